Context: an optimization exercise on an open-source flow, tuned for small area. The choices shown serve that exercise and are no tape-out recipe. Where RTL was checked, it was by simulation tests only, not by an equivalence proof against the original. Runs are listed by start time; runs that overlapped did not see each other's results, and the first one shown may already differ from the original design. Some runs may be left out. An edit can pass the tests and still lose a function that they never use. Only the layout flow was run in runs 1 and 7; the RTL was not checked for function there. Power figures rest on the tool's default switching activity, not on a simulated workload.

$ cat design/flow/run.sh
#!/bin/bash
# synth_recipe.tcl (not shown) runs the flow's synth.tcl, then flattens the netlist and writes it again
# the make line also repeats each setting of config.mk as NAME=value (left out here)
make -C /OpenROAD-flow-scripts/flow DESIGN_CONFIG=/design/flow/config.mk WORK_HOME=/design/flow/orfs CLKGATE_MAP_FILE= SYNTH_SCRIPT=/design/flow/synth_recipe.tcl finish
$ cat design/flow/config.mk
export PLATFORM = sky130hd
export DESIGN_NAME = synth_unit
export DESIGN_NICKNAME = synth_unit
export VERILOG_FILES = /design/flow/design.v
export SDC_FILE = /design/flow/constraint.sdc
export NUM_CORES = 4
export LEC_CHECK = 0
export CAP_MARGIN = 20
export CORE_MARGIN = 2
export CORE_UTILIZATION = 40
export PLACE_DENSITY = 0.6
export SLEW_MARGIN = 20
$ cat design/flow/constraint.sdc
create_clock -name core_clock -period 13.0 [get_ports {clk_i}]
set_input_delay 2.6000 -clock core_clock [delete_from_list [all_inputs] [get_ports {clk_i}]]
set_output_delay 2.6000 -clock core_clock [all_outputs]
set_load 0.01 [all_outputs]
$ cat design/flow/design.v
`timescale 1ns/1ps
`default_nettype none
module voice_registers (
    input  logic clk_i,
    input  logic rst_n_i,
    input  logic write_i,
    input  logic [2:0] write_offset_i,
    input  logic [31:0] write_data_i,
    input  logic [3:0] write_strobe_i,
    input  logic [2:0] read_offset_i,
    output logic [31:0] read_data_o,
    output logic cfg_enable_o,
    output logic [1:0] cfg_wave_sel_o,
    output logic [31:0] cfg_increment_o,
    output logic [15:0] cfg_gain_o,
    output logic start_o
);
    localparam logic [2:0] VOICE_CTRL_REG = 3'd0;
    localparam logic [2:0] VOICE_INC_REG = 3'd1;
    localparam logic [2:0] VOICE_GAIN_REG = 3'd2;
    logic enable_q;  
    logic [1:0] wave_sel_q;  
    logic [31:0] inc_q;
    logic [15:0] gain_q;
    logic start_q;
    logic [31:0] ctrl_word, gain_word;
    logic [31:0] old_word, new_word;
    assign ctrl_word = {28'b0, wave_sel_q, 1'b0, enable_q};
    assign gain_word = {16'b0, gain_q};
    always_comb begin
        case (write_offset_i)  
            VOICE_CTRL_REG: old_word = ctrl_word;
            VOICE_INC_REG:  old_word = inc_q;
            VOICE_GAIN_REG: old_word = gain_word;
            default:        old_word = '0;
        endcase
        case (read_offset_i)  
            VOICE_CTRL_REG: read_data_o = ctrl_word;
            VOICE_INC_REG:  read_data_o = inc_q;
            VOICE_GAIN_REG: read_data_o = gain_word;
            default:        read_data_o = '0;
        endcase
    end
    always_comb begin
        for (int b = 0; b < 4; b++) begin
            new_word[b*8 +: 8] = write_strobe_i[b] ? write_data_i[b*8 +: 8] : old_word[b*8 +: 8];
        end
    end
    always_ff @(posedge clk_i) begin
        if (!rst_n_i) begin
            enable_q <= 1'b0;
            wave_sel_q <= '0;
            inc_q <= '0;
            gain_q <= '0;
            start_q <= 1'b0;
        end else begin
            start_q <= 1'b0;  
            if (write_i) begin
                case (write_offset_i)
                    VOICE_CTRL_REG: begin
                        enable_q <= new_word[0];
                        start_q <= new_word[1];
                        wave_sel_q <= new_word[3:2];
                    end
                    VOICE_INC_REG:  inc_q <= new_word;
                    VOICE_GAIN_REG: gain_q <= new_word[15:0];
                    default: ;
                endcase
            end
        end
    end
    assign cfg_enable_o = enable_q;
    assign cfg_wave_sel_o = wave_sel_q;
    assign cfg_increment_o = inc_q;
    assign cfg_gain_o = gain_q;
    assign start_o = start_q;
endmodule
`default_nettype wire
`timescale 1ns/1ps
`default_nettype none
module unit_registers #(
    parameter int NUM_VOICES = 4
) (
    input  logic clk_i,
    input  logic rst_n_i,
    input  logic write_i,
    input  logic [11:0] write_addr_i,
    input  logic [31:0] write_data_i,  
    input  logic [3:0] write_strobe_i,
    input  logic read_i,
    input  logic [11:0] read_addr_i,
    output logic [31:0] read_data_o,
    output logic [NUM_VOICES-1:0] cfg_enable_o,
    output logic [2*NUM_VOICES-1:0] cfg_wave_sel_o,
    output logic [32*NUM_VOICES-1:0] cfg_increment_o,
    output logic [16*NUM_VOICES-1:0] cfg_gain_o,
    output logic [NUM_VOICES-1:0] voice_start_o,
    output logic [31:0] duty_o,
    output logic run_o
);
    localparam int REG_ADDR_W = 12;  
    localparam logic [11:0] VOICE_BASE_ADDR = 12'h800;  
    localparam int VOICE_OFF_W = 3;  
    localparam logic [11:0] DUTY_ADDR = 12'h820;  
    localparam logic [11:0] RUN_ADDR = 12'h821;  
    logic [REG_ADDR_W-1:0] wr_rel, rd_rel;  
    logic [NUM_VOICES-1:0] wr_hit, rd_hit;
    logic [32*NUM_VOICES-1:0] blk_data;
    logic [31:0] duty_q, duty_new;
    logic run_q;
    assign wr_rel = write_addr_i - VOICE_BASE_ADDR;
    assign rd_rel = read_addr_i - VOICE_BASE_ADDR;
    for (genvar v = 0; v < NUM_VOICES; v++) begin : g_voice
        assign wr_hit[v] = write_i && (wr_rel[REG_ADDR_W-1:VOICE_OFF_W] == v);
        assign rd_hit[v] = (rd_rel[REG_ADDR_W-1:VOICE_OFF_W] == v);
        voice_registers u_voice (
            .clk_i           ( clk_i                          ),
            .rst_n_i         ( rst_n_i                        ),
            .write_i         ( wr_hit[v]                      ),
            .write_offset_i  ( write_addr_i[VOICE_OFF_W-1:0]  ),
            .write_data_i    ( write_data_i                   ),
            .write_strobe_i  ( write_strobe_i                 ),
            .read_offset_i   ( read_addr_i[VOICE_OFF_W-1:0]   ),
            .read_data_o     ( blk_data[32*v +: 32]           ),
            .cfg_enable_o    ( cfg_enable_o[v]                ),
            .cfg_wave_sel_o  ( cfg_wave_sel_o[2*v +: 2]       ),
            .cfg_increment_o ( cfg_increment_o[32*v +: 32]    ),
            .cfg_gain_o      ( cfg_gain_o[16*v +: 16]         ),
            .start_o         ( voice_start_o[v]               )
        );
    end
    always_comb begin
        for (int b = 0; b < 4; b++) begin
            duty_new[b*8 +: 8] = write_strobe_i[b] ? write_data_i[b*8 +: 8] : duty_q[b*8 +: 8];
        end
    end
    always_ff @(posedge clk_i) begin
        if (!rst_n_i) begin
            duty_q <= '0;
            run_q <= 1'b0;
        end else if (write_i) begin
            if (write_addr_i == DUTY_ADDR) duty_q <= duty_new;
            if (write_addr_i == RUN_ADDR && write_strobe_i[0]) run_q <= write_data_i[0];
        end
    end
    assign duty_o = duty_q;
    assign run_o = run_q;
    always_comb begin
        read_data_o = '0;
        for (int v = 0; v < NUM_VOICES; v++) begin
            if (rd_hit[v]) read_data_o = read_data_o | blk_data[32*v +: 32];
        end
        if (read_addr_i == DUTY_ADDR) read_data_o = read_data_o | duty_q;
        if (read_addr_i == RUN_ADDR) read_data_o = read_data_o | {31'b0, run_q};
        if (!read_i) read_data_o = '0;  
    end
endmodule
`default_nettype wire
`timescale 1ns/1ps
`default_nettype none
module voice_generator #(
    parameter int NUM_VOICES = 4
) (
    input  logic clk_i,
    input  logic rst_n_i,
    input  logic [NUM_VOICES-1:0] cfg_enable_i,
    input  logic [2*NUM_VOICES-1:0] cfg_wave_sel_i,  
    input  logic [32*NUM_VOICES-1:0] cfg_increment_i,  
    input  logic [16*NUM_VOICES-1:0] cfg_gain_i,  
    input  logic [NUM_VOICES-1:0] voice_start_i,
    input  logic [31:0] duty_i,
    input  logic run_i,
    output logic [32*NUM_VOICES-1:0] frame_o,
    output logic frame_valid_o,
    input  logic frame_ready_i
);
    localparam logic [1:0] WAVE_SAW = 2'd0;
    logic [31:0] phase_q [NUM_VOICES];
    logic [32*NUM_VOICES-1:0] frame_d, frame_q;
    logic valid_q;
    logic load;  
    assign load = run_i && (!valid_q || frame_ready_i);
    always_comb begin
        for (int v = 0; v < NUM_VOICES; v++) begin
            frame_d[16*v +: 16] = cfg_gain_i[16*v +: 16];
            if (!cfg_enable_i[v]) begin
                frame_d[16*(NUM_VOICES+v) +: 16] = '0;  
            end else if (cfg_wave_sel_i[2*v +: 2] == WAVE_SAW) begin
                frame_d[16*(NUM_VOICES+v) +: 16] = phase_q[v][31:16];  
            end else if (phase_q[v] < duty_i) begin
                frame_d[16*(NUM_VOICES+v) +: 16] = 16'sh7FFF;
            end else begin
                frame_d[16*(NUM_VOICES+v) +: 16] = -16'sh7FFF;  
            end
        end
    end
    always_ff @(posedge clk_i) begin
        if (!rst_n_i) begin
            for (int v = 0; v < NUM_VOICES; v++) phase_q[v] <= '0;
            valid_q <= 1'b0;
        end else begin
            for (int v = 0; v < NUM_VOICES; v++) begin
                if (voice_start_i[v]) begin
                    phase_q[v] <= '0;  
                end else if (load && cfg_enable_i[v]) begin
                    phase_q[v] <= phase_q[v] + cfg_increment_i[32*v +: 32];
                end
            end
            if (load) valid_q <= 1'b1;
            else if (frame_ready_i) valid_q <= 1'b0;  
        end
    end
    always_ff @(posedge clk_i) begin
        if (load) frame_q <= frame_d;
    end
    assign frame_o = frame_q;
    assign frame_valid_o = valid_q;
endmodule
`default_nettype wire
`timescale 1ns/1ps
`default_nettype none
module sample_fifo #(
    parameter int WIDTH = 128,
    parameter int FIFO_DEPTH = 8  
) (
    input  logic clk_i,
    input  logic rst_n_i,
    input  logic [WIDTH-1:0] in_i,
    input  logic in_valid_i,
    output logic in_ready_o,
    output logic [WIDTH-1:0] out_o,
    output logic out_valid_o,
    input  logic out_ready_i
);
    localparam int FIFO_PTR_W = $clog2(FIFO_DEPTH);
    logic [WIDTH-1:0] mem [FIFO_DEPTH];
    logic [FIFO_PTR_W-1:0] wr_ptr, rd_ptr;  
    logic [FIFO_PTR_W:0] count;  
    logic push, pop;
    assign in_ready_o = (count != (FIFO_PTR_W+1)'(FIFO_DEPTH));
    assign out_valid_o = (count != '0);
    assign push = in_valid_i && in_ready_o;
    assign pop = out_valid_o && out_ready_i;
    assign out_o = mem[rd_ptr];  
    always_ff @(posedge clk_i) begin
        if (push) mem[wr_ptr] <= in_i;
    end
    always_ff @(posedge clk_i) begin
        if (!rst_n_i) begin
            wr_ptr <= '0;
            rd_ptr <= '0;
            count <= '0;
        end else begin
            if (push) wr_ptr <= wr_ptr + 1'b1;
            if (pop) rd_ptr <= rd_ptr + 1'b1;
            case ({push, pop})
                2'b10:   count <= count + 1'b1;
                2'b01:   count <= count - 1'b1;
                default: count <= count;
            endcase
        end
    end
endmodule
`default_nettype wire
`timescale 1ns/1ps
`default_nettype none
module voice_mixer #(
    parameter int NUM_VOICES = 4
) (
    input  logic clk_i,
    input  logic rst_n_i,
    input  logic [32*NUM_VOICES-1:0] frame_i,
    input  logic frame_valid_i,
    output logic frame_ready_o,
    output logic [15:0] sample_o,
    output logic sample_valid_o,
    input  logic sample_ready_i
);
    logic signed [31:0] prod;  
    logic signed [19:0] sum;  
    logic [15:0] sat;
    logic [15:0] sample_q;
    logic valid_q;
    always_comb begin
        sum = '0;
        for (int v = 0; v < NUM_VOICES; v++) begin
            prod = $signed(frame_i[16*(NUM_VOICES+v) +: 16]) * $signed(frame_i[16*v +: 16]);
            sum = sum + 20'(prod >>> 15);  
        end
        if (sum > 20'sd32767) sat = 16'h7FFF;
        else if (sum < -20'sd32768) sat = 16'h8000;
        else sat = sum[15:0];
    end
    assign frame_ready_o = !valid_q || sample_ready_i;
    always_ff @(posedge clk_i) begin
        if (!rst_n_i) begin
            valid_q <= 1'b0;
        end else if (frame_valid_i && frame_ready_o) begin
            valid_q <= 1'b1;
        end else if (sample_ready_i) begin
            valid_q <= 1'b0;
        end
    end
    always_ff @(posedge clk_i) begin
        if (frame_valid_i && frame_ready_o) sample_q <= sat;  
    end
    assign sample_o = sample_q;
    assign sample_valid_o = valid_q;
endmodule
`default_nettype wire
`timescale 1ns/1ps
`default_nettype none
module synth_unit (
    input  logic clk_i,
    input  logic rst_n_i,
    input  logic reg_write_i,
    input  logic [11:0] reg_write_addr_i,
    input  logic [31:0] reg_write_data_i,  
    input  logic [3:0] reg_write_strobe_i,
    input  logic reg_read_i,
    input  logic [11:0] reg_read_addr_i,
    output logic [31:0] read_data_o,
    output logic [15:0] sample_o,
    output logic sample_valid_o,
    input  logic sample_ready_i
);
    localparam int NUM_VOICES = 4;  
    localparam int FIFO_DEPTH = 8;  
    logic [NUM_VOICES-1:0] cfg_enable;
    logic [2*NUM_VOICES-1:0] cfg_wave_sel;
    logic [32*NUM_VOICES-1:0] cfg_increment;
    logic [16*NUM_VOICES-1:0] cfg_gain;
    logic [NUM_VOICES-1:0] voice_start;
    logic [31:0] duty;
    logic run;
    logic [32*NUM_VOICES-1:0] gen_frame, mix_frame;  
    logic gen_valid, gen_ready, mix_valid, mix_ready;
    unit_registers #(.NUM_VOICES(NUM_VOICES)) u_regs (
        .clk_i           ( clk_i              ),
        .rst_n_i         ( rst_n_i            ),
        .write_i         ( reg_write_i        ),
        .write_addr_i    ( reg_write_addr_i   ),
        .write_data_i    ( reg_write_data_i   ),
        .write_strobe_i  ( reg_write_strobe_i ),
        .read_i          ( reg_read_i         ),
        .read_addr_i     ( reg_read_addr_i    ),
        .read_data_o     ( read_data_o        ),
        .cfg_enable_o    ( cfg_enable         ),
        .cfg_wave_sel_o  ( cfg_wave_sel       ),
        .cfg_increment_o ( cfg_increment      ),
        .cfg_gain_o      ( cfg_gain           ),
        .voice_start_o   ( voice_start        ),
        .duty_o          ( duty               ),
        .run_o           ( run                )
    );
    voice_generator #(.NUM_VOICES(NUM_VOICES)) u_gen (
        .clk_i (clk_i), .rst_n_i (rst_n_i),
        .cfg_enable_i (cfg_enable), .cfg_wave_sel_i (cfg_wave_sel),
        .cfg_increment_i (cfg_increment), .cfg_gain_i (cfg_gain),
        .voice_start_i (voice_start), .duty_i (duty), .run_i (run),
        .frame_o (gen_frame), .frame_valid_o (gen_valid), .frame_ready_i (gen_ready)
    );
    sample_fifo #(.WIDTH(32*NUM_VOICES), .FIFO_DEPTH(FIFO_DEPTH)) u_fifo (
        .clk_i (clk_i), .rst_n_i (rst_n_i),
        .in_i (gen_frame), .in_valid_i (gen_valid), .in_ready_o (gen_ready),
        .out_o (mix_frame), .out_valid_o (mix_valid), .out_ready_i (mix_ready)
    );
    voice_mixer #(.NUM_VOICES(NUM_VOICES)) u_mix (
        .clk_i (clk_i), .rst_n_i (rst_n_i),
        .frame_i (mix_frame), .frame_valid_i (mix_valid), .frame_ready_o (mix_ready),
        .sample_o (sample_o), .sample_valid_o (sample_valid_o),
        .sample_ready_i (sample_ready_i)
    );
endmodule
`default_nettype wire
==> results of run 1 <==
## state kept, by name (all words and copies together) (netlist names), named ones only
register and cells:
u_gen.valid_q 1, u_regs.run_q 1, u_fifo.rd_ptr 3, u_fifo.mem 1024, u_fifo.count 4, u_fifo.wr_ptr 3, u_regs.g_voice.u_voice.wave_sel_q 8, u_regs.g_voice.u_voice.gain_q 64
u_mix.sample_q 16, u_regs.g_voice.u_voice.inc_q 128, u_regs.g_voice.u_voice.enable_q 4, u_gen.frame_q 128, u_gen.phase_q 128, u_mix.valid_q 1, u_regs.duty_q 32, u_regs.g_voice.u_voice.start_q 4
## Yosys cell counts, types with 84 or more instances
cell	count
mux4_2	262
nand3_1	134
nand2_1	1113
o21ai_0	150
nand2b_1	84
mux2i_1	150
clkbuf_1	275
a21oi_1	329
a21o_1	197
fa_1	1068
nor2_1	607
edfxtp_1	1168
a21boi_0	214
xnor2_1	161
nor2b_1	151
inv_1	1299
a221oi_1	86
dfxtp_1	384
mux2_2	101
ha_1	605
## per-layer routing
layer  up-vias  GRT usage [%]  wire (microns)  share of wire [%]
met2      2817           37.1          147000                 45
met4         6           10.1           15700                4.8
met3       583           3.68           22900                7.0
met1     36900           33.4          142000                 43
met5         -              0              45              0.014
li1      31900              -               -                  -
## worst register-to-register path: cells and delay by family (launching register included)
kind            cells  cell delay, ns
flops               1            0.36
simple gates        5            0.50
xor+xnor            2            0.83
compound gates     17            3.77
mux                 2            0.71
buf+inv            10            1.32
fa+ha+maj          10            4.45
## path summary, 6_finish.rpt
path	start	end	cells past startpoint
max	register	u_mix.sample_q[2]	46
min	u_gen.phase_q[3][0]	u_gen.phase_q[3][0]	2
min reg2reg	u_gen.phase_q[3][0]	u_gen.phase_q[3][0]	2
max reg2reg	register	u_mix.sample_q[2]	46
## kinds of logic after synthesis
| logic type | Yosys count |
|---|---|
| adders and majority gates | 1673 |
| muxes | 513 |
| and+or+nand+nor | 2398 |
| AOI/OAI and AO/OA | 1296 |
| buffers and inverters | 1632 |
| xor gates and xnor gates | 227 |
| DFF | 1552 |
## cell type report
cell class	instances	area, sq um	area share [%]
multi-input cells	6107	59000	49.3
flip-flops and latches	1552	42800	35.7
inverters	1300	4880	4.08
clock buffers	207	4470	3.74
well taps	3552	4440	3.71
repair buffers	330	2980	2.49
clock inverters	92	1120	0.937
diodes	4	10.0	0.00836
## stage by stage
step / instances / setup WS (ns) / area (sq um) / hold WS, ns / util (%)
global placement: 12800 / 0.510 / 114000 / 0.454 / 42.5
global route: 13100 / 0.0576 / 120000 / 0.496 / 44.7
detailed placement: 12800 / 0.401 / 114000 / 0.464 / 42.5
floorplan: 9291 / 0.404 / 108000 / 0.448 / -
CTS: 13100 / 0.304 / 120000 / 0.473 / 44.6
finish: 13100 / 0.858 / 120000 / 0.471 / 44.7
## what timing repair did
| action | CTS | global route |
|---|---|---|
| setup buffers | 0 | 7 |
| resized for setup | 0 | 7 |
| setup endpoints to repair | 0 | 16 |
==> results.ini, run 1 <==
[logic_synthesis]
syn_avg_cell_area_sq_um=11.6
synthMuxAreaShare_pct=7.92
synth_compound_gate_area_share_pct=8.16
synth_top_cell_area_share_pct=32.5
ys_seq_area_share_pct=39.7
syn_inst=9291
synth_area_sq_um=108000
yosys.area.top_type=edfxtp_1
synthDistinctLibCells=86
synth_xor_area_share_pct=1.84
synth_edf_count=1168
ys_async_sr_fraction_pct=0
synthesis.nets=11000
yosys_warnings=6
synth_comb_area_leader=adder cells
synth_ff_type=edfxtp_1
yosys.area_share.adder_pct=26.9
ys_ff_latch=1552
synth-simple-area-share_pct=9.80
ys_top_cells_by_area=edfxtp_1 33%, fa_1 20%, dfxtp_1 7.1%, ha_1 7.0%, mux4_2 5.5%

[timing]
post-route-period-util_pct=93.4
clock_skew_ns=0.0784
slew_violations=0
fmax_ghz=0.0824
max-slew-margin-rel_pct=15.8
worst_pin_slew_ns=1.26
final-hold-violation-count=0
period_needed_ns=12.14
finalSetupViolCount=0
finalSetupTns_ns=0
rsz0062_at_grt=no

[global_routing]
grt_pass1_vias=73700
grt_max_degree=109
grt_pass1_wl_microns=486000
gr-total-overflow=0
antenna_found_initial=10
grtUsageTotal_pct=23.9

[setup_path]
path_buf_inv=10
crit_family=adder cells
crit_path_frequent_cell=fa_1
cp.required_ns=13.61
cp-end-kind=register
arrival_ns=12.75
cp_slowest_cell=xnor2_1
cp-start-kind=register
cpPeakStageDelay_ns=0.73
crit_fanout=25
reg2reg_slack_ns=0.86
worst-setup-path-type=register to register

[placed_design]
gp_congestion=0.997
hpwl_microns=249000
io_buffers=113

[cts]
ctsHoldBuffers=0
cts.path.max_buffers=3
clkTransAtPathRegs_ns=0.07
htreeDepth=4
cts_tree=built
clock_latency_ns=0.86
cts-buffers-inserted=165
cts_root_buffer=clkbuf_16
cts_sinks=1552

[run]
cap_violations=0

[floorplanning]
die_h_microns=523
rows=190
num_io_pins=114
initial_core_util_pct=40.2
core_sq_um=268000
die_x_microns=523
die_area_sq_um=274000

[drt]
drc=0
vias=72200
final_antenna_net_count=0
dr.pass1.iters=8
drt_iter0_markers=6526
wl_per_cell_microns=25.0
via_per_inst=5.49
wl_microns=328000

[hold_path]
hp-class=register to register

[outcome]
status=timing/DRC/antenna clean

[finish]
layout_commonest_cell=inv_1
layout_common_cells=1299 x inv_1, 1168 x edfxtp_1, 1113 x nand2_1, 1068 x fa_1, 605 x ha_1
num-fill-cells=24500
drive_above_1_share_pct=9.64
area_growth_pct=11.1
final_nets=11200

Power of run 1 is not shown: default switching activity piles up to over one toggle a cycle in this logic, so the estimate is an artifact.
==> run 2, diff against run 1 <==
==> design/flow/design.v (replaced) <==
`timescale 1ns/1ps
`default_nettype none
module voice_registers (
    input  logic clk_i,
    input  logic rst_n_i,
    input  logic write_i,
    input  logic [2:0] write_offset_i,
    input  logic [31:0] write_data_i,
    input  logic [3:0] write_strobe_i,
    input  logic [2:0] read_offset_i,
    output logic [31:0] read_data_o,
    output logic cfg_enable_o,
    output logic [1:0] cfg_wave_sel_o,
    output logic [31:0] cfg_increment_o,
    output logic [15:0] cfg_gain_o,
    output logic start_o
);
    logic enable_q;
    logic [1:0] wave_sel_q;
    logic [31:0] inc_q;
    logic [15:0] gain_q;
    logic start_q;
    always_comb begin
        case (read_offset_i)
            3'd0:    read_data_o = {28'b0, wave_sel_q, 1'b0, enable_q};
            3'd1:    read_data_o = inc_q;
            3'd2:    read_data_o = {16'b0, gain_q};
            default: read_data_o = '0;
        endcase
    end
    always_ff @(posedge clk_i) begin
        if (!rst_n_i) begin
            enable_q <= 1'b0;
            wave_sel_q <= '0;
            inc_q <= '0;
            gain_q <= '0;
            start_q <= 1'b0;
        end else begin
            start_q <= write_i && write_offset_i == 3'd0 && write_strobe_i[0] && write_data_i[1];
            if (write_i && write_offset_i == 3'd0 && write_strobe_i[0]) begin
                enable_q <= write_data_i[0];
                wave_sel_q <= write_data_i[3:2];
            end
            for (int b = 0; b < 4; b++) begin
                if (write_i && write_offset_i == 3'd1 && write_strobe_i[b])
                    inc_q[b*8 +: 8] <= write_data_i[b*8 +: 8];
            end
            for (int b = 0; b < 2; b++) begin
                if (write_i && write_offset_i == 3'd2 && write_strobe_i[b])
                    gain_q[b*8 +: 8] <= write_data_i[b*8 +: 8];
            end
        end
    end
    assign cfg_enable_o = enable_q;
    assign cfg_wave_sel_o = wave_sel_q;
    assign cfg_increment_o = inc_q;
    assign cfg_gain_o = gain_q;
    assign start_o = start_q;
endmodule
`default_nettype wire
`timescale 1ns/1ps
`default_nettype none
module unit_registers #(
    parameter int NUM_VOICES = 4
) (
    input  logic clk_i,
    input  logic rst_n_i,
    input  logic write_i,
    input  logic [11:0] write_addr_i,
    input  logic [31:0] write_data_i,
    input  logic [3:0] write_strobe_i,
    input  logic read_i,
    input  logic [11:0] read_addr_i,
    output logic [31:0] read_data_o,
    output logic [NUM_VOICES-1:0] cfg_enable_o,
    output logic [2*NUM_VOICES-1:0] cfg_wave_sel_o,
    output logic [32*NUM_VOICES-1:0] cfg_increment_o,
    output logic [16*NUM_VOICES-1:0] cfg_gain_o,
    output logic [NUM_VOICES-1:0] voice_start_o,
    output logic [31:0] duty_o,
    output logic run_o
);
    logic [NUM_VOICES-1:0] wr_hit;
    logic [32*NUM_VOICES-1:0] blk_data;
    logic [31:0] duty_q;
    logic run_q;
    logic wr_blk, rd_blk;
    assign wr_blk = write_i && (write_addr_i[11:5] == 7'b1000000);
    assign rd_blk = (read_addr_i[11:5] == 7'b1000000);
    for (genvar v = 0; v < NUM_VOICES; v++) begin : g_voice
        assign wr_hit[v] = wr_blk && (write_addr_i[4:3] == v);
        voice_registers u_voice (
            .clk_i           ( clk_i                          ),
            .rst_n_i         ( rst_n_i                        ),
            .write_i         ( wr_hit[v]                      ),
            .write_offset_i  ( write_addr_i[2:0]              ),
            .write_data_i    ( write_data_i                   ),
            .write_strobe_i  ( write_strobe_i                 ),
            .read_offset_i   ( read_addr_i[2:0]               ),
            .read_data_o     ( blk_data[32*v +: 32]           ),
            .cfg_enable_o    ( cfg_enable_o[v]                ),
            .cfg_wave_sel_o  ( cfg_wave_sel_o[2*v +: 2]       ),
            .cfg_increment_o ( cfg_increment_o[32*v +: 32]    ),
            .cfg_gain_o      ( cfg_gain_o[16*v +: 16]         ),
            .start_o         ( voice_start_o[v]               )
        );
    end
    always_ff @(posedge clk_i) begin
        if (!rst_n_i) begin
            duty_q <= '0;
            run_q <= 1'b0;
        end else if (write_i) begin
            for (int b = 0; b < 4; b++) begin
                if (write_addr_i == 12'h820 && write_strobe_i[b])
                    duty_q[b*8 +: 8] <= write_data_i[b*8 +: 8];
            end
            if (write_addr_i == 12'h821 && write_strobe_i[0]) run_q <= write_data_i[0];
        end
    end
    assign duty_o = duty_q;
    assign run_o = run_q;
    always_comb begin
        read_data_o = '0;
        if (read_i) begin
            if (rd_blk) read_data_o = blk_data[32*read_addr_i[4:3] +: 32];
            if (read_addr_i == 12'h820) read_data_o = duty_q;
            if (read_addr_i == 12'h821) read_data_o = {31'b0, run_q};
        end
    end
endmodule
`default_nettype wire
`timescale 1ns/1ps
`default_nettype none
module voice_generator #(
    parameter int NUM_VOICES = 4
) (
    input  logic clk_i,
    input  logic rst_n_i,
    input  logic [NUM_VOICES-1:0] cfg_enable_i,
    input  logic [2*NUM_VOICES-1:0] cfg_wave_sel_i,
    input  logic [32*NUM_VOICES-1:0] cfg_increment_i,
    input  logic [16*NUM_VOICES-1:0] cfg_gain_i,
    input  logic [NUM_VOICES-1:0] voice_start_i,
    input  logic [31:0] duty_i,
    input  logic run_i,
    output logic [15:0] sample_o,
    output logic sample_valid_o,
    input  logic sample_ready_i
);
    logic [31:0] phase_q [NUM_VOICES];
    logic [16*NUM_VOICES-1:0] shaped;
    logic [15:0] mixed, slot_q;
    logic valid_q;
    logic load;
    assign load = run_i && (!valid_q || sample_ready_i);
    always_comb begin
        for (int v = 0; v < NUM_VOICES; v++) begin
            if (!cfg_enable_i[v]) shaped[16*v +: 16] = '0;
            else if (cfg_wave_sel_i[2*v +: 2] == 2'd0) shaped[16*v +: 16] = phase_q[v][31:16];
            else if (phase_q[v] < duty_i) shaped[16*v +: 16] = 16'h7FFF;
            else shaped[16*v +: 16] = 16'h8001;
        end
    end
    voice_mixer #(.NUM_VOICES(NUM_VOICES)) u_mix (
        .samples_i (shaped), .gains_i (cfg_gain_i), .sample_o (mixed)
    );
    always_ff @(posedge clk_i) begin
        if (!rst_n_i) begin
            for (int v = 0; v < NUM_VOICES; v++) phase_q[v] <= '0;
            valid_q <= 1'b0;
        end else begin
            for (int v = 0; v < NUM_VOICES; v++) begin
                if (voice_start_i[v]) phase_q[v] <= '0;
                else if (load && cfg_enable_i[v]) phase_q[v] <= phase_q[v] + cfg_increment_i[32*v +: 32];
            end
            if (load) valid_q <= 1'b1;
            else if (sample_ready_i) valid_q <= 1'b0;
        end
    end
    always_ff @(posedge clk_i) begin
        if (load) slot_q <= mixed;
    end
    assign sample_o = slot_q;
    assign sample_valid_o = valid_q;
endmodule
`default_nettype wire
`timescale 1ns/1ps
`default_nettype none
module sample_fifo #(
    parameter int WIDTH = 16,
    parameter int FIFO_DEPTH = 8
) (
    input  logic clk_i,
    input  logic rst_n_i,
    input  logic [WIDTH-1:0] in_i,
    input  logic in_valid_i,
    output logic in_ready_o,
    output logic [WIDTH-1:0] out_o,
    output logic out_valid_o,
    input  logic out_ready_i
);
    localparam int FIFO_PTR_W = $clog2(FIFO_DEPTH);
    logic [WIDTH-1:0] mem [FIFO_DEPTH];
    logic [FIFO_PTR_W-1:0] wr_ptr, rd_ptr;
    logic [FIFO_PTR_W:0] count;
    logic push, pop, head_valid, take;
    logic [WIDTH-1:0] out_q;
    logic out_valid_q;
    assign in_ready_o = !count[FIFO_PTR_W];
    assign head_valid = (count != '0);
    assign take = !out_valid_q || out_ready_i;
    assign push = in_valid_i && in_ready_o;
    assign pop = head_valid && take;
    always_ff @(posedge clk_i) begin
        if (push) mem[wr_ptr] <= in_i;
    end
    always_ff @(posedge clk_i) begin
        if (!rst_n_i) begin
            wr_ptr <= '0;
            rd_ptr <= '0;
            count <= '0;
            out_valid_q <= 1'b0;
        end else begin
            if (push) wr_ptr <= wr_ptr + 1'b1;
            if (pop) rd_ptr <= rd_ptr + 1'b1;
            case ({push, pop})
                2'b10:   count <= count + 1'b1;
                2'b01:   count <= count - 1'b1;
                default: count <= count;
            endcase
            if (pop) out_valid_q <= 1'b1;
            else if (out_ready_i) out_valid_q <= 1'b0;
        end
    end
    always_ff @(posedge clk_i) begin
        if (pop) out_q <= mem[rd_ptr];
    end
    assign out_o = out_q;
    assign out_valid_o = out_valid_q;
endmodule
`default_nettype wire
`timescale 1ns/1ps
`default_nettype none
module voice_mixer #(
    parameter int NUM_VOICES = 4
) (
    input  logic [16*NUM_VOICES-1:0] samples_i,
    input  logic [16*NUM_VOICES-1:0] gains_i,
    output logic [15:0] sample_o
);
    logic signed [31:0] prod;
    logic signed [19:0] sum;
    always_comb begin
        sum = '0;
        for (int v = 0; v < NUM_VOICES; v++) begin
            prod = $signed(samples_i[16*v +: 16]) * $signed(gains_i[16*v +: 16]);
            sum = sum + 20'(prod >>> 15);
        end
        if (sum > 20'sd32767) sample_o = 16'h7FFF;
        else if (sum < -20'sd32768) sample_o = 16'h8000;
        else sample_o = sum[15:0];
    end
endmodule
`default_nettype wire
`timescale 1ns/1ps
`default_nettype none
module synth_unit (
    input  logic clk_i,
    input  logic rst_n_i,
    input  logic reg_write_i,
    input  logic [11:0] reg_write_addr_i,
    input  logic [31:0] reg_write_data_i,
    input  logic [3:0] reg_write_strobe_i,
    input  logic reg_read_i,
    input  logic [11:0] reg_read_addr_i,
    output logic [31:0] read_data_o,
    output logic [15:0] sample_o,
    output logic sample_valid_o,
    input  logic sample_ready_i
);
    localparam int NUM_VOICES = 4;
    localparam int FIFO_DEPTH = 8;
    logic [NUM_VOICES-1:0] cfg_enable;
    logic [2*NUM_VOICES-1:0] cfg_wave_sel;
    logic [32*NUM_VOICES-1:0] cfg_increment;
    logic [16*NUM_VOICES-1:0] cfg_gain;
    logic [NUM_VOICES-1:0] voice_start;
    logic [31:0] duty;
    logic run;
    logic [15:0] gen_sample;
    logic gen_valid, gen_ready;
    unit_registers #(.NUM_VOICES(NUM_VOICES)) u_regs (
        .clk_i           ( clk_i              ),
        .rst_n_i         ( rst_n_i            ),
        .write_i         ( reg_write_i        ),
        .write_addr_i    ( reg_write_addr_i   ),
        .write_data_i    ( reg_write_data_i   ),
        .write_strobe_i  ( reg_write_strobe_i ),
        .read_i          ( reg_read_i         ),
        .read_addr_i     ( reg_read_addr_i    ),
        .read_data_o     ( read_data_o        ),
        .cfg_enable_o    ( cfg_enable         ),
        .cfg_wave_sel_o  ( cfg_wave_sel       ),
        .cfg_increment_o ( cfg_increment      ),
        .cfg_gain_o      ( cfg_gain           ),
        .voice_start_o   ( voice_start        ),
        .duty_o          ( duty               ),
        .run_o           ( run                )
    );
    voice_generator #(.NUM_VOICES(NUM_VOICES)) u_gen (
        .clk_i (clk_i), .rst_n_i (rst_n_i),
        .cfg_enable_i (cfg_enable), .cfg_wave_sel_i (cfg_wave_sel),
        .cfg_increment_i (cfg_increment), .cfg_gain_i (cfg_gain),
        .voice_start_i (voice_start), .duty_i (duty), .run_i (run),
        .sample_o (gen_sample), .sample_valid_o (gen_valid), .sample_ready_i (gen_ready)
    );
    sample_fifo #(.WIDTH(16), .FIFO_DEPTH(FIFO_DEPTH)) u_fifo (
        .clk_i (clk_i), .rst_n_i (rst_n_i),
        .in_i (gen_sample), .in_valid_i (gen_valid), .in_ready_o (gen_ready),
        .out_o (sample_o), .out_valid_o (sample_valid_o), .out_ready_i (sample_ready_i)
    );
endmodule
`default_nettype wire
==> run 2 against run 1 <==
Utilization decreased by 0.81 points; critical path type unchanged; critical path depth shrank 2; hold slack improved by 0.0076 ns; cell count down 22%; non-clock buffer count down 51; synthesized area down 33%; first-iteration DRC count fell by 27%; via count shrank 22%; clock-buffer cell count fell by 111; setup slack got worse by 0.35 ns; die area down 33%.
==> results.ini, run 2 <==
[outcome]
status=timing/DRC/antenna clean

[logic_synthesis]
ys_ff_latch=541  ; -65%
synthTopCellsByCount=1320 x inv_1, 1086 x fa_1, 1071 x nand2_1, 586 x ha_1, 481 x and2_1
yosysMostFrequentCell=inv_1
ys_seq_area_share_pct=17.3  ; -22 points
synthDistinctLibCells=102  ; +19%
ys_top_cells_by_area=fa_1 30%, dfxtp_1 11%, ha_1 10%, inv_1 6.9%, edfxtp_1 6.7%
synth_ff_type=dfxtp_1
syn_inst=7879  ; -15%
yosys_warnings=6  ; unchanged
synth_edf_count=160  ; -86%
ys_async_sr_fraction_pct=0  ; unchanged
synthesis.nets=9616  ; -13%
syn_avg_cell_area_sq_um=9.10  ; -22%
yosys.area.top_type=fa_1
synth_top_cell_area_share_pct=30.3  ; -2.2 points
synth_area_sq_um=71700  ; -33%

[floorplanning]
rows=155  ; -18%
initial_core_util_pct=40.2  ; about the same
num_io_pins=114  ; unchanged
die_x_microns=427  ; -18%
core_sq_um=178000  ; -33%
die_area_sq_um=183000  ; -33%
die_h_microns=427  ; -18%

[timing]
worst_pin_slew_ns=1.32  ; +0.0590 ns
final-hold-violation-count=0  ; unchanged
slew_violations=0  ; unchanged
setup_slack_ns=0.504  ; -0.355 ns
finalSetupViolCount=0  ; unchanged
max-slew-margin-rel_pct=11.9  ; -3.9 points
clock_skew_ns=0.0444  ; -0.0340 ns
fmax_ghz=0.0800  ; -2.8%
period_needed_ns=12.50  ; +0.355 ns
post-route-period-util_pct=96.1  ; +2.7 points

[setup_path]
crit_family=adder cells
r2r-start=u_regs.duty_q[29]
reg2reg_slack_ns=0.50  ; -0.35 ns
cpPeakStageDelay_ns=0.51  ; -0.22 ns
path_buf_inv=8  ; -2
arrival_ns=12.86  ; +0.11 ns
cp-start-kind=register
crit_fanout=17  ; -32%
cp-end-kind=register
startpoint=u_regs.duty_q[29]
crit_path_frequent_cell=fa_1
r2r_cells=44  ; -4.3%
cp_slowest_cell=fa_1
worstReg2RegEnd=u_gen.slot_q[5]
cp.required_ns=13.37  ; -0.24 ns
worst-setup-path-type=register to register

[drt]
dr.pass1.iters=5  ; -3
wl_microns=233000  ; -29%
via_per_inst=5.46  ; -0.54%
drt_iter0_markers=4738  ; -27%
drc=0  ; unchanged
wl_per_cell_microns=22.6  ; -9.3%
final_antenna_net_count=0  ; unchanged
vias=56300  ; -22%

[finish]
top_regs=u_fifo.mem: 128 flops, u_gen.phase_q: 128 flops, u_regs.g_voice.u_voice.inc_q: 128 flops
final_nets=9629  ; -14%
area_growth_pct=9.01
final_core_util_pct=43.9  ; -0.81 points
layout_commonest_cell=inv_1
drive_above_1_share_pct=5.43  ; -4.2 points
fin_area_sq_um=78200  ; -35%
layout_common_cells=1320 x inv_1, 1085 x fa_1, 1071 x nand2_1, 586 x ha_1, 480 x and2_1

[cts]
cts_tree=built
cts.path.max_buffers=3  ; unchanged
cts-buffers-inserted=66  ; -60%
clkTransAtPathRegs_ns=0.06  ; about the same
cts_sinks=541  ; -65%
clock_latency_ns=0.65  ; -0.21 ns
htreeDepth=3  ; -1
cts_root_buffer=clkbuf_16

[hold_path]
whs_endpoint=u_gen.phase_q[1][0]
hp-class=register to register
hold-path-cell-count=2  ; unchanged
holdCritStartpoint=u_gen.phase_q[1][0]

[power_and_ir_drop]
seqPwrFrac_pct=44.2
clockPowerShare_pct=46.6
p_sw_w=0.00101
ir_drop_mv=0.0898
netSwitchingFraction_pct=24.9
power_frac_comb_pct=9.2
p_int_w=0.00304
leakagePower_nw=37.6
powerDensity_nw_per_um2=51.7

[placed_design]
gp_congestion=0.996  ; about the same
place_area_sq_um=75900  ; -33%
hpwl_microns=188000  ; -24%
io_buffers=113  ; unchanged
post-place-ws_ns=0.157  ; -0.244 ns

[global_routing]
antenna_found_initial=13  ; +3
grt_max_degree=94  ; -14%
gr-total-overflow=0  ; unchanged
grt_pass1_vias=57400  ; -22%
grt_pass1_wl_microns=357000  ; -26%
grtUsageTotal_pct=25.8  ; +1.9 points

[run]
cap_violations=0  ; unchanged

## run 2: cell count changes after synthesis, sizes merged, moves of 53 or more
| cell | delta |
|---|---|
| and2 | +408 |
| nor2 | -335 |
| mux2 | -84 |
| mux4 | -211 |
| mux2i | -64 |
| a221oi | -55 |
| edfxtp | -1008 |
| a21oi | +61 |
| a21o | -53 |
## run 2: metal layers
layer / track usage [%] / part of all wire [%] / vias up
met1: 34.9 / 42 / 28500
li1: - / - / 25400
met5: 0 / 0 / -
met4: 11.2 / 5.1 / 0
met2: 41.5 / 46 / 2032
met3: 3.38 / 7.5 / 433
## run 2: final cells by class
class	instances	area (sq um)
Antenna cell	10	25.0
Clock buffer	96	1910
Clock inverter	22	267
Fill cell	17300	100000
Inverter	1321	4960
Multi-Input combinational cell	5683	53300
Sequential cell	541	12400
Tap cell	2355	2950
Timing Repair Buffer	279	2410
## run 2: how the worst max path moves through the flow
stage	slack, ns	cells past startpoint	to
floorplan	1.86	46	u_gen.slot_q[4]
global placement	0.33	42	u_gen.slot_q[7]
detailed placement	0.16	43	u_gen.slot_q[7]
CTS	0.11	43	u_gen.slot_q[7]
global route	-0.003	44	u_gen.slot_q[7]
finish	0.50	44	u_gen.slot_q[5]
## run 2: power by group through the flow
stage	logic, W	registers, W	clock network, W
after floorplan	0.000196	0.00184	0
after global placement	0.000369	0.00182	0
after detailed placement	0.000373	0.00183	0
after CTS	0.000374	0.00179	0.00190
after global routing	0.000395	0.00179	0.00198
final	0.000373	0.00179	0.00189
## run 2: worst reg2reg max path, delay by kind of cell (launching register included)
kind	cells	cell delay, ns
flops	1	0.35
simple gates	6	1.88
compound gates	18	4.22
buf+inv	8	0.88
fa+ha+maj	11	4.78
xor+xnor	1	0.10
## run 2: kinds of logic after synthesis
family / share of synthesized area (%)
xor gates and xnor gates: 2.58
AOI/OAI and AO/OA: 11.9
DFF: 17.3
buffers and inverters: 8.72
and+or+nand+nor: 15.9
adders and majority gates: 40.5
muxes: 3.07
## run 2: per-stage QoR
stage	instances	setup TNS [ns]	hold WS [ns]	power, W
finish	10300	0	0.479	0.00405
global route	10300	-0.00344	0.500	0.00416
CTS	10300	0	0.478	0.00407
detailed placement	10200	0	0.471	0.00220
global placement	10200	0	0.465	0.00219
floorplan	7879	0	0.448	0.00203
## run 2: repair_timing
| action | CTS | global route |
|---|---|---|
| setup buffers | 0 | 1 |
| hold buffers | 0 | 0 |
| endpoints found under the setup margin | 0 | 16 |
| gates resized for setup | 0 | 23 |
## Run 3: large edit since run 2, in outline
design/flow/design.v: 323 -> 3608 lines; modules unchanged: 2
  voice_registers: edited, 57 -> 41 lines
  unit_registers: edited, 68 -> 69 lines
  voice_generator: edited, 52 -> 80 lines
  voice_mixer: edited, 20 -> 3292 lines, shown in part
==> module voice_registers as of run 3 <==
module voice_registers (
    input  logic clk_i,
    input  logic rst_n_i,
    input  logic write_i,
    input  logic [2:0] write_offset_i,
    input  logic [31:0] wdata_i,
    input  logic [3:0] write_strobe_i,
    output logic cfg_enable_o,
    output logic [1:0] cfg_wave_sel_o,
    output logic [31:0] cfg_increment_o,
    output logic [15:0] cfg_gain_o,
    output logic start_o
);
    logic enable_q;
    logic [1:0] wave_sel_q;
    logic [31:0] inc_q;
    logic [15:0] gain_q;
    logic start_q;
    logic wr_ctrl, wr_inc, wr_gain;
    assign wr_ctrl = write_i && write_offset_i == 3'd0;
    assign wr_inc = write_i && write_offset_i == 3'd1;
    assign wr_gain = write_i && write_offset_i == 3'd2;
    always_ff @(posedge clk_i) begin
        start_q <= wr_ctrl && write_strobe_i[0] && wdata_i[1];
        if (!rst_n_i || (wr_ctrl && write_strobe_i[0])) begin
            enable_q <= wdata_i[0];
            wave_sel_q <= wdata_i[3:2];
        end
        for (int b = 0; b < 4; b++) begin
            if (!rst_n_i || (wr_inc && write_strobe_i[b])) inc_q[b*8 +: 8] <= wdata_i[b*8 +: 8];
        end
        for (int b = 0; b < 2; b++) begin
            if (!rst_n_i || (wr_gain && write_strobe_i[b])) gain_q[b*8 +: 8] <= wdata_i[b*8 +: 8];
        end
    end
    assign cfg_enable_o = enable_q;
    assign cfg_wave_sel_o = wave_sel_q;
    assign cfg_increment_o = inc_q;
    assign cfg_gain_o = gain_q;
    assign start_o = start_q;
endmodule
==> module unit_registers as of run 3 <==
module unit_registers #(
    parameter int NUM_VOICES = 4
) (
    input  logic clk_i,
    input  logic rst_n_i,
    input  logic write_i,
    input  logic [11:0] write_addr_i,
    input  logic [31:0] write_data_i,
    input  logic [3:0] write_strobe_i,
    input  logic read_i,
    input  logic [11:0] read_addr_i,
    output logic [31:0] read_data_o,
    output logic [NUM_VOICES-1:0] cfg_enable_o,
    output logic [2*NUM_VOICES-1:0] cfg_wave_sel_o,
    output logic [32*NUM_VOICES-1:0] cfg_increment_o,
    output logic [16*NUM_VOICES-1:0] cfg_gain_o,
    output logic [NUM_VOICES-1:0] voice_start_o,
    output logic [31:0] duty_o,
    output logic run_o
);
    logic [31:0] wdata;  
    logic [31:0] duty_q;
    logic run_q;
    logic wr_blk, wr_unit, rd_blk, rd_unit;
    assign wdata = write_data_i & {32{rst_n_i}};
    assign wr_blk = write_i && rst_n_i && (write_addr_i[11:5] == 7'b1000000);
    assign wr_unit = write_i && (write_addr_i[11:1] == 11'b1000_0010_000);
    assign rd_blk = read_i && (read_addr_i[11:5] == 7'b1000000);
    assign rd_unit = read_i && (read_addr_i[11:1] == 11'b1000_0010_000);
    for (genvar v = 0; v < NUM_VOICES; v++) begin : g_voice
        voice_registers u_voice (
            .clk_i           ( clk_i                          ),
            .rst_n_i         ( rst_n_i                        ),
            .write_i         ( wr_blk && write_addr_i[4:3] == v ),
            .write_offset_i  ( write_addr_i[2:0]              ),
            .wdata_i         ( wdata                          ),
            .write_strobe_i  ( write_strobe_i                 ),
            .cfg_enable_o    ( cfg_enable_o[v]                ),
            .cfg_wave_sel_o  ( cfg_wave_sel_o[2*v +: 2]       ),
            .cfg_increment_o ( cfg_increment_o[32*v +: 32]    ),
            .cfg_gain_o      ( cfg_gain_o[16*v +: 16]         ),
            .start_o         ( voice_start_o[v]               )
        );
    end
    always_ff @(posedge clk_i) begin
        for (int b = 0; b < 4; b++) begin
            if (!rst_n_i || (wr_unit && !write_addr_i[0] && write_strobe_i[b]))
                duty_q[b*8 +: 8] <= wdata[b*8 +: 8];
        end
        if (!rst_n_i || (wr_unit && write_addr_i[0] && write_strobe_i[0])) run_q <= wdata[0];
    end
    assign duty_o = duty_q;
    assign run_o = run_q;
    always_comb begin
        read_data_o = '0;
        for (int v = 0; v < NUM_VOICES; v++) begin
            if (rd_blk && read_addr_i[4:3] == v) begin
                if (read_addr_i[2:0] == 3'd0)
                    read_data_o = read_data_o | {28'b0, cfg_wave_sel_o[2*v +: 2], 1'b0, cfg_enable_o[v]};
                if (read_addr_i[2:0] == 3'd1)
                    read_data_o = read_data_o | cfg_increment_o[32*v +: 32];
                if (read_addr_i[2:0] == 3'd2)
                    read_data_o = read_data_o | {16'b0, cfg_gain_o[16*v +: 16]};
            end
        end
        if (rd_unit && !read_addr_i[0]) read_data_o = read_data_o | duty_q;
        if (rd_unit && read_addr_i[0]) read_data_o = read_data_o | {31'b0, run_q};
    end
endmodule
==> module voice_generator as of run 3 <==
module voice_generator #(
    parameter int NUM_VOICES = 4
) (
    input  logic clk_i,
    input  logic rst_n_i,
    input  logic [NUM_VOICES-1:0] cfg_enable_i,
    input  logic [2*NUM_VOICES-1:0] cfg_wave_sel_i,
    input  logic [32*NUM_VOICES-1:0] cfg_increment_i,
    input  logic [16*NUM_VOICES-1:0] cfg_gain_i,
    input  logic [NUM_VOICES-1:0] voice_start_i,
    input  logic [31:0] duty_i,
    input  logic run_i,
    output logic [15:0] sample_o,
    output logic sample_valid_o,
    input  logic sample_ready_i
);
    localparam int RIPPLE = 24;  
    logic [31:0] phase_q [NUM_VOICES];
    logic [31:0] phase_sum [NUM_VOICES];
    logic [31:0] phase_next [NUM_VOICES];
    logic [NUM_VOICES-1:0] flip;  
    logic [16*NUM_VOICES-1:0] shaped;
    logic [15:0] mixed, slot_q;
    logic valid_q;
    logic load;
    assign load = run_i && (!valid_q || sample_ready_i);
    for (genvar v = 0; v < NUM_VOICES; v++) begin : g_add
        logic [31:0] a, b;
        logic [RIPPLE:0] c;
        logic [32:RIPPLE] c0, c1;
        assign a = phase_q[v];
        assign b = cfg_increment_i[32*v +: 32];
        assign c[0] = 1'b0;
        for (genvar i = 0; i < RIPPLE; i++) begin : g_lo
            assign phase_sum[v][i] = a[i] ^ b[i] ^ c[i];
            assign c[i+1] = (a[i] & b[i]) | (a[i] & c[i]) | (b[i] & c[i]);
        end
        assign c0[RIPPLE] = 1'b0;
        assign c1[RIPPLE] = 1'b1;
        for (genvar i = RIPPLE; i < 32; i++) begin : g_hi
            assign phase_sum[v][i] = c[RIPPLE] ? (a[i] ^ b[i] ^ c1[i]) : (a[i] ^ b[i] ^ c0[i]);
            assign c0[i+1] = (a[i] & b[i]) | (a[i] & c0[i]) | (b[i] & c0[i]);
            assign c1[i+1] = (a[i] & b[i]) | (a[i] & c1[i]) | (b[i] & c1[i]);
        end
    end
    always_comb begin
        for (int v = 0; v < NUM_VOICES; v++) begin
            if (!cfg_enable_i[v]) shaped[16*v +: 16] = '0;
            else if (cfg_wave_sel_i[2*v +: 2] == 2'd0) shaped[16*v +: 16] = phase_q[v][31:16];
            else shaped[16*v +: 16] = 16'h7FFF;
            flip[v] = cfg_enable_i[v] && cfg_wave_sel_i[2*v +: 2] != 2'd0 && !(phase_q[v] < duty_i);
        end
    end
    voice_mixer #(.NUM_VOICES(NUM_VOICES)) u_mix (
        .samples_i (shaped), .gains_i (cfg_gain_i), .flip_i (flip), .sample_o (mixed)
    );
    always_comb begin
        for (int v = 0; v < NUM_VOICES; v++) begin
            if (!rst_n_i || voice_start_i[v]) phase_next[v] = '0;
            else if (load && cfg_enable_i[v]) phase_next[v] = phase_sum[v];
            else phase_next[v] = phase_q[v];
        end
    end
    always_ff @(posedge clk_i) begin
        for (int v = 0; v < NUM_VOICES; v++) phase_q[v] <= phase_next[v];
    end
    always_ff @(posedge clk_i) begin
        if (!rst_n_i) begin
            valid_q <= 1'b0;
        end else begin
            if (load) valid_q <= 1'b1;
            else if (sample_ready_i) valid_q <= 1'b0;
        end
    end
    always_ff @(posedge clk_i) begin
        if (load) slot_q <= mixed;
    end
    assign sample_o = slot_q;
    assign sample_valid_o = valid_q;
endmodule
==> module voice_mixer, changes in run 3, first 82 of 3296 lines <==
@@ -5,14 +5,3286 @@
     input  logic [16*NUM_VOICES-1:0] gains_i,
+    input  logic [NUM_VOICES-1:0] flip_i,  
     output logic [15:0] sample_o
 );
-    logic signed [31:0] prod;
-    logic signed [19:0] sum;
+    logic neg_0_0;
+    logic one_0_0;
+    logic two_0_0;
+    logic pp_0_0_0;
+    logic pp_0_0_1;
+    logic pp_0_0_2;
+    logic pp_0_0_3;
+    logic pp_0_0_4;
+    logic pp_0_0_5;
+    logic pp_0_0_6;
+    logic pp_0_0_7;
+    logic pp_0_0_8;
+    logic pp_0_0_9;
+    logic pp_0_0_10;
+    logic pp_0_0_11;
+    logic pp_0_0_12;
+    logic pp_0_0_13;
+    logic pp_0_0_14;
+    logic pp_0_0_15;
+    logic pp_0_0_16;
+    logic neg_0_1;
+    logic one_0_1;
+    logic two_0_1;
+    logic pp_0_1_0;
+    logic pp_0_1_1;
+    logic pp_0_1_2;
+    logic pp_0_1_3;
+    logic pp_0_1_4;
+    logic pp_0_1_5;
+    logic pp_0_1_6;
+    logic pp_0_1_7;
+    logic pp_0_1_8;
+    logic pp_0_1_9;
+    logic pp_0_1_10;
+    logic pp_0_1_11;
+    logic pp_0_1_12;
+    logic pp_0_1_13;
+    logic pp_0_1_14;
+    logic pp_0_1_15;
+    logic pp_0_1_16;
+    logic neg_0_2;
+    logic one_0_2;
+    logic two_0_2;
+    logic pp_0_2_0;
+    logic pp_0_2_1;
+    logic pp_0_2_2;
+    logic pp_0_2_3;
+    logic pp_0_2_4;
+    logic pp_0_2_5;
+    logic pp_0_2_6;
+    logic pp_0_2_7;
+    logic pp_0_2_8;
+    logic pp_0_2_9;
+    logic pp_0_2_10;
+    logic pp_0_2_11;
+    logic pp_0_2_12;
+    logic pp_0_2_13;
+    logic pp_0_2_14;
+    logic pp_0_2_15;
+    logic pp_0_2_16;
+    logic neg_0_3;
+    logic one_0_3;
+    logic two_0_3;
+    logic pp_0_3_0;
+    logic pp_0_3_1;
+    logic pp_0_3_2;
+    logic pp_0_3_3;
+    logic pp_0_3_4;
+    logic pp_0_3_5;
+    logic pp_0_3_6;
+    logic pp_0_3_7;
+    logic pp_0_3_8;
+    logic pp_0_3_9;
+    logic pp_0_3_10;
+    logic pp_0_3_11;
--- a/design/flow/config.mk
+++ b/design/flow/config.mk
@@ -7,2 +7,3 @@
 export LEC_CHECK = 0
+export ABC_AREA = 1
 export CAP_MARGIN = 20
==> run 3 against run 2 <==
Critical path depth is 7 lower; first-iteration DRC count is 8.9% lower; synthesized area is 30% lower; synthesized cell count is 33% lower; clock skew is 0.013 ns higher; cell area is 29% lower; critical endpoint is now u_gen.phase_q[2][31]; largest cell class unchanged; highest routed layer is now met5.
==> results.ini, run 3 <==
[drt]
final_antenna_net_count=0  ; unchanged
wl_per_cell_microns=24.0  ; +6.2%
via_per_inst=5.64  ; +3.3%
wl_met3_microns=14600  ; -17%
dr.pass1.iters=6  ; +1
drt-met1-wl_microns=67500  ; -31%
drt_iter0_markers=4316  ; -8.9%
drc=0  ; unchanged
wl_microns=168000  ; -28%
wl_met2_microns=76400  ; -28%
vias=39500  ; -30%
highest_layer=met5

[logic_synthesis]
synthMuxAreaShare_pct=0  ; -3.1 points
synth-simple-area-share_pct=8.84  ; -7.1 points
synthesis.nets=6147  ; -36%
synth_xor_area_share_pct=11.6  ; +9.0 points
ys_top_cells_by_area=edfxtp_1 24%, fa_1 21%, ha_1 6.7%, o22ai_1 6.2%, xor2_1 5.9%
syn_avg_cell_area_sq_um=9.60  ; +5.4%
syn_inst=5270  ; -33%
yosys.area.top_type=edfxtp_1
synth_compound_gate_area_share_pct=13.9  ; +2.1 points
ys_ff_latch=541  ; unchanged
synth_edf_count=397  ; +150%
yosys.area_share.adder_pct=28.2  ; -12 points
yosys_warnings=8  ; +2
ys_seq_area_share_pct=29.3  ; +12 points
ys_async_sr_fraction_pct=0  ; unchanged
yosysMostFrequentCell=inv_1
synth_top_cell_area_share_pct=23.6  ; -6.7 points
synthDistinctLibCells=53  ; -48%
synth_ff_type=edfxtp_1
synth_area_sq_um=50600  ; -30%
synthTopCellsByCount=701 x inv_1, 543 x fa_1, 507 x nor2_1, 499 x o22ai_1, 406 x nand2_1
synth_comb_area_leader=adder cells

[timing]
hold_ws_ns=0.488  ; +0.00859 ns
max-slew-margin-rel_pct=21.4  ; +9.5 points
clock_skew_ns=0.0578  ; +0.0134 ns
final-hold-violation-count=0  ; unchanged
worst_pin_slew_ns=1.17  ; -0.146 ns
slew_violations=0  ; unchanged
fmax_ghz=0.0804  ; +0.53%
finalSetupTns_ns=0  ; unchanged
post-route-period-util_pct=95.6  ; -0.51 points
finalSetupViolCount=0  ; unchanged
period_needed_ns=12.43  ; -0.0661 ns
rsz0062_at_grt=no

[floorplanning]
die_x_microns=360  ; -16%
num_io_pins=114  ; unchanged
die_area_sq_um=129000  ; -29%
rows=130  ; -16%
initial_core_util_pct=40.3  ; about the same
die_h_microns=360  ; -16%
core_sq_um=126000  ; -30%

[placed_design]
place_area_sq_um=53600  ; -29%
hpwl_microns=128000  ; -32%
io_buffers=113  ; unchanged
gp_congestion=0.973  ; -2.3%

[cts]
cts_tree=built
htreeDepth=2  ; -1
cts-buffers-inserted=54  ; -18%
cts_sinks=541  ; unchanged
cts_root_buffer=clkbuf_16
clock_latency_ns=0.66  ; about the same
cts.path.max_buffers=3  ; unchanged
ctsHoldBuffers=0  ; unchanged
clkTransAtPathRegs_ns=0.07  ; about the same

[setup_path]
arrival_ns=12.99  ; +0.13 ns
worst-setup-path-type=register to register
cp-start-kind=register
cp_slowest_cell=fa_1
cp.required_ns=13.56  ; +0.19 ns
crit_fanout=3  ; -14
cp-end-kind=register
cpPeakStageDelay_ns=0.50  ; about the same
crit_path_frequent_cell=fa_1

[global_routing]
grt_max_degree=81  ; -14%
grtUsageTotal_pct=25.6  ; -0.21 points
gr-total-overflow=0  ; unchanged
grt_pass1_wl_microns=252000  ; -29%
antenna_found_initial=2  ; -11
grt_pass1_vias=39200  ; -32%

[finish]
top_regs=u_fifo.mem: 128 flops, u_gen.phase_q: 128 flops, u_regs.g_voice.u_voice.inc_q: 128 flops
layout_commonest_cell=inv_1
layout_common_cells=701 x inv_1, 543 x fa_1, 499 x o22ai_1, 498 x nor2_1, 406 x nand2_1
drive_above_1_share_pct=5.98  ; +0.55 points
final_nets=6185  ; -36%
fin_area_sq_um=55400  ; -29%
area_growth_pct=9.62

[hold_path]
hp-class=register to register

[run]
cap_violations=0  ; unchanged

[outcome]
status=timing/DRC/antenna clean

run 3: cell types whose count changed in the layout (fill, tap and decap cells not counted), sizes merged, moves of 237 or more:
cell / before / now
nand2: 1071 / 418
inv: 1323 / 710
fa: 1086 / 543
o22ai: 2 / 499
and2: 482 / 0
xor2: 57 / 379
ha: 586 / 269
dfxtp: 381 / 144
edfxtp: 160 / 397
run 3: logic make-up after synthesis:
group,count (synthesis)
AO/OA/AOI/OAI,1192
XOR/XNOR,604
adder cells (fa/ha/maj),812
buffers and inverters,1026
flip-flops,541
AND/OR/NAND/NOR,1095
run 3: cell type report:
class | count | area [sq um]
clock buffer | 69 | 1440
sequential | 541 | 14800
fill | 12100 | 70100
clock inverter | 33 | 357
inverter | 742 | 2790
tap | 1650 | 2060
timing repair buffer | 266 | 2280
antenna | 3 | 7.51
multi-input combinational | 3703 | 31700
run 3: critical path: cells and delay by family (launching register included):
family / cells / cell delay (ns)
AND/OR/NAND/NOR: 6 / 0.39
AO/OA/AOI/OAI: 7 / 1.19
flip-flops: 1 / 0.40
adder cells (fa/ha/maj): 24 / 10.35
run 3: routing by layer:
layer  GRT usage [%]  vias up
li1                -    17700
met5               0        -
met1            33.7    19500
met4            12.7        2
met3            4.48      390
met2            40.8     1943
run 3: worst paths after layout:
| kind | start | to | slack [ns] | depth (start not counted) |
|---|---|---|---|---|
| max | u_regs.g_voice[2].u_voice.inc_q[0] | u_gen.phase_q[2][31] | 0.57 | 37 |
| min reg2reg | u_fifo.count[0] | u_fifo.count[0] | 0.49 | 1 |
| min | u_fifo.count[0] | u_fifo.count[0] | 0.49 | 1 |
| max reg2reg | u_regs.g_voice[2].u_voice.inc_q[0] | u_gen.phase_q[2][31] | 0.57 | 37 |
run 3: repair_timing:
action,CTS,global route
setup buffers,0,3
gates resized for setup,0,2
setup endpoints to repair,0,3
run 3: per-stage QoR:
stage	util, %	std cells	worst slack (ns)
finish	44.1	7007	0.570
global route	44.1	7004	0.00174
CTS	44.1	7000	0.505
detailed placement	42.7	6898	0.592
global placement	42.7	6897	0.692
floorplan	-	5270	1.35
Power of run 3 is not shown: default switching activity piles up to over one toggle a cycle in this logic, so the estimate is an artifact.
==> run 4, diff against run 3 <==
--- a/design/flow/design.v
+++ b/design/flow/design.v
@@ -134,3 +134,3 @@
 );
-    localparam int RIPPLE = 24;  
+    localparam int RIPPLE = 20;  
     logic [31:0] phase_q [NUM_VOICES];
@@ -148,2 +148,3 @@
         logic [32:RIPPLE] c0, c1;
+        logic [31:RIPPLE] s0, s1;
         assign a = phase_q[v];
@@ -158,6 +159,8 @@
         for (genvar i = RIPPLE; i < 32; i++) begin : g_hi
-            assign phase_sum[v][i] = c[RIPPLE] ? (a[i] ^ b[i] ^ c1[i]) : (a[i] ^ b[i] ^ c0[i]);
+            assign s0[i] = a[i] ^ b[i] ^ c0[i];
             assign c0[i+1] = (a[i] & b[i]) | (a[i] & c0[i]) | (b[i] & c0[i]);
+            assign s1[i] = a[i] ^ b[i] ^ c1[i];
             assign c1[i+1] = (a[i] & b[i]) | (a[i] & c1[i]) | (b[i] & c1[i]);
         end
+        assign phase_sum[v][31:RIPPLE] = c[RIPPLE] ? s1 : s0;
     end
==> design/flow/flow/run.sh (new file) <==
#!/bin/bash
# Own layout flow: the standard flow (standard.sh) with these changes:
# - synthesis: Yosys's synth runs with -noabc, so its quick generic ABC pass
#   does not restructure the RTL's full-adder trees before extract_fa maps them
#   to adder cells; and the final ABC mapping uses ABC's area-oriented mapper
#   (amap) in place of map. Registers, names and flattening are the standard
#   flow's.
# - placement buffers every input and output port with the smallest buffer,
#   sky130_fd_sc_hd__buf_1, instead of the one buffer_ports picks itself.
# Everything else (floorplan, power grid, taps, CTS, routing) is standard.
# make's full output goes to flow_synth.log and flow_make.log here; ORFS's
# per-step logs stay under orfs/logs.
set -euo pipefail
work=$(pwd)
sed 's/yosys synth -nofsm -noshare /yosys synth -nofsm -noshare -noabc /' synth_recipe.tcl > flow_synth.tcl
grep -q -- '-noabc' flow_synth.tcl
sed 's#synth_recipe\.tcl#flow_synth.tcl#g' standard.sh > flow_standard.sh
grep -q 'flow_synth\.tcl' flow_standard.sh
# ORFS's scripts with the area ABC script changed; only synthesis reads it.
rm -rf flow_scripts
cp -r "$FLOW_HOME/scripts" flow_scripts
printf 'strash\ndch\namap\ntopo\nstime -c\nbuffer -c\nupsize -c\ndnsize -c\n' > flow_scripts/abc_area.script
bash flow_standard.sh "SCRIPTS_DIR=$work/flow_scripts" synth > flow_synth.log 2>&1
grep -q 'flow_scripts/abc_area.script' orfs/logs/*/synth_unit/base/1_2_yosys.log
bash flow_standard.sh "BUFFER_PORTS_ARGS=-buffer_cell sky130_fd_sc_hd__buf_1" finish > flow_make.log 2>&1
test -s out/final.def
==> design/flow/standard.sh (new file) <==
#!/bin/bash
# synth_recipe.tcl (not shown) runs the flow's synth.tcl, then flattens the netlist and writes it again
# the make line also repeats each setting of config.mk as NAME=value (left out here)
make -C /OpenROAD-flow-scripts/flow DESIGN_CONFIG=/design/flow/config.mk WORK_HOME=/design/flow/orfs CLKGATE_MAP_FILE= SYNTH_SCRIPT=/design/flow/synth_recipe.tcl "${@:-finish}"
--- a/design/flow/config.mk
+++ b/design/flow/config.mk
@@ -11,2 +11,4 @@
 export CORE_UTILIZATION = 40
+export CTS_CLUSTER_DIAMETER = 150
+export CTS_CLUSTER_SIZE = 20
 export PLACE_DENSITY = 0.6
removed: design/flow/run.sh
==> run 4 against run 3 <==
Setup slack got worse by 0.10 ns; clock skew is 0.026 ns lower; global-route usage up 2.2 points; critical path depth up 23; register-to-register slack worse by 0.10 ns; first-iteration DRC count increased by 9.5%; die area fell by 5.7%.
==> results.ini, run 4 <==
[cts]
htreeDepth=2  ; unchanged
cts_tree=built
clock_latency_ns=0.62  ; -0.04 ns
cts_sinks=541  ; unchanged
cts_root_buffer=clkbuf_16
cts.path.max_buffers=3  ; unchanged
clkTransAtPathRegs_ns=0.09  ; +0.02 ns
cts-buffers-inserted=34  ; -37%

[setup_path]
cp-start-kind=register
cp.required_ns=13.34  ; -0.22 ns
cp-end-kind=register
arrival_ns=12.87  ; -0.12 ns
cpPeakStageDelay_ns=0.49  ; about the same
cp_slowest_cell=fa_1
endpoint=u_gen.slot_q[8]
worstReg2RegEnd=u_gen.slot_q[8]
crit_path_frequent_cell=a21oi_1
crit_fanout=10  ; +7
r2r-start=u_regs.duty_q[3]
r2r_cells=60  ; +62%
worst-setup-path-type=register to register
startpoint=u_regs.duty_q[3]
reg2reg_slack_ns=0.47  ; -0.10 ns

[placed_design]
gp_congestion=1.02  ; +4.5%
io_buffers=113  ; unchanged
dp.cells=6505  ; -5.7%
hpwl_microns=133000  ; +4.4%

[floorplanning]
core_sq_um=118000  ; -6.0%
die_area_sq_um=122000  ; -5.7%
rows=126  ; -3.1%
initial_core_util_pct=40.4  ; +0.091 points
die_h_microns=349  ; -2.9%
die_x_microns=349  ; -2.9%
num_io_pins=114  ; unchanged

[drt]
via_per_inst=6.16  ; +9.2%
final_antenna_net_count=0  ; unchanged
dr.pass1.iters=7  ; +1
wl_met3_microns=15700  ; +7.7%
highest_layer=met5
wl_per_cell_microns=26.4  ; +9.6%
drt-met1-wl_microns=73100  ; +8.4%
drc=0  ; unchanged
wl_microns=174000  ; +3.2%
drt_iter0_markers=4724  ; +9.5%
wl_met2_microns=77300  ; +1.1%
vias=40600  ; +2.7%

[timing]
final-hold-violation-count=0  ; unchanged
finalSetupTns_ns=0  ; unchanged
fmax_ghz=0.0798  ; -0.80%
slew_violations=0  ; unchanged
clock_skew_ns=0.0322  ; -0.0256 ns
hold_ws_ns=0.483  ; -0.00505 ns
max-slew-margin-rel_pct=14.8  ; -6.6 points
post-route-period-util_pct=96.4  ; +0.77 points
period_needed_ns=12.53  ; +0.100 ns
rsz0062_at_grt=yes
worst_pin_slew_ns=1.27  ; +0.102 ns
finalSetupViolCount=0  ; unchanged

[logic_synthesis]
synth-simple-area-share_pct=9.76  ; +0.91 points
syn_inst=4947  ; -6.1%
ys_async_sr_fraction_pct=0  ; unchanged
synthDistinctLibCells=65  ; +23%
ys_ff_latch=541  ; unchanged
yosys.area.top_type=edfxtp_1
yosys_warnings=8  ; unchanged
synth_comb_area_leader=adder cells
synth_xor_area_share_pct=0.0184  ; -12 points
ys_top_cells_by_area=edfxtp_1 25%, fa_1 22%, ha_1 7.8%, o22ai_1 7.6%, dfxtp_1 6.0%
synthTopCellsByCount=577 x o22ai_1, 563 x nor2_1, 531 x fa_1, 446 x a21oi_1, 421 x nand2_1
synth_area_sq_um=47700  ; -5.8%
synth_compound_gate_area_share_pct=24.3  ; +10 points
yosysMostFrequentCell=o22ai_1
syn_avg_cell_area_sq_um=9.63  ; +0.40%
synthMuxAreaShare_pct=0  ; unchanged
synthesis.nets=5841  ; -5.0%
synth_edf_count=397  ; unchanged
ys_seq_area_share_pct=31.1  ; +1.8 points
synth_top_cell_area_share_pct=25.0  ; +1.4 points
yosys.area_share.adder_pct=30.1  ; +2.0 points
synth_ff_type=edfxtp_1

[global_routing]
grt_pass1_wl_microns=254000  ; +0.65%
grt_pass1_vias=38200  ; -2.6%
grtUsageTotal_pct=27.8  ; +2.2 points
grt_max_degree=68  ; -16%
gr-total-overflow=0  ; unchanged
antenna_found_initial=5  ; +3

[hold_path]
hp-class=register to register

[finish]
n_antenna_cell=0  ; -3
fin_cells=6594  ; -5.9%
layout_commonest_cell=o22ai_1
area_growth_pct=10.0
final_nets=5932  ; -4.1%
num-fill-cells=11200  ; -7.9%
drive_above_1_share_pct=11.5  ; +5.6 points
layout_common_cells=559 x o22ai_1, 544 x nor2_1, 530 x fa_1, 437 x a21oi_1, 421 x nand2_1
final_core_util_pct=44.4  ; +0.27 points
top_regs=u_fifo.mem: 128 flops, u_gen.phase_q: 128 flops, u_regs.g_voice.u_voice.inc_q: 128 flops

[outcome]
status=timing/DRC/antenna clean

[run]
cap_violations=0  ; unchanged

-- run 4: timing repair --
action / in CTS / in global routing
resized for setup: 6 / 89
hold buffers: 0 / 0
setup buffers: 0 / 29
pin swaps: 0 / 19
cloned: 0 / 4
endpoints found under the setup margin: 16 / 17
-- run 4: metrics by stage --
step           area [sq um]  worst slack (ns)
4_1_cts               51800            0.0289
5_1_grt               52400            -0.252
3_5_place_dp          50800            -0.470
2_1_floorplan         47700              1.75
6_report              52400             0.470
3_3_place_gp          50700            -0.419
-- run 4: worst min-delay path by stage --
stage | from | end | slack (ns) | cells past startpoint
6_report | u_fifo.count[0] | u_fifo.count[0] | 0.48 | 1
5_1_grt | u_gen.phase_q[1][0] | u_gen.phase_q[1][0] | 0.52 | 2
4_1_cts | u_fifo.count[0] | u_fifo.count[0] | 0.49 | 1
3_3_place_gp | u_gen.valid_q | u_gen.valid_q | 0.47 | 2
2_1_floorplan | u_regs.g_voice[0].u_voice.start_q | u_gen.phase_q[0][31] | 0.41 | 1
3_5_place_dp | u_fifo.count[0] | u_fifo.count[0] | 0.48 | 1
-- run 4: area by class of cell --
cell class | instances | area, sq um | area share (%)
clock buffer | 50 | 911 | 1.74
clock inverter | 6 | 77.6 | 0.148
inverter | 254 | 973 | 1.86
multi-input combinational | 3810 | 31100 | 59.3
sequential | 541 | 14800 | 28.2
tap | 1536 | 1920 | 3.66
timing repair buffer | 396 | 2620 | 5.00
timing repair inverter | 1 | 7.51 | 0.0143
-- run 4: layer usage --
layer	GRT usage (%)	up-vias
li1	-	18400
met1	38.9	19800
met2	43.4	2054
met3	4.60	330
met4	10.2	4
met5	0	-
-- run 4: cell families (layout without fill, tap and decap cells) --
logic type      after synthesis  count (layout)
simple gates               1135            1136
xor+xnor                      1               1
buf+inv                     599             707
fa+ha+maj                   829             829
flops                       541             541
compound gates             1842            1844
-- run 4: critical path, delay by kind of cell (launching register included) --
family	cells	cell delay [ns]
fa+ha+maj	13	4.79
flops	1	0.37
compound gates	25	3.94
simple gates	12	1.77
buf+inv	10	1.38
Power of run 4 is left out for the same reason.
--- run 5: outline of the changes from run 4 ---
design/flow/design.v: 3611 -> 3725 lines; modules unchanged: 5
  voice_mixer: edited, 3292 -> 3406 lines, shown in part
==> module voice_mixer, changes in run 5, first 105 of 2472 lines <==
@@ -746,129 +746,129 @@
     logic c98;
-    logic s99;
+    logic c99;
     logic c100;
-    logic s101;
+    logic c101;
     logic c102;
-    logic s103;
+    logic c103;
     logic c104;
-    logic s105;
+    logic c105;
     logic c106;
-    logic s107;
+    logic c107;
     logic c108;
-    logic s109;
+    logic c109;
     logic c110;
-    logic s111;
+    logic c111;
     logic c112;
-    logic s113;
-    logic c114;
-    logic s115;
-    logic c116;
-    logic s117;
-    logic c118;
-    logic s119;
-    logic c120;
-    logic s121;
-    logic c122;
-    logic s123;
-    logic c124;
-    logic s125;
-    logic c126;
-    logic s127;
-    logic c128;
-    logic s129;
-    logic c130;
-    logic s131;
-    logic c132;
-    logic s133;
-    logic c134;
-    logic s135;
-    logic c136;
-    logic s137;
-    logic c138;
-    logic s139;
-    logic c140;
-    logic s141;
-    logic c142;
-    logic s143;
-    logic c144;
-    logic s145;
-    logic c146;
-    logic s147;
-    logic c148;
-    logic s149;
-    logic c150;
-    logic s151;
-    logic c152;
-    logic s153;
-    logic c154;
-    logic s155;
-    logic c156;
-    logic s157;
-    logic c158;
-    logic s159;
-    logic c160;
-    logic s161;
-    logic c162;
-    logic s163;
-    logic c164;
-    logic s165;
-    logic c166;
-    logic s167;
-    logic c168;
-    logic s169;
-    logic c170;
-    logic s171;
-    logic c172;
-    logic s173;
-    logic c174;
-    logic s175;
-    logic c176;
-    logic s177;
-    logic c178;
-    logic s179;
-    logic c180;
-    logic s181;
-    logic c182;
-    logic s183;
-    logic c184;
-    logic s185;
-    logic c186;
-    logic s187;
-    logic c188;
-    logic s189;
-    logic c190;
-    logic s191;
-    logic c192;
-    logic s193;
-    logic c194;
==> run 5 against run 4 <==
Still clean; register-to-register slack gained 0.44 ns; sequential cell count is the same; cell area shrank 2.8%; clock-buffer cell count shrank 1.
==> results.ini, run 5 <==
[drt]
vias=39900  ; -1.6%
wl_per_cell_microns=26.6  ; +0.75%
via_per_inst=6.22  ; +0.91%
drt_iter0_markers=5142  ; +8.8%
drc=0  ; unchanged
dr.pass1.iters=6  ; -1
wl_microns=171000  ; -1.8%
final_antenna_net_count=0  ; unchanged

[finish]
drive_above_1_share_pct=9.75  ; -1.8 points
final-seq-area_sq_um=14800  ; about the same
multiInputGateArea_sq_um=30300  ; -2.6%
layout_commonest_cell=o22ai_1
n_antenna_cell=0  ; unchanged
layout_common_cells=550 x o22ai_1, 547 x fa_1, 540 x nor2_1, 441 x a21oi_1, 409 x o21ai_0
area_growth_pct=8.23
final_nets=5731  ; -3.4%
top_regs=u_fifo.mem: 128 flops, u_gen.phase_q: 128 flops, u_regs.g_voice.u_voice.inc_q: 128 flops
num-fill-cells=11100  ; -0.80%

[setup_path]
arrival_ns=12.41  ; -0.46 ns
worstReg2RegEnd=u_gen.slot_q[2]
cp_slowest_cell=nor3_4
cp.required_ns=13.33  ; about the same
worst-setup-path-type=register to register
cp-end-kind=register
cp-start-kind=register
r2r-start=u_regs.duty_q[0]
r2r_cells=44  ; -27%
crit_family=adder cells
path_buf_inv=9  ; -1
reg2reg_slack_ns=0.91  ; +0.44 ns
crit_path_frequent_cell=fa_1
crit_fanout=20  ; +10
cpPeakStageDelay_ns=0.65  ; +0.16 ns

[timing]
clock_skew_ns=0.0415  ; +0.00926 ns
worst_pin_slew_ns=1.18  ; -0.0895 ns
finalSetupTns_ns=0  ; unchanged
finalSetupViolCount=0  ; unchanged
slew_violations=0  ; unchanged
hold_ws_ns=0.472  ; -0.0105 ns
final-hold-violation-count=0  ; unchanged
fmax_ghz=0.0827  ; +3.7%
period_needed_ns=12.09  ; -0.444 ns
post-route-period-util_pct=93.0  ; -3.4 points
rsz0062_at_grt=no
max-slew-margin-rel_pct=20.8  ; +6.0 points

[placed_design]
io_buffers=113  ; unchanged
gp_congestion=0.987  ; -3.0%
hpwl_microns=129000  ; -2.9%

[cts]
htreeDepth=2  ; unchanged
cts.path.max_buffers=3  ; unchanged
cts-buffers-inserted=34  ; unchanged
cts_tree=built
clkTransAtPathRegs_ns=0.10  ; about the same
cts_root_buffer=clkbuf_16
cts_sinks=541  ; unchanged
clock_latency_ns=0.63  ; about the same

[hold_path]
holdCritStartpoint=u_regs.g_voice[0].u_voice.start_q
hold-path-cell-count=1  ; unchanged
whs_endpoint=u_gen.phase_q[0][31]
hp-class=register to register

[global_routing]
gr-total-overflow=0  ; unchanged
grt_max_degree=68  ; unchanged
grtUsageTotal_pct=27.6  ; -0.20 points
antenna_found_initial=3  ; -2
grt_pass1_wl_microns=251000  ; -0.95%
grt_pass1_vias=37800  ; -1.1%

[run]
cap_violations=0  ; unchanged

[logic_synthesis]
syn_avg_cell_area_sq_um=9.68  ; +0.45%
ys_ff_latch=541  ; unchanged
synth_top_cell_area_share_pct=25.3  ; +0.29 points
ys_top_cells_by_area=edfxtp_1 25%, fa_1 23%, o22ai_1 7.6%, ha_1 6.2%, dfxtp_1 6.1%
syn_inst=4868  ; -1.6%
yosys.area.top_type=edfxtp_1
yosysMostFrequentCell=o22ai_1
synthDistinctLibCells=64  ; -1.5%
synthTopCellsByCount=571 x o22ai_1, 553 x nor2_1, 547 x fa_1, 443 x a21oi_1, 420 x o21ai_0
synth_area_sq_um=47100  ; -1.2%
synth_ff_type=edfxtp_1
ys_async_sr_fraction_pct=0  ; unchanged
synth_edf_count=397  ; unchanged
ys_seq_area_share_pct=31.4  ; +0.36 points
synthesis.nets=5715  ; -2.2%
yosys_warnings=8  ; unchanged

[floorplanning]
die_h_microns=347  ; -0.57%
die_area_sq_um=121000  ; -1.1%
die_x_microns=347  ; -0.57%
initial_core_util_pct=40.4  ; +0.069 points
core_sq_um=117000  ; -1.3%
num_io_pins=114  ; unchanged
rows=125  ; -0.79%

[outcome]
status=timing/DRC/antenna clean

-- run 5: metrics by stage --
| step | cell area (sq um) | util, % | std cells | setup WS (ns) |
|---|---|---|---|---|
| after global routing | 51000 | 43.8 | 6427 | 0.0587 |
| final | 51000 | 43.8 | 6427 | 0.914 |
| after detailed placement | 49800 | 42.7 | 6358 | 0.790 |
| after CTS | 50800 | 43.6 | 6413 | 0.739 |
| after global placement | 49800 | 42.7 | 6357 | 1.02 |
| after floorplan | 47100 | - | 4868 | 1.84 |
-- run 5: worst max path at each step --
stage	slack (ns)	end	cells after the start	start
6_report	0.91	u_gen.slot_q[2]	44	u_regs.duty_q[0]
3_5_place_dp	0.79	u_gen.slot_q[2]	42	u_regs.duty_q[3]
2_1_floorplan	1.84	u_gen.phase_q[1][31]	45	u_regs.g_voice[1].u_voice.inc_q[0]
4_1_cts	0.74	u_gen.slot_q[2]	42	u_regs.duty_q[3]
5_1_grt	0.06	u_gen.slot_q[2]	51	u_regs.duty_q[0]
3_3_place_gp	1.02	u_gen.slot_q[2]	43	u_regs.duty_q[5]
-- run 5: cell type report --
class                   instances  area share [%]
clock buffers                  49            1.80
repair buffers                312            3.81
clock inverters                 6           0.152
repair inverters                8          0.0785
inverters                     253            1.93
well taps                    1524            3.74
multi-input cells            3734            59.4
flip-flops and latches        541            29.0
-- run 5: routing by layer --
| metal | track usage [%] | part of all wire [%] | up-vias |
|---|---|---|---|
| met5 | 0 | 0.028 | - |
| met4 | 8.83 | 3.4 | 6 |
| met3 | 5.03 | 10 | 324 |
| met2 | 43.7 | 45 | 2165 |
| met1 | 38.4 | 41 | 19500 |
| li1 | - | - | 18000 |
-- run 5: worst reg2reg max path: cells and delay by family, from the launching register on --
kind | cells | cell delay (ns)
AO/OA/AOI/OAI | 20 | 4.13
adder cells (fa/ha/maj) | 10 | 4.32
buffers and inverters | 9 | 1.50
flip-flops | 1 | 0.52
AND/OR/NAND/NOR | 5 | 1.34
-- run 5: timing repair --
| action | 4_1_cts | 5_1_grt |
|---|---|---|
| resized for setup | 0 | 19 |
| setup endpoints to repair | 0 | 15 |
| hold buffers | 0 | 0 |
| setup buffers | 0 | 3 |
-- run 5: logic make-up (layout without fill, tap and decap cells) --
family | Yosys count | count (layout) | share of synthesized area, %
fa+ha+maj | 782 | 782 | 29.5
flops | 541 | 541 | 31.4
buf+inv | 594 | 628 | 4.74
compound gates | 1857 | 1858 | 24.7
simple gates | 1094 | 1094 | 9.61
Power of run 5 is left out for the same reason.
==> run 6, diff against run 5 <==
--- a/design/flow/config.mk
+++ b/design/flow/config.mk
@@ -8,3 +8,3 @@
 export ABC_AREA = 1
-export CAP_MARGIN = 20
+export CAP_MARGIN = 5
 export CORE_MARGIN = 2
@@ -14,2 +14,2 @@
 export PLACE_DENSITY = 0.6
-export SLEW_MARGIN = 20
+export SLEW_MARGIN = 5
==> run 6 against run 5 <==
Still clean; cell count fell by 0.11%; clock skew rose by 0.038 ns; global-route usage barely moved; clock-buffer cell count did not move; sequential share of layout area rose by 0.064 points; cell area fell by 0.24%; hold slack got worse by 0.0016 ns; wire length fell by 0.52%; critical path depth fell by 3; sequential cell count did not move; die area did not move.
==> results.ini, run 6 <==
[setup_path]
r2r_cells=41  ; -6.8%
cp.required_ns=13.34  ; about the same
cp-end-kind=register
arrival_ns=12.44  ; +0.03 ns
crit_path_frequent_cell=fa_1
worstReg2RegEnd=u_gen.slot_q[0]
crit_fanout=34  ; +70%
r2r-start=u_regs.duty_q[5]
reg2reg_slack_ns=0.90  ; about the same
cp_slowest_cell=a2111oi_0
cp-start-kind=register
worst-setup-path-type=register to register
cpPeakStageDelay_ns=0.88  ; +0.23 ns

[logic_synthesis]
ys_seq_area_share_pct=31.4  ; unchanged
yosysMostFrequentCell=o22ai_1
syn_avg_cell_area_sq_um=9.68  ; unchanged
synthTopCellsByCount=571 x o22ai_1, 553 x nor2_1, 547 x fa_1, 443 x a21oi_1, 420 x o21ai_0
synth_area_sq_um=47100  ; unchanged
synth_edf_count=397  ; unchanged
yosys_warnings=8  ; unchanged
synth_ff_type=edfxtp_1
synthesis.nets=5715  ; unchanged
ys_top_cells_by_area=edfxtp_1 25%, fa_1 23%, o22ai_1 7.6%, ha_1 6.2%, dfxtp_1 6.1%
syn_inst=4868  ; unchanged
synthDistinctLibCells=64  ; unchanged
ys_ff_latch=541  ; unchanged
ys_async_sr_fraction_pct=0  ; unchanged
yosys.area.top_type=edfxtp_1
synth_top_cell_area_share_pct=25.3  ; unchanged

[timing]
max-slew-margin-rel_pct=10.5  ; -10 points
slew_violations=0  ; unchanged
fmax_ghz=0.0827  ; -0.10%
period_needed_ns=12.10  ; +0.0127 ns
final-hold-violation-count=0  ; unchanged
finalSetupTns_ns=0  ; unchanged
rsz0062_at_grt=no
finalSetupViolCount=0  ; unchanged
worst_pin_slew_ns=1.34  ; +0.156 ns
post-route-period-util_pct=93.1  ; +0.098 points
clock_skew_ns=0.0793  ; +0.0378 ns

[placed_design]
hpwl_microns=129000  ; -0.10%
io_buffers=113  ; unchanged
dp.cells=6357  ; -0.016%
gp_congestion=0.987  ; unchanged

[drt]
wl_per_cell_microns=26.4  ; -0.41%
vias=39900  ; -0.16%
drt_iter0_markers=5265  ; +2.4%
final_antenna_net_count=0  ; unchanged
drc=0  ; unchanged
via_per_inst=6.21  ; about the same
wl_microns=170000  ; -0.52%
dr.pass1.iters=7  ; +1

[floorplanning]
die_h_microns=347  ; unchanged
die_area_sq_um=121000  ; unchanged
rows=125  ; unchanged
core_sq_um=117000  ; unchanged
die_x_microns=347  ; unchanged
num_io_pins=114  ; unchanged
initial_core_util_pct=40.4  ; unchanged

[cts]
post_cts_buffers=0  ; unchanged
ctsHoldBuffers=0  ; unchanged
cts-buffers-inserted=34  ; unchanged
htreeDepth=2  ; unchanged
cts_tree=built
clkTransAtPathRegs_ns=0.09  ; about the same
cts_root_buffer=clkbuf_16
cts.path.max_buffers=3  ; unchanged
cts_sinks=541  ; unchanged
cts-resized-gates=0  ; unchanged
clock_latency_ns=0.67  ; +0.04 ns

[global_routing]
grtUsageTotal_pct=27.7  ; about the same
gr-total-overflow=0  ; unchanged
grt_pass1_vias=37500  ; -0.63%
grt_max_degree=68  ; unchanged
grt_pass1_wl_microns=251000  ; -0.18%
antenna_found_initial=4  ; +1

[finish]
drive_above_1_share_pct=9.32  ; -0.43 points
fin_cells=6420  ; -0.11%
layout_commonest_cell=o22ai_1
area_growth_pct=7.98
layout_common_cells=554 x o22ai_1, 547 x fa_1, 540 x nor2_1, 441 x a21oi_1, 414 x o21ai_0
final-seq-area_sq_um=14800  ; about the same
multiInputGateArea_sq_um=30300  ; -0.15%
num-fill-cells=11100  ; -0.21%
final_nets=5720  ; -0.19%
top_regs=u_fifo.mem: 128 flops, u_gen.phase_q: 128 flops, u_regs.g_voice.u_voice.inc_q: 128 flops

[hold_path]
hold-path-cell-count=1  ; unchanged
hp-class=register to register
holdCritStartpoint=u_regs.g_voice[1].u_voice.start_q
whs_endpoint=u_gen.phase_q[1][31]

[outcome]
status=timing/DRC/antenna clean

[run]
cap_violations=0  ; unchanged

## run 6: cell counts after synthesis
Identical to the previous run, type by type.
## run 6: worst max-delay path by stage
stage / startpoint / to / slack (ns) / cells after the start
5_1_grt: u_regs.duty_q[0] / u_gen.slot_q[1] / 0.12 / 52
6_report: u_regs.duty_q[5] / u_gen.slot_q[0] / 0.90 / 41
2_1_floorplan: u_regs.g_voice[1].u_voice.inc_q[0] / u_gen.phase_q[1][31] / 1.84 / 45
4_1_cts: u_regs.duty_q[1] / u_gen.slot_q[2] / 0.74 / 42
3_5_place_dp: u_regs.duty_q[5] / u_gen.slot_q[2] / 0.80 / 41
3_3_place_gp: u_regs.duty_q[5] / u_gen.slot_q[2] / 1.02 / 43
## run 6: area by class of cell
class,count,area share (%)
repair buffers,306,3.68
clock inverters,7,0.214
inverters,253,1.90
repair inverters,4,0.0443
well taps,1524,3.75
flip-flops and latches,541,29.1
clock buffers,49,1.78
multi-input cells,3733,59.5
diodes,3,0.0148
## run 6: metal layers
layer	global-route usage (%)	part of all wire, %	vias up
met5	0	0.027	-
li1	-	-	18000
met4	9.10	3.5	6
met1	38.4	41	19400
met2	43.2	45	2212
met3	5.48	10	318
## run 6: logic make-up (layout without fill, tap and decap cells)
logic type | after synthesis | count (layout) | synth area share (%)
adder cells (fa/ha/maj) | 782 | 782 | 29.5
AO/OA/AOI/OAI | 1857 | 1857 | 24.7
AND/OR/NAND/NOR | 1094 | 1094 | 9.61
flip-flops | 541 | 541 | 31.4
other | 0 | 3 | 0
buffers and inverters | 594 | 619 | 4.74
## run 6: per-stage QoR
stage / util [%] / worst slack, ns / area, sq um / hold slack [ns]
after detailed placement: 42.7 / 0.804 / 49800 / 0.464
after global placement: 42.7 / 1.02 / 49800 / 0.455
after CTS: 43.6 / 0.738 / 50800 / 0.476
after floorplan: - / 1.84 / 47100 / 0.422
final: 43.7 / 0.901 / 50900 / 0.471
after global routing: 43.7 / 0.120 / 50900 / 0.489
## run 6: worst max-delay path, delay by kind of cell (launching register included)
family                   cells  cell delay (ns)
AO/OA/AOI/OAI               17             3.99
adder cells (fa/ha/maj)     11             4.96
buffers and inverters        7             1.70
flip-flops                   1             0.42
AND/OR/NAND/NOR              6             0.72
Power of run 6 is left out for the same reason.
==> run 7, diff against run 6 <==
--- a/design/flow/design.v
+++ b/design/flow/design.v
@@ -134,3 +134,3 @@
 );
-    localparam int RIPPLE = 20;  
+    localparam int RIPPLE = 24;  
     logic [31:0] phase_q [NUM_VOICES];
==> run 7 against run 6 <==
Still clean on timing, DRC and antenna; via count decreased by 0.39%; synthesized cell count shrank 0.94%; setup slack got worse by 0.44 ns; sequential cell count did not move; clock skew decreased by 0.037 ns; global-route usage decreased by 0.34 points; sequential share of layout area fell by 0.20 points; cell count about the same; wire length is 0.74% lower; non-clock buffer count grew 51; first-iteration DRC count fell by 2.9%.
==> results.ini, run 7 <==
[outcome]
status=timing/DRC/antenna clean

[floorplanning]
die_h_microns=347  ; -0.18%
rows=125  ; unchanged
core_sq_um=116000  ; -0.13%
initial_core_util_pct=40.3  ; -0.093 points
num_io_pins=114  ; unchanged
die_area_sq_um=120000  ; -0.36%
die_x_microns=347  ; -0.18%

[finish]
top_regs=u_fifo.mem: 128 flops, u_gen.phase_q: 128 flops, u_regs.g_voice.u_voice.inc_q: 128 flops
drive_above_1_share_pct=11.0  ; +1.7 points
area_growth_pct=9.11
fin_cells=6416  ; -0.062%
final_core_util_pct=44.0  ; +0.36 points
num-fill-cells=11200  ; +0.64%
final_nets=5710  ; -0.17%
layout_common_cells=556 x o22ai_1, 540 x fa_1, 494 x nor2_1, 425 x nand2_1, 422 x o21ai_0
layout_commonest_cell=o22ai_1

[setup_path]
worst-setup-path-type=register to register
cp_slowest_cell=fa_1
arrival_ns=13.11  ; +0.67 ns
r2r-start=u_regs.g_voice[2].u_voice.inc_q[0]
startpoint=u_regs.g_voice[2].u_voice.inc_q[0]
crit_fanout=4  ; -88%
crit_path_frequent_cell=fa_1
cpPeakStageDelay_ns=0.45  ; -0.43 ns
cp.required_ns=13.56  ; +0.22 ns
cp-start-kind=register
cp-end-kind=register

[logic_synthesis]
yosys_warnings=8  ; unchanged
synth_ff_type=edfxtp_1
synth_edf_count=397  ; unchanged
synth_area_sq_um=46900  ; -0.36%
synthTopCellsByCount=575 x o22ai_1, 563 x fa_1, 520 x nor2_1, 426 x o21ai_0, 425 x nand2_1
ys_seq_area_share_pct=31.5  ; +0.11 points
ys_async_sr_fraction_pct=0  ; unchanged
ys_top_cells_by_area=edfxtp_1 25%, fa_1 24%, o22ai_1 7.7%, dfxtp_1 6.1%, ha_1 5.8%
syn_avg_cell_area_sq_um=9.73  ; +0.59%
syn_inst=4822  ; -0.94%
yosysMostFrequentCell=o22ai_1
yosys.area.top_type=edfxtp_1
synthesis.nets=5669  ; -0.80%
synth_top_cell_area_share_pct=25.4  ; +0.092 points
synthDistinctLibCells=58  ; -9.4%
ys_ff_latch=541  ; unchanged

[cts]
cts_sinks=541  ; unchanged
clkTransAtPathRegs_ns=0.10  ; about the same
cts-buffers-inserted=31  ; -8.8%
cts_tree=built
clock_latency_ns=0.68  ; about the same
htreeDepth=1  ; -1
cts_root_buffer=clkbuf_16
cts.path.max_buffers=3  ; unchanged

[global_routing]
grtUsageTotal_pct=27.3  ; -0.34 points
grt_max_degree=68  ; unchanged
grt_pass1_vias=37600  ; +0.20%
gr-total-overflow=0  ; unchanged
antenna_found_initial=4  ; unchanged
grt_pass1_wl_microns=249000  ; -0.86%

[drt]
wl_microns=169000  ; -0.74%
dr.pass1.iters=7  ; unchanged
vias=39700  ; -0.39%
drc=0  ; unchanged
via_per_inst=6.19  ; -0.33%
drt_iter0_markers=5112  ; -2.9%
final_antenna_net_count=0  ; unchanged
wl_per_cell_microns=26.3  ; -0.68%

[hold_path]
holdCritStartpoint=u_regs.g_voice[1].u_voice.start_q
hp-class=register to register

[timing]
period_needed_ns=12.54  ; +0.444 ns
final-hold-violation-count=0  ; unchanged
hold_ws_ns=0.459  ; -0.0115 ns
fmax_ghz=0.0797  ; -3.5%
clock_skew_ns=0.0425  ; -0.0368 ns
max-slew-margin-rel_pct=15.4  ; +4.9 points
post-route-period-util_pct=96.5  ; +3.4 points
worst_pin_slew_ns=1.26  ; -0.0833 ns
slew_violations=0  ; unchanged
finalSetupViolCount=0  ; unchanged

[placed_design]
io_buffers=113  ; unchanged
gp_congestion=0.967  ; -2.0%
dp.cells=6333  ; -0.38%
hpwl_microns=128000  ; -0.80%

[run]
cap_violations=0  ; unchanged

-- run 7: cell count changes in the layout (fill, tap and decap cells not counted), moves of 11 or more --
cell / delta
nand2_1: +23
ha_1: -16
a21boi_1: +28
nor2_1: -46
a21oi_1: -39
a22oi_1: -30
fa_2: +23
o21ai_1: -33
a32oi_1: +21
nor2_2: +11
inv_1: -15
buf_4: +48
-- run 7: kinds of logic (layout without fill, tap and decap cells) --
group	after synthesis	count (layout)	share of synthesized area (%)
other	0	4	0
XOR/XNOR	1	1	0.0187
buffers and inverters	591	656	4.74
AND/OR/NAND/NOR	1100	1100	9.65
AO/OA/AOI/OAI	1807	1808	24.2
adder cells (fa/ha/maj)	782	782	29.8
flip-flops	541	541	31.5
-- run 7: final timing paths --
| kind | end | slack, ns | cells after the start |
|---|---|---|---|
| max | u_gen.phase_q[2][31] | 0.46 | 39 |
| min | u_gen.phase_q[1][31] | 0.46 | 1 |
| min reg2reg | u_gen.phase_q[1][31] | 0.46 | 1 |
| max reg2reg | u_gen.phase_q[2][31] | 0.46 | 39 |
-- run 7: layer usage --
metal	track usage [%]	share of wire (%)	up-vias
li1	-	-	17900
met1	37.9	41	19400
met2	43.4	45	2171
met3	4.73	10	337
met4	8.93	3.8	2
met5	0	0.0077	-
-- run 7: worst max-delay path, delay by kind of cell, from the launching register on --
family	cells	cell delay, ns
adders and majority gates	24	10.19
DFF	1	0.40
AOI/OAI and AO/OA	2	0.52
and+or+nand+nor	13	1.33
-- run 7: final cells by class --
type / count / area, sq um / area share (%)
sequential: 541 / 14800 / 28.9
clock inverter: 4 / 57.6 / 0.112
antenna: 4 / 10.0 / 0.0195
multi-input combinational: 3691 / 30400 / 59.3
inverter: 241 / 913 / 1.78
tap: 1524 / 1910 / 3.72
clock buffer: 54 / 862 / 1.68
timing repair buffer: 357 / 2300 / 4.50
-- run 7: what timing repair did --
action | 4_1_cts | 5_1_grt
pin swaps | 0 | 16
hold buffers | 0 | 0
setup buffers | 0 | 19
cloned | 0 | 1
resized for setup | 4 | 85
setup endpoints to repair | 3 | 23
-- run 7: stage by stage --
step	worst slack [ns]	TNS (ns)	area (sq um)
detailed placement	0.00609	0	49800
global placement	0.00756	0	49800
global route	-0.162	-0.288	51200
CTS	0.0162	0	50700
floorplan	0.793	0	46900
finish	0.457	0	51200
Power of run 7 is left out for the same reason.
==> run 8, diff against run 7 <==
--- a/design/flow/design.v
+++ b/design/flow/design.v
@@ -134,3 +134,3 @@
 );
-    localparam int RIPPLE = 24;  
+    localparam int RIPPLE = 20;  
     logic [31:0] phase_q [NUM_VOICES];
--- a/design/flow/config.mk
+++ b/design/flow/config.mk
@@ -11,4 +11,4 @@
 export CORE_UTILIZATION = 40
-export CTS_CLUSTER_DIAMETER = 150
-export CTS_CLUSTER_SIZE = 20
+export CTS_CLUSTER_DIAMETER = 130
+export CTS_CLUSTER_SIZE = 24
 export PLACE_DENSITY = 0.6
==> run 8 against run 7 <==
Clock-buffer cell count decreased by 9; hold slack better by 0.011 ns; via count up 0.13%; critical path type unchanged; cell area down 0.91%; first-iteration DRC count increased by 1.1%; fmax increased by 3.6%.
==> results.ini, run 8 <==
[outcome]
status=timing/DRC/antenna clean

[timing]
setup_slack_ns=0.895  ; +0.438 ns
period_needed_ns=12.11  ; -0.438 ns
rsz0062_at_grt=no
finalSetupTns_ns=0  ; unchanged
max-slew-margin-rel_pct=13.1  ; -2.3 points
clock_skew_ns=0.0398  ; -0.00266 ns
fmax_ghz=0.0826  ; +3.6%
worst_pin_slew_ns=1.30  ; +0.0451 ns
post-route-period-util_pct=93.1  ; -3.4 points
slew_violations=0  ; unchanged
finalSetupViolCount=0  ; unchanged
final-hold-violation-count=0  ; unchanged

[cts]
ctsHoldBuffers=0  ; unchanged
clock_latency_ns=0.66  ; -0.02 ns
cts_tree=built
cts_sinks=541  ; unchanged
post_cts_buffers=0  ; unchanged
cts-buffers-inserted=28  ; -9.7%
cts_root_buffer=clkbuf_16
htreeDepth=1  ; unchanged
cts.path.max_buffers=3  ; unchanged
clkTransAtPathRegs_ns=0.10  ; about the same

[drt]
via_per_inst=6.20  ; +0.15%
drc=0  ; unchanged
dr.pass1.iters=7  ; unchanged
wl_microns=169000  ; +0.53%
final_antenna_net_count=0  ; unchanged
vias=39800  ; +0.13%
wl_per_cell_microns=26.4  ; +0.54%
drt_iter0_markers=5169  ; +1.1%

[logic_synthesis]
ys_top_cells_by_area=edfxtp_1 25%, fa_1 23%, o22ai_1 7.6%, ha_1 6.2%, dfxtp_1 6.1%
syn_inst=4868  ; +0.95%
synth_top_cell_area_share_pct=25.3  ; -0.092 points
ys_seq_area_share_pct=31.4  ; -0.11 points
synthDistinctLibCells=64  ; +10%
ys_ff_latch=541  ; unchanged
yosys.area.top_type=edfxtp_1
synth_area_sq_um=47100  ; +0.37%
synth_ff_type=edfxtp_1
syn_avg_cell_area_sq_um=9.68  ; -0.58%
yosysMostFrequentCell=o22ai_1
yosys_warnings=8  ; unchanged
synth_edf_count=397  ; unchanged
synthTopCellsByCount=571 x o22ai_1, 553 x nor2_1, 547 x fa_1, 443 x a21oi_1, 420 x o21ai_0
ys_async_sr_fraction_pct=0  ; unchanged
synthesis.nets=5715  ; +0.81%

[setup_path]
cp-start-kind=register
cp_slowest_cell=fa_1
crit_path_frequent_cell=nor2_1
cp-end-kind=register
crit_fanout=4  ; unchanged
arrival_ns=12.64  ; -0.47 ns
worst-setup-path-type=register to register
cpPeakStageDelay_ns=0.50  ; +0.05 ns
cp.required_ns=13.53  ; -0.03 ns

[floorplanning]
die_x_microns=347  ; +0.18%
die_h_microns=347  ; +0.18%
rows=125  ; unchanged
core_sq_um=117000  ; +0.13%
die_area_sq_um=121000  ; +0.36%
initial_core_util_pct=40.4  ; +0.093 points
num_io_pins=114  ; unchanged

[placed_design]
gp_congestion=0.987  ; +2.0%
post-place-ws_ns=0.804  ; +0.797 ns
io_buffers=113  ; unchanged
hpwl_microns=129000  ; +0.81%

[finish]
final_nets=5715  ; +0.088%
drive_above_1_share_pct=9.28  ; -1.7 points
top_regs=u_fifo.mem: 128 flops, u_gen.phase_q: 128 flops, u_regs.g_voice.u_voice.inc_q: 128 flops
area_growth_pct=7.72
multiInputGateArea_sq_um=30300  ; -0.29%
layout_common_cells=554 x o22ai_1, 547 x fa_1, 540 x nor2_1, 441 x a21oi_1, 414 x o21ai_0
num-fill-cells=11100  ; -0.47%
layout_commonest_cell=o22ai_1
final-seq-area_sq_um=14800  ; unchanged

[global_routing]
grtUsageTotal_pct=27.5  ; +0.16 points
grt_pass1_vias=37500  ; -0.36%
grt_pass1_wl_microns=250000  ; +0.65%
grt_max_degree=68  ; unchanged
antenna_found_initial=4  ; unchanged
gr-total-overflow=0  ; unchanged

[run]
cap_violations=0  ; unchanged

[hold_path]
hp-class=register to register

-- run 8: kinds of logic after synthesis --
logic type,Yosys count,share of synthesized area [%]
compound gates,1857,24.7
fa+ha+maj,782,29.5
buf+inv,594,4.74
flops,541,31.4
simple gates,1094,9.61
-- run 8: area by class of cell --
type	instances	area share, %
antenna	1	0.00493
clock buffer	45	1.51
clock inverter	7	0.232
inverter	253	1.93
multi-input combinational	3733	59.6
sequential	541	29.2
tap	1524	3.76
timing repair buffer	307	3.70
timing repair inverter	4	0.0444
-- run 8: path summary, 6_finish.rpt --
check | startpoint | end | slack, ns | cells past startpoint
max | u_regs.g_voice[1].u_voice.inc_q[0] | u_gen.phase_q[1][31] | 0.89 | 45
min | u_regs.g_voice[1].u_voice.start_q | u_gen.phase_q[1][31] | 0.47 | 1
max reg2reg | u_regs.g_voice[1].u_voice.inc_q[0] | u_gen.phase_q[1][31] | 0.89 | 45
min reg2reg | u_regs.g_voice[1].u_voice.start_q | u_gen.phase_q[1][31] | 0.47 | 1
-- run 8: repair_timing --
item	CTS	global route
setup endpoints to repair	0	15
gates resized for setup	0	16
hold endpoints to repair	0	0
-- run 8: layer usage --
metal | vias to the layer above | global-route usage [%] | share of wire, % | routed length, microns
met5 | - | 0 | 0.020 | 34
met4 | 6 | 8.24 | 3.5 | 5880
met3 | 321 | 5.14 | 10 | 17100
met2 | 2130 | 43.3 | 45 | 76200
met1 | 19300 | 38.4 | 41 | 70200
li1 | 18000 | - | - | -
-- run 8: per-stage QoR --
step | hold slack (ns) | utilization (%) | cells | instance area [sq um]
2_1_floorplan | 0.422 | - | 4868 | 47100
3_3_place_gp | 0.455 | 42.7 | 6357 | 49800
3_5_place_dp | 0.464 | 42.7 | 6357 | 49800
4_1_cts | 0.476 | 43.5 | 6409 | 50600
5_1_grt | 0.490 | 43.6 | 6414 | 50700
6_report | 0.470 | 43.6 | 6415 | 50700
-- run 8: worst max-delay path, delay by kind of cell, from the launching register on --
kind / cells / cell delay [ns]
flops: 1 / 0.42
simple gates: 22 / 2.31
compound gates: 3 / 0.62
fa+ha+maj: 20 / 8.64
Power of run 8 is left out for the same reason.
==> run 9, diff against run 8 <==
--- a/design/flow/config.mk
+++ b/design/flow/config.mk
@@ -10,6 +10,6 @@
 export CORE_MARGIN = 2
-export CORE_UTILIZATION = 40
+export CORE_UTILIZATION = 60
 export CTS_CLUSTER_DIAMETER = 130
 export CTS_CLUSTER_SIZE = 24
-export PLACE_DENSITY = 0.6
+export PLACE_DENSITY = 0.75
 export SLEW_MARGIN = 5
==> run 9 against run 8 <==
Setup slack got worse by 0.13 ns; critical path depth unchanged; synthesized area unchanged; non-clock buffer count decreased by 1; clock-buffer cell count increased by 1; cell count decreased by 7.7%; via count increased by 3.0%; utilization increased by 21 points; still clean on timing, DRC and antenna; hold slack improved by 0.020 ns; critical path type unchanged; cell area decreased by 1.5%.
==> results.ini, run 9 <==
[timing]
post-route-period-util_pct=94.1  ; +1.0 points
slew_violations=0  ; unchanged
finalSetupViolCount=0  ; unchanged
clock_skew_ns=0.0127  ; -0.0271 ns
fmax_ghz=0.0817  ; -1.1%
final-hold-violation-count=0  ; unchanged
max-slew-margin-rel_pct=8.54  ; -4.5 points
period_needed_ns=12.24  ; +0.131 ns
worst_pin_slew_ns=1.37  ; +0.0656 ns
finalSetupTns_ns=0  ; unchanged
rsz0062_at_grt=no

[logic_synthesis]
syn_avg_cell_area_sq_um=9.68  ; unchanged
synth_comb_area_leader=adder cells
synthMuxAreaShare_pct=0  ; unchanged
ys_top_cells_by_area=edfxtp_1 25%, fa_1 23%, o22ai_1 7.6%, ha_1 6.2%, dfxtp_1 6.1%
synth-simple-area-share_pct=9.61  ; unchanged
synth_area_sq_um=47100  ; unchanged
synth_xor_area_share_pct=0  ; unchanged
yosys.area.top_type=edfxtp_1
ys_async_sr_fraction_pct=0  ; unchanged
synth_edf_count=397  ; unchanged
yosys.area_share.adder_pct=29.5  ; unchanged
yosysMostFrequentCell=o22ai_1
ys_ff_latch=541  ; unchanged
synthesis.nets=5715  ; unchanged
synthTopCellsByCount=571 x o22ai_1, 553 x nor2_1, 547 x fa_1, 443 x a21oi_1, 420 x o21ai_0
ys_seq_area_share_pct=31.4  ; unchanged
synth_ff_type=edfxtp_1
yosys_warnings=8  ; unchanged
syn_inst=4868  ; unchanged
synth_compound_gate_area_share_pct=24.7  ; unchanged
synth_top_cell_area_share_pct=25.3  ; unchanged
synthDistinctLibCells=64  ; unchanged

[drt]
final_antenna_net_count=0  ; unchanged
via_per_inst=6.92  ; +12%
drt_iter0_markers=5659  ; +9.5%
dr.pass1.iters=9  ; +2
drc=0  ; unchanged
wl_microns=165000  ; -2.7%
wl_per_cell_microns=27.8  ; +5.4%
vias=41000  ; +3.0%

[cts]
clkTransAtPathRegs_ns=0.11  ; about the same
clock_latency_ns=0.60  ; -0.06 ns
cts-buffers-inserted=26  ; -7.1%
cts_root_buffer=clkbuf_16
cts.path.max_buffers=3  ; unchanged
cts_tree=built
htreeDepth=1  ; unchanged
cts_sinks=541  ; unchanged

[finish]
layout_commonest_cell=o22ai_1
n_antenna_cell=0  ; -1
final-seq-area_sq_um=14800  ; unchanged
layout_common_cells=556 x o22ai_1, 547 x fa_1, 539 x nor2_1, 435 x a21oi_1, 415 x o21ai_0
final_nets=5709  ; -0.10%
num-fill-cells=6375  ; -43%
drive_above_1_share_pct=9.12  ; -0.17 points
area_growth_pct=6.11
multiInputGateArea_sq_um=30300  ; about the same
top_regs=u_fifo.mem: 128 flops, u_gen.phase_q: 128 flops, u_regs.g_voice.u_voice.inc_q: 128 flops

[setup_path]
crit_path_frequent_cell=nor2_1
crit_fanout=4  ; unchanged
worst-setup-path-type=register to register
arrival_ns=12.73  ; +0.09 ns
cp_slowest_cell=fa_1
cpPeakStageDelay_ns=0.47  ; -0.03 ns
cp.required_ns=13.49  ; -0.04 ns
cp-end-kind=register
cp-start-kind=register

[placed_design]
io_buffers=113  ; unchanged
gp_congestion=1.04  ; +4.9%
hpwl_microns=124000  ; -3.7%

[floorplanning]
die_h_microns=284  ; -18%
die_area_sq_um=80800  ; -33%
num_io_pins=114  ; unchanged
die_x_microns=284  ; -18%
rows=102  ; -18%
initial_core_util_pct=60.7  ; +20 points
core_sq_um=77600  ; -33%

[global_routing]
gr-total-overflow=0  ; unchanged
grt_pass1_vias=38500  ; +2.7%
grt_pass1_wl_microns=244000  ; -2.6%
grtUsageTotal_pct=40.1  ; +13 points
grt_max_degree=67  ; -1.5%
antenna_found_initial=1  ; -3

[hold_path]
hp-class=register to register

[outcome]
status=timing/DRC/antenna clean

[run]
cap_violations=0  ; unchanged

run 9: cell counts after synthesis:
Identical to the previous run, type by type.
run 9: repair_timing:
item / in CTS / in global routing
resized for setup: 0 / 7
setup buffers: 0 / 2
setup endpoints to repair: 0 / 16
hold buffers: 0 / 0
run 9: cell families (layout without fill, tap and decap cells):
group | Yosys count | in the layout
AO/OA/AOI/OAI | 1857 | 1857
adder cells (fa/ha/maj) | 782 | 782
buffers and inverters | 594 | 608
flip-flops | 541 | 541
AND/OR/NAND/NOR | 1094 | 1094
run 9: cell type report:
type / count / area share (%)
inverters: 253 / 1.91
clock inverters: 2 / 0.0275
repair buffers: 306 / 3.75
repair inverters: 1 / 0.0100
multi-input cells: 3733 / 60.6
clock buffers: 46 / 1.49
well taps: 1040 / 2.60
flip-flops and latches: 541 / 29.6
run 9: final timing paths:
kind	startpoint	to	slack (ns)	cells past startpoint
setup / recovery	u_regs.g_voice[1].u_voice.inc_q[0]	u_gen.phase_q[1][31]	0.76	45
hold / removal	u_regs.g_voice[3].u_voice.start_q	u_gen.phase_q[3][31]	0.49	1
setup reg to reg	u_regs.g_voice[1].u_voice.inc_q[0]	u_gen.phase_q[1][31]	0.76	45
hold reg to reg	u_regs.g_voice[3].u_voice.start_q	u_gen.phase_q[3][31]	0.49	1
run 9: metal layers:
layer | part of all wire [%] | GRT usage [%]
met1 | 37 | 53.5
met2 | 43 | 60.2
met3 | 14 | 10.9
met4 | 6.8 | 20.8
met5 | 0.016 | 0
run 9: through the flow:
| stage | worst slack (ns) | hold WS, ns | utilization (%) | instance area (sq um) | std cells |
|---|---|---|---|---|---|
| after detailed placement | 0.293 | 0.472 | 63.4 | 49200 | 5871 |
| after global routing | 0.00512 | 0.511 | 64.4 | 50000 | 5922 |
| after floorplan | 1.84 | 0.422 | - | 47100 | 4868 |
| final | 0.764 | 0.491 | 64.4 | 50000 | 5922 |
| after global placement | 0.592 | 0.467 | 63.4 | 49200 | 5871 |
| after CTS | 0.283 | 0.485 | 64.3 | 49900 | 5919 |
run 9: critical path, delay by kind of cell, from the launching register on:
family                     cells  cell delay [ns]
adders and majority gates     20             8.64
AOI/OAI and AO/OA              3             0.66
DFF                            1             0.44
and+or+nand+nor               22             2.39
Power of run 9 is left out for the same reason.

==> what the ideal ports hide <==
Ports are ideal in the flow. The routed layouts listed here were re-timed in OpenROAD.
Step 1 assumes that a clkbuf_16 drives the clock port and a buf_2 every other input.
Step 2 adds t to the input delays and takes it off the output delays; t is the mean of the earliest and latest rising clock arrival at the registers after step 1. Input paths then give back, and output paths get back, about the clock's delay inside the block.
Slacks: no drivers / after step 1 / after step 2; pairs: no drivers / after step 1.
| run | t, ns | setup WS [ns] | worst hold slack (ns) |
|---|---|---|---|
| run 1 | 0.917 | 0.858 / 0.858 / 0.858 | 0.471 / 0.471 / 0.471 |
| run 2 | 0.688 | 0.504 / 0.504 / 0.504 | 0.479 / 0.479 / 0.479 |
| run 3 | 0.699 | 0.570 / 0.570 / 0.570 | 0.488 / 0.488 / 0.488 |
| run 4 | 0.674 | 0.470 / 0.470 / 0.470 | 0.483 / 0.483 / 0.483 |
| run 5 | 0.680 | 0.914 / 0.914 / 0.914 | 0.472 / 0.472 / 0.472 |
| run 6 | 0.701 | 0.901 / 0.901 / 0.901 | 0.471 / 0.471 / 0.471 |
| run 7 | 0.728 | 0.457 / 0.457 / 0.457 | 0.459 / 0.459 / 0.459 |
| run 8 | 0.702 | 0.895 / 0.895 / 0.895 | 0.470 / 0.470 / 0.470 |
| run 9 | 0.655 | 0.764 / 0.764 / 0.764 | 0.491 / 0.491 / 0.491 |
After both steps every run listed still meets setup and hold.
